From an optimization exercise on the open Yosys and OpenROAD flow, aimed at small area; shortcuts taken in it are not production practice.
RTL that was checked went through simulation tests only; none was proved equivalent to the original.
Runs are listed by start time; runs that overlapped did not see each other's results, and the first one shown may already differ from the original design.
Some runs may be left out. An edit can pass the tests and still lose a function that they never use.
Function not checked in runs 2 and 3: the RTL went through the layout flow alone.
Power is estimated from default activity; no workload was simulated.

<file path="config.mk">
export PLATFORM = sky130hd
export DESIGN_NAME = register_file_mp
export DESIGN_NICKNAME = register_file_mp
export VERILOG_FILES = /design/flow/design.v
export SDC_FILE = /design/flow/constraint.sdc
export NUM_CORES = 8
export LEC_CHECK = 0
export CAP_MARGIN = 20
export CORE_MARGIN = 2
export CORE_UTILIZATION = 30
export SLEW_MARGIN = 20
</file>
<file path="constraint.sdc">
create_clock -name core_clock -period 7.0 [get_ports {clk}]
set_input_delay 1.4000 -clock core_clock [delete_from_list [all_inputs] [get_ports {clk}]]
set_output_delay 1.4000 -clock core_clock [all_outputs]
set_load 0.01 [all_outputs]
</file>
<file path="design.v">
package register_file_mp_pkg;
  localparam int RF_DATA_W   = 32;
  localparam int RF_ADDR_W   = 5;
  localparam int RF_N_WR     = 2;
  localparam int RF_N_RD     = 2;
  localparam int RF_ZERO_REG = 1;
  localparam int RF_BYPASS   = 1;
  localparam int RF_DEPTH    = 2 ** RF_ADDR_W;
endpackage
module rf_scoreboard #(
  parameter int ADDR_W   = 5,
  parameter int N_WR     = 2,
  parameter int N_RD     = 2,
  parameter int ZERO_REG = 1,
  parameter int BYPASS   = 1
) (
  input  logic                   clk,
  input  logic                   clr,
  input  logic [N_WR-1:0]        wr_act,
  input  logic [N_WR*ADDR_W-1:0] wr_index,
  input  logic                   rsv_en,
  input  logic [ADDR_W-1:0]      rsv_index,
  input  logic [N_RD*ADDR_W-1:0] rd_index,
  output logic                   rsv_ok,
  output logic [N_RD-1:0]        rd_busy
);
  localparam int DEPTH = 2 ** ADDR_W;
  logic [DEPTH-1:0] pending;
  logic [DEPTH-1:0] wr_mask;
  logic [DEPTH-1:0] set_mask;
  logic             rsv_zero;
  logic             rsv_set;
  always_comb begin
    wr_mask = '0;
    for (int p = 0; p < N_WR; p++)
      if (wr_act[p]) wr_mask[wr_index[p*ADDR_W +: ADDR_W]] = 1'b1;
  end
  assign rsv_zero = (ZERO_REG != 0) && (rsv_index == '0);
  assign rsv_ok   = rsv_en && (rsv_zero || !pending[rsv_index] || wr_mask[rsv_index]);
  assign rsv_set  = rsv_ok && !clr && !rsv_zero;
  always_comb begin
    set_mask = '0;
    if (rsv_set) set_mask[rsv_index] = 1'b1;
  end
  always_ff @(posedge clk) begin
    if (clr) pending <= '0;
    else     pending <= (pending & ~wr_mask) | set_mask;
  end
  always_comb begin
    rd_busy = '0;
    for (int r = 0; r < N_RD; r++) begin
      rd_busy[r] = pending[rd_index[r*ADDR_W +: ADDR_W]];
      if ((BYPASS != 0) && wr_mask[rd_index[r*ADDR_W +: ADDR_W]] &&
          !set_mask[rd_index[r*ADDR_W +: ADDR_W]])
        rd_busy[r] = 1'b0;
    end
  end
endmodule
module register_file_mp #(
  parameter int DATA_W   = register_file_mp_pkg::RF_DATA_W,
  parameter int ADDR_W   = register_file_mp_pkg::RF_ADDR_W,
  parameter int N_WR     = register_file_mp_pkg::RF_N_WR,
  parameter int N_RD     = register_file_mp_pkg::RF_N_RD,
  parameter int ZERO_REG = register_file_mp_pkg::RF_ZERO_REG,
  parameter int BYPASS   = register_file_mp_pkg::RF_BYPASS
) (
  input  logic                   clk,
  input  logic                   clr,
  input  logic [N_WR-1:0]        wr_en,
  input  logic [N_WR*ADDR_W-1:0] wr_index,
  input  logic [N_WR*DATA_W-1:0] wr_data,
  input  logic [N_RD*ADDR_W-1:0] rd_index,
  output logic [N_RD*DATA_W-1:0] rd_data,
  output logic [N_RD-1:0]        rd_busy,
  input  logic                   rsv_en,
  input  logic [ADDR_W-1:0]      rsv_index,
  output logic                   rsv_ok,
  output logic                   wr_conflict
);
  localparam int DEPTH = 2 ** ADDR_W;
  logic [DATA_W-1:0] mem [DEPTH];
  logic [N_WR-1:0]   wr_act;
  logic              conflict_c;
  always_comb begin
    wr_act = '0;
    for (int p = 0; p < N_WR; p++)
      wr_act[p] = wr_en[p] && !clr &&
                  !((ZERO_REG != 0) && (wr_index[p*ADDR_W +: ADDR_W] == '0));
  end
  always_comb begin
    conflict_c = 1'b0;
    for (int p = 1; p < N_WR; p++)
      for (int q = 0; q < p; q++)
        if (wr_act[p] && wr_act[q] &&
            (wr_index[p*ADDR_W +: ADDR_W] == wr_index[q*ADDR_W +: ADDR_W]))
          conflict_c = 1'b1;
  end
  always_ff @(posedge clk) begin
    if (clr) begin
      for (int i = 0; i < DEPTH; i++) mem[i] <= '0;
      wr_conflict <= 1'b0;
    end else begin
      for (int p = N_WR - 1; p >= 0; p--)
        if (wr_act[p]) mem[wr_index[p*ADDR_W +: ADDR_W]] <= wr_data[p*DATA_W +: DATA_W];
      wr_conflict <= conflict_c;
    end
  end
  always_comb begin
    rd_data = '0;
    for (int r = 0; r < N_RD; r++) begin
      rd_data[r*DATA_W +: DATA_W] = mem[rd_index[r*ADDR_W +: ADDR_W]];
      if (BYPASS != 0)
        for (int p = N_WR - 1; p >= 0; p--)
          if (wr_act[p] && (wr_index[p*ADDR_W +: ADDR_W] == rd_index[r*ADDR_W +: ADDR_W]))
            rd_data[r*DATA_W +: DATA_W] = wr_data[p*DATA_W +: DATA_W];
      if ((ZERO_REG != 0) && (rd_index[r*ADDR_W +: ADDR_W] == '0))
        rd_data[r*DATA_W +: DATA_W] = '0;
    end
  end
  rf_scoreboard #(
    .ADDR_W  (ADDR_W),
    .N_WR    (N_WR),
    .N_RD    (N_RD),
    .ZERO_REG(ZERO_REG),
    .BYPASS  (BYPASS)
  ) u_scoreboard (
    .clk      (clk),
    .clr      (clr),
    .wr_act   (wr_act),
    .wr_index (wr_index),
    .rsv_en   (rsv_en),
    .rsv_index(rsv_index),
    .rd_index (rd_index),
    .rsv_ok   (rsv_ok),
    .rd_busy  (rd_busy)
  );
endmodule
</file>
<file path="run.sh">
#!/bin/bash
# synth_recipe.tcl (not shown) runs the flow's synth.tcl, then flattens the netlist and writes it again
# the make line also repeats each setting of config.mk as NAME=value (left out here)
make -C /OpenROAD-flow-scripts/flow DESIGN_CONFIG=/design/flow/config.mk WORK_HOME=/design/flow/orfs CLKGATE_MAP_FILE= SYNTH_SCRIPT=/design/flow/synth_recipe.tcl finish
</file>
==> summary.md, run 1 <==
| Metric | Value |
|---|---|
| Largest net degree at the start of global routing | `75` |
| Reg-to-Reg End | `u_scoreboard.pending[16]` |
| Setup crit start kind | `primary input` |
| Switching power | `4.48 mW` |
| Pwr per Cell Area | `221 nW/um^2` |
| Launch point of the worst path | `wr_index[5]` |
| Final setup margin | `209 ps` |
| First-pass GRT wire length | `383000 um` |
| Asr flop ratio synth | `0%` |
| Max transition margin | `18.2%` |
| CP Buf/Inv Count | `7` |
| Ys flop type | `edfxtp_1` |
| Multi-input gate area | `30800 um^2` |
| Pre-CTS setup slack | `-454 ps` |
| Outcome | `timing/DRC/antenna clean` |
| Critical Path AT | `5390 ps` |
| DRC Markers | `0` |
| Req. time, crit path | `5600 ps` |
| Vias per cell | `6.76` |
| Most frequent CP cell | `buf_4` |
| Avg Cell Area, Syn | `14.7 um^2` |
| R2r worst-path depth | `12` |
| Min Tclk post-route | `6790 ps` |
| Sw frac | `27.2%` |
| Crit path capture | `rd_busy[1]` |
| Core Area | `212000 um^2` |
| Maxcap violations | `0` |
| Worst vdd ir | `0.000218 V` |
| Worst skew pair latency | `770 ps` |
| Mapped Cells | `4339` |
| Hold Path Class | `reg2reg` |
| R2R setup slack | `4530 ps` |
| PortBufs | `161` |
| TritonCTS Buffers | `108` |
| Worst path cell trace | `dlygate4sd2_1 > inv_1 > ha_1 > inv_1 > nor2_1 > ha_1 > and2_1 > buf_4 > mux2i_4 > o22ai_2 > mux4_2 > and3_4 > nor4_4 > a21o_1 > buf_4 > nor2_1 > nor4_1 > o211ai_1 > buf_4 > buf_4` |
| CTS HTree Levels | `3` |
| Register area | `31400 um^2` |
| Final wirelength | `278000 um` |
| CTS root buf | `clkbuf_16` |
| Routed Antenna Nets | `0` |
| RD Place Congestion | `0.926` |
| Sequential share of power | `45.4%` |
| Netlist cell types | `72` |
| WS Path Type | `in2out` |
| Slew Viols, Final | `0` |
| Final instance area | `74600 um^2` |
| Vias | `49.0k` |
| Initial DRC count | `7530` |
| Period utilization | `97.0%` |
| GRT overflow | `0` |
| Unrepaired setup endpoints after global routing | `no` |
| Layout Area Growth over Synthesis | `16.8%` |
| Pwr Total | `16.5 mW` |
| Pint | `12.0 mW` |
| Sequential share of the synthesized area | `49.2%` |
| Synthesized flop and latch total | `1057` |
| Drt pass-1 iters | `6` |
| Reg clk slew, reported paths | `60 ps` |
| Setup crit end kind | `output pin` |
| Worst path depth | `20` |
| GRT Util Overall | `24.9%` |
| Num ports | `162` |
| Final hold violations | `0` |
| Clock Skew | `14.8 ps` |
| Share of layout cells above drive strength 1 | `31.9%` |
| Initial antenna violation count | `14` |
| Max incr delay on CP | `490 ps` |
| Worst r2r src | `u_scoreboard.pending[3]` |
| Fin nets | `4426` |
| Cell Rows | `169` |
| Comb pwr share | `16.9%` |
| P_leak | `24.2 nW` |
| Die height | `466 um` |
| Commonest cells after routing, fill and taps aside | `1024 x a22o_1, 1024 x edfxtp_1, 677 x mux4_2` |
| Per-cell routed wire length | `38.4 um` |
| Final setup fails | `0` |
| Clk buf depth | `3` |
| DP Wirelength | `159000 um` |
| Initial Util | `30.2%` |
| Die X | `466 um` |
| Clock tree from TritonCTS | `done` |
| Fill cell total of the finished layout | `20.0k` |
| Worst-Margin Slew | `1220 ps` |
| Clk pwr share | `37.7%` |
| Crit path max fanout | `9` |
| Upper clock frequency limit | `147 MHz` |
| Yosys warns | `2` |
| Slowest cell on crit path | `mux4_2` |
| Synthesized cell area | `63900 um^2` |
| Final hold slack | `510 ps` |
| Cts hold-fix bufs | `0` |
| TritonCTS Sinks | `1057` |
| Number of global-route vias before repair | `48.1k` |
| Delay-heaviest family, CP | `simple AND/OR/NAND/NOR gates` |
| EDFF count, synth | `1024` |
| Area after DPL | `70800 um^2` |
| Die area | `217000 um^2` |
## state kept, by name, indices dropped and copies added, names as in the netlist
signal	cells
u_scoreboard.pending	32
wr_conflict	1
mem	1024
## how the worst min path moves through the flow
stage,from,end,cells past startpoint
6_report,u_scoreboard.pending[2],u_scoreboard.pending[2],2
5_1_grt,u_scoreboard.pending[1],u_scoreboard.pending[1],2
4_1_cts,u_scoreboard.pending[2],u_scoreboard.pending[2],2
3_5_place_dp,u_scoreboard.pending[1],u_scoreboard.pending[1],2
3_3_place_gp,u_scoreboard.pending[0],u_scoreboard.pending[0],2
2_1_floorplan,u_scoreboard.pending[2],u_scoreboard.pending[2],2
## final cells by class
| class | instances | area share [%] |
|---|---|---|
| Sequential cell | 1057 | 42.1 |
| Multi-Input combinational cell | 2554 | 41.3 |
| Timing Repair Buffer | 568 | 6.77 |
| Tap cell | 2821 | 4.73 |
| Clock buffer | 130 | 3.76 |
| Clock inverter | 68 | 1.13 |
| Inverter | 28 | 0.154 |
| Antenna cell | 11 | 0.0369 |
## logic make-up after synthesis
logic type | after synthesis | share of synthesized area (%)
adders and majority gates | 15 | 0.294
buffers and inverters | 728 | 4.34
muxes | 764 | 25.3
xor gates and xnor gates | 34 | 0.466
DFF | 1057 | 49.2
and+or+nand+nor | 410 | 3.01
AOI/OAI and AO/OA | 1331 | 17.5
## worst min-delay path, stage by stage, from the launching register on
cell and delay [ps]:
dfxtp_1 340, nand2_1 70, o21ai_0 60
## power by group through the flow
stage | clock network [mW] | logic (mW) | registers, mW
global route | 6.44 | 2.85 | 7.51
global placement | 0 | 2.70 | 7.57
finish | 6.22 | 2.78 | 7.47
detailed placement | 0 | 2.71 | 7.60
CTS | 6.22 | 2.72 | 7.47
floorplan | 0 | 1.58 | 7.55
## synth_stat cells, drive strengths merged, types with 5 or more instances
cell | n | area, um^2
nand4 | 12 | 87.6
nand3b | 9 | 67.6
buf | 135 | 546
o22ai | 20 | 125
o221ai | 44 | 385
nor3 | 41 | 205
a32oi | 16 | 140
o22a | 16 | 140
edfxtp | 1024 | 30700
nor2b | 12 | 75.1
mux4 | 678 | 15300
nand2 | 51 | 191
nand2b | 6 | 37.5
a22o | 1024 | 8970
a31oi | 5 | 31.3
o21ai | 16 | 80.1
a21oi | 82 | 410
nor4b | 5 | 43.8
a211oi | 70 | 526
nor4 | 5 | 46.3
nor2 | 211 | 792
inv | 25 | 93.8
dfxtp | 33 | 661
clkbuf | 565 | 2120
mux2i | 84 | 853
xor2 | 16 | 140
o2111ai | 5 | 43.8
and2 | 10 | 62.6
o32ai | 8 | 70.1
xnor2 | 18 | 158
or3 | 5 | 36.3
nand3 | 29 | 150
ha | 15 | 188
## timing repair
action                                 4_1_cts  5_1_grt
gates resized for setup                     12       21
endpoints found under the hold margin        0        0
setup endpoints to repair                    2        2
pin swaps                                    6       10
setup buffers                                1        2
## per-stage QoR
step	std cells	TNS [ps]	util, %
2_1_floorplan	4339	0	-
3_3_place_gp	7024	-879	33.4
3_5_place_dp	7025	-809	33.4
4_1_cts	7224	0	35.2
5_1_grt	7230	0	35.2
6_report	7237	0	35.2
## layer usage
| layer | track usage [%] | routed length (um) | up-vias |
|---|---|---|---|
| met3 | 7.77 | 38500 | 1097 |
| met4 | 16.6 | 21200 | 14 |
| met2 | 38.2 | 124000 | 4318 |
| li1 | - | - | 18400 |
| met1 | 30.2 | 94000 | 25100 |
| met5 | 0 | 89 | - |
==> run 2, diff against run 1 <==
==> design.v (replaced) <==
package register_file_mp_pkg;
  localparam int RF_DATA_W   = 32;
  localparam int RF_ADDR_W   = 5;
  localparam int RF_N_WR     = 2;
  localparam int RF_N_RD     = 2;
  localparam int RF_ZERO_REG = 1;
  localparam int RF_BYPASS   = 1;
  localparam int RF_DEPTH    = 2 ** RF_ADDR_W;
endpackage
module rf_aoi222 (
  input  logic a0, b0, a1, b1, a2, b2,
  output logic y
);
  assign y = ~((a0 & b0) | (a1 & b1) | (a2 & b2));
endmodule
module rf_aoi22 (
  input  logic a0, b0, a1, b1,
  output logic y
);
  assign y = ~((a0 & b0) | (a1 & b1));
endmodule
module rf_ao22 (
  input  logic a0, b0, a1, b1,
  output logic y
);
  assign y = (a0 & b0) | (a1 & b1);
endmodule
module rf_inv (
  input  logic a,
  output logic y
);
  assign y = ~a;
endmodule
module rf_nor2 (
  input  logic a, b,
  output logic y
);
  assign y = ~(a | b);
endmodule
module rf_nor3 (
  input  logic a, b, c,
  output logic y
);
  assign y = ~(a | b | c);
endmodule
module rf_nand11 (
  input  logic [10:0] a,
  output logic        y
);
  logic [2:0] u;
  rf_nand4 u_u0 (.a(a[0]), .b(a[1]), .c(a[2]),  .d(a[3]), .y(u[0]));
  rf_nand4 u_u1 (.a(a[4]), .b(a[5]), .c(a[6]),  .d(a[7]), .y(u[1]));
  rf_nand3 u_u2 (.a(a[8]), .b(a[9]), .c(a[10]),           .y(u[2]));
  rf_or3   u_o  (.a(u[0]), .b(u[1]), .c(u[2]), .y(y));
endmodule
module rf_nand4 (
  input  logic a, b, c, d,
  output logic y
);
  assign y = ~(a & b & c & d);
endmodule
module rf_nand3 (
  input  logic a, b, c,
  output logic y
);
  assign y = ~(a & b & c);
endmodule
module rf_or3 (
  input  logic a, b, c,
  output logic y
);
  assign y = a | b | c;
endmodule
module rf_mux32 (
  input  logic [31:0] sel,
  input  logic [31:0] src,
  output logic        y
);
  logic [10:0] t;
  for (genvar k = 0; k < 10; k++) begin : g_t
    rf_aoi222 u_t (.a0(sel[3*k]), .b0(src[3*k]), .a1(sel[3*k+1]), .b1(src[3*k+1]),
                   .a2(sel[3*k+2]), .b2(src[3*k+2]), .y(t[k]));
  end
  rf_aoi22 u_t10 (.a0(sel[30]), .b0(src[30]), .a1(sel[31]), .b1(src[31]), .y(t[10]));
  rf_nand11 u_or (.a(t), .y(y));
endmodule
module rf_mux31 (
  input  logic [30:0] sel,
  input  logic [30:0] src,
  output logic        y
);
  logic [10:0] t;
  for (genvar k = 0; k < 10; k++) begin : g_t
    rf_aoi222 u_t (.a0(sel[3*k]), .b0(src[3*k]), .a1(sel[3*k+1]), .b1(src[3*k+1]),
                   .a2(sel[3*k+2]), .b2(src[3*k+2]), .y(t[k]));
  end
  rf_nand2 u_t10 (.a(sel[30]), .b(src[30]), .y(t[10]));
  rf_nand11 u_or (.a(t), .y(y));
endmodule
module rf_nand2 (
  input  logic a, b,
  output logic y
);
  assign y = ~(a & b);
endmodule
module rf_mux33x (
  input  logic [32:0] sel,
  input  logic [32:0] src,
  input  logic        inv,
  output logic        y
);
  logic [10:0] t;
  logic [2:0]  u;
  for (genvar k = 0; k < 11; k++) begin : g_t
    rf_aoi222 u_t (.a0(sel[3*k]), .b0(src[3*k]), .a1(sel[3*k+1]), .b1(src[3*k+1]),
                   .a2(sel[3*k+2]), .b2(src[3*k+2]), .y(t[k]));
  end
  rf_nand4 u_u0 (.a(t[0]), .b(t[1]), .c(t[2]),  .d(t[3]), .y(u[0]));
  rf_nand4 u_u1 (.a(t[4]), .b(t[5]), .c(t[6]),  .d(t[7]), .y(u[1]));
  rf_nand3 u_u2 (.a(t[8]), .b(t[9]), .c(t[10]),           .y(u[2]));
  logic v;
  rf_or3   u_o  (.a(u[0]), .b(u[1]), .c(u[2]), .y(v));
  rf_xor2  u_x  (.a(v), .b(inv), .y(y));
endmodule
module rf_xor2 (
  input  logic a, b,
  output logic y
);
  assign y = a ^ b;
endmodule
module rf_dec (
  input  logic       en,
  input  logic [4:0] idx,
  output logic [31:1] y
);
  logic [3:0] lo_n;
  logic [7:0] hi_n;
  always_comb begin
    for (int j = 0; j < 4; j++) lo_n[j] = ~(idx[1:0] == 2'(j));
    for (int k = 0; k < 8; k++) hi_n[k] = ~(en & (idx[4:2] == 3'(k)));
  end
  for (genvar i = 1; i < 32; i++) begin : g_row
    rf_nor2 u_d (.a(lo_n[i % 4]), .b(hi_n[i / 4]), .y(y[i]));
  end
endmodule
module register_file_mp #(
  parameter int DATA_W   = register_file_mp_pkg::RF_DATA_W,
  parameter int ADDR_W   = register_file_mp_pkg::RF_ADDR_W,
  parameter int N_WR     = register_file_mp_pkg::RF_N_WR,
  parameter int N_RD     = register_file_mp_pkg::RF_N_RD,
  parameter int ZERO_REG = register_file_mp_pkg::RF_ZERO_REG,
  parameter int BYPASS   = register_file_mp_pkg::RF_BYPASS
) (
  input  logic                   clk,
  input  logic                   clr,
  input  logic [N_WR-1:0]        wr_en,
  input  logic [N_WR*ADDR_W-1:0] wr_index,
  input  logic [N_WR*DATA_W-1:0] wr_data,
  input  logic [N_RD*ADDR_W-1:0] rd_index,
  output logic [N_RD*DATA_W-1:0] rd_data,
  output logic [N_RD-1:0]        rd_busy,
  input  logic                   rsv_en,
  input  logic [ADDR_W-1:0]      rsv_index,
  output logic                   rsv_ok,
  output logic                   wr_conflict
);
  localparam int NROW = 31;              
  logic [4:0]        wi0, wi1, rsi;
  logic [31:0]       d0, d1, x0, x1;
  logic              phase;
  logic              act0, act1, act1x, conflict;
  logic [NROW:1]     w0, w1, hold, rdec;
  logic [31:0]       mem [1:NROW];
  logic [NROW:1]     pending;
  assign wi0      = wr_index[4:0];
  assign wi1      = wr_index[9:5];
  assign rsi      = rsv_index;
  assign d0       = wr_data[31:0];
  assign d1       = wr_data[63:32];
  assign act0     = wr_en[0] & ~clr & (wi0 != 5'd0);
  assign act1     = wr_en[1] & ~clr & (wi1 != 5'd0);
  assign conflict = act0 & act1 & (wi0 == wi1);
  assign act1x    = act1 & ~conflict;    
  always_ff @(posedge clk) phase <= clr | ~phase;
  for (genvar b = 0; b < 32; b++) begin : g_x
    rf_xor2 u_x0 (.a(d0[b]), .b(phase), .y(x0[b]));
    rf_xor2 u_x1 (.a(d1[b]), .b(phase), .y(x1[b]));
  end
  rf_dec u_dw0 (.en(act0),  .idx(wi0), .y(w0));
  rf_dec u_dw1 (.en(act1x), .idx(wi1), .y(w1));
  rf_dec u_dr  (.en(1'b1),  .idx(rsi), .y(rdec));
  for (genvar i = 1; i <= NROW; i++) begin : g_row
    logic [31:0] nxt;
    rf_nor3 u_hold (.a(clr), .b(w0[i]), .c(w1[i]), .y(hold[i]));
    for (genvar b = 0; b < 32; b++) begin : g_bit
      rf_aoi222 u_sel (.a0(w0[i]), .b0(x0[b]), .a1(w1[i]), .b1(x1[b]), .a2(hold[i]), .b2(mem[i][b]),
                       .y(nxt[b]));
    end
    always_ff @(posedge clk) mem[i] <= nxt;
  end
  always_ff @(posedge clk) wr_conflict <= conflict;
  logic pend_rsv, wr_rsv, rsv_set;
  rf_mux31 u_prsv (.sel(rdec), .src(pending), .y(pend_rsv));
  assign wr_rsv  = (act0 & (wi0 == rsi)) | (act1 & (wi1 == rsi));
  assign rsv_ok  = rsv_en & (~pend_rsv | wr_rsv);
  assign rsv_set = rsv_ok & ~clr & (rsi != 5'd0);
  for (genvar i = 1; i <= NROW; i++) begin : g_pend
    logic pnxt;
    rf_ao22 u_p (.a0(rsv_set), .b0(rdec[i]), .a1(pending[i]), .b1(hold[i]), .y(pnxt));
    always_ff @(posedge clk) pending[i] <= pnxt;
  end
  for (genvar r = 0; r < N_RD; r++) begin : g_rd
    logic [4:0]    ri;
    logic          byp0, byp1, byp;
    logic [NROW:1] sel;
    assign ri   = rd_index[r*5 +: 5];
    assign byp0 = act0  & (wi0 == ri);
    assign byp1 = act1x & (wi1 == ri);
    assign byp  = byp0 | byp1;
    rf_dec u_drd (.en(~byp), .idx(ri), .y(sel));
    logic phx;                           
    assign phx = phase & (ri != 5'd0);
    for (genvar b = 0; b < 32; b++) begin : g_bit
      logic [NROW:1] src;
      for (genvar i = 1; i <= NROW; i++) begin : g_src
        assign src[i] = mem[i][b];
      end
      rf_mux33x u_m (.sel({byp1, byp0, sel}), .src({x1[b], x0[b], src}), .inv(phx),
                     .y(rd_data[r*32 + b]));
    end
    logic keep;
    assign keep = byp & rsv_set & (rsi == ri) & pend_rsv;
    rf_mux32 u_b (.sel({1'b1, sel}), .src({keep, pending}), .y(rd_busy[r]));
  end
endmodule
==> flow/run.sh (new file) <==
#!/bin/bash
# Own flow: the standard layout (standard.sh, unchanged synthesis) with two changes:
#  - plain buf_2 cells as the port buffers, instead of the delay cells buffer_ports picks;
#  - a clock tree of a few large clusters driven by clkbuf_16, without dummy loads.
set -euo pipefail
export BUFFER_PORTS_ARGS="-buffer_cell sky130_fd_sc_hd__buf_2"
export CTS_ARGS="-sink_clustering_enable -repair_clock_nets -dont_use_dummy_load -sink_clustering_size 25 -sink_clustering_max_diameter 80 -buf_list sky130_fd_sc_hd__clkbuf_16"
bash standard.sh > standard.log 2>&1
==> standard.sh (new file) <==
#!/bin/bash
# synth_recipe.tcl (not shown) runs the flow's synth.tcl, then flattens the netlist and writes it again
# the make line also repeats each setting of config.mk as NAME=value (left out here)
make -C /OpenROAD-flow-scripts/flow DESIGN_CONFIG=/design/flow/config.mk WORK_HOME=/design/flow/orfs CLKGATE_MAP_FILE= SYNTH_SCRIPT=/design/flow/synth_recipe.tcl "${@:-finish}"
--- a/config.mk
+++ b/config.mk
@@ -6,6 +6,9 @@
 export NUM_CORES = 8
 export LEC_CHECK = 0
 export CAP_MARGIN = 20
+export CELL_PAD_IN_SITES_DETAIL_PLACEMENT = 1
 export CORE_MARGIN = 2
-export CORE_UTILIZATION = 30
+export CORE_UTILIZATION = 40
+export PLACE_DENSITY = 0.5
 export SLEW_MARGIN = 20
+export SYNTH_HIERARCHICAL = 1
removed: run.sh
==> run 2 against run 1 <==
Against the previous run: die area shrank 49%; count of clock-buffer cells in the layout shrank 74; the layout now fails its checks (negative setup slack); utilization grew 13 points; largest cell class is now multi-input combinational cells; sequential cell count shrank 32; register-to-register slack lost 620 ps; clock power shrank 44%; non-clock buffer count shrank 70; global-route usage grew 22 points; routed wire length shrank 0.46%; synthesized area shrank 33%; clock skew grew 39 ps.
==> summary.md, run 2 <==
| Metric | Value |
|---|---|
| GRT Util Overall | `47.1%` |
| Routed Antenna Nets | `0` |
| EDFF count, synth | `0` |
| Simple-Gate Fraction of Synth Area | `7.52%` |
| Max incr delay on CP | `600 ps` |
| Die area | `110000 um^2` |
| Pwr per Cell Area | `250 nW/um^2` |
| Number of global-route vias before repair | `50.7k` |
| Fill cell total of the finished layout | `11.0k` |
| Maxcap violations | `0` |
| GRT overflow | `0` |
| Hold Path Class | `reg2reg` |
| Final instance area | `51900 um^2` |
| Max transition margin | `11.0%` |
| First-pass GRT wire length | `382000 um` |
| Initial Util | `40.3%` |
| Final hold violations | `0` |
| Die height | `332 um` |
| Core Area | `107000 um^2` |
| Clock tree from TritonCTS | `done` |
| TritonCTS Buffers | `56` |
| Critical Path AT | `5660 ps` |
| Pwr Total | `13.0 mW` |
| Number of flip-flops under the largest register name | `992` |
| Drt pass-1 iters | `16` |
| Adder-cell share of the synthesized area | `0%` |
| Cell Rows | `120` |
| Die X | `332 um` |
| Multi-input gate area | `24200 um^2` |
| Outcome | `complete, but fails checks` |
| Clk pwr share | `27.1%` |
| Synth area leaders | `dfxtp_1 48%, a222oi_1 40%, xor2_1 3.0%` |
| Vias per cell | `9.45` |
| Violated Checks | `negative setup slack` |
| Largest family of logic cells by synthesized area | `compound AO/OA/AOI/OAI gates` |
| Register area | `20500 um^2` |
| Final setup fails | `1` |
| Synth top area share | `47.7%` |
| P_leak | `17.3 nW` |
| TritonCTS Sinks | `1025` |
| Area after DPL | `50100 um^2` |
| Worst vdd ir | `0.000199 V` |
| Netlist cell types | `38` |
| Commonest non-fill, non-tap cell in the layout | `a222oi_1` |
| Worst skew pair latency | `720 ps` |
| Fin nets | `4180` |
| Vias | `51.9k` |
| Worst path cell trace | `buf_2 > or4_4 > o21ai_4 > o31ai_4 > nor4_4 > nor2_4 > or4b_1 > nor2_4 > buf_4 > a222oi_1 > nand4_1 > or3_1 > xor2_1 > buf_2` |
| Mapped Cells | `3533` |
| Sequential share of the synthesized area | `47.7%` |
| DRC Markers | `0` |
| Biggest register | `mem` |
| Final setup margin | `-60.1 ps` |
| Setup crit end kind | `output pin` |
| RD Place Congestion | `0.977` |
| Min Tclk post-route | `7060 ps` |
| Slowest cell on crit path | `or3_1` |
| XOR/XNOR Fraction of Synth Area | `3.53%` |
| Avg Cell Area, Syn | `12.2 um^2` |
| Upper clock frequency limit | `142 MHz` |
| PortBufs | `161` |
| Synthesized cell area | `43000 um^2` |
| Synth area leader | `dfxtp_1` |
| Period utilization | `101%` |
| Clk buf depth | `3` |
| Final wirelength | `277000 um` |
| Setup crit start kind | `primary input` |
| Worst-Margin Slew | `1330 ps` |
| CTS HTree Levels | `2` |
| Cell with the most instances after synthesis | `a222oi_1` |
| Initial DRC count | `17.7k` |
| Reg clk slew, reported paths | `60 ps` |
| Crit path max fanout | `11` |
| Post-synth top cells | `1726 x a222oi_1, 1025 x dfxtp_1, 157 x nor2_1` |
| Comb pwr share | `21.1%` |
| Yosys warns | `10` |
| Switching power | `4.36 mW` |
| WS Path Type | `in2out` |
| Asr flop ratio synth | `0%` |
| Largest registers | `mem: 992 flops, pending: 31 flops` |
| Largest net degree at the start of global routing | `34` |
| Commonest cells after routing, fill and taps aside | `1726 x a222oi_1, 1024 x dfxtp_1, 290 x buf_4` |
| Pint | `8.62 mW` |
| Num ports | `162` |
| Layout Area Growth over Synthesis | `20.8%` |
| Clock Skew | `53.5 ps` |
| Unrepaired setup endpoints after global routing | `yes` |
| Complex-gate fraction of the synthesized area | `41.0%` |
| Sequential share of power | `51.9%` |
| Synthesized flop and latch total | `1025` |
| Multiplexer area fraction after synthesis | `0%` |
| CTS root buf | `clkbuf_16` |
| Cts hold-fix bufs | `0` |
| Per-cell routed wire length | `50.4 um` |
| Initial antenna violation count | `8` |
| Ys flop type | `dfxtp_1` |
| Slew Viols, Final | `0` |
| Sw frac | `33.6%` |
| DP Wirelength | `168000 um` |
| Share of layout cells above drive strength 1 | `19.8%` |
| Req. time, crit path | `5600 ps` |
run 2: cell count changes in the layout (fill, tap and decap cells not counted), sizes merged, moves of 142 or more:
cell / previous run / this run
dfxtp: 33 / 1025
clkdlybuf4s50: 142 / 0
a222oi: 0 / 1726
mux4: 678 / 0
edfxtp: 1024 / 0
a22o: 1024 / 31
run 2: area by class of cell:
| class | count | area share, % |
|---|---|---|
| multi-input cells | 2503 | 46.6 |
| flip-flops and latches | 1025 | 39.5 |
| repair buffers | 498 | 7.78 |
| well taps | 1403 | 3.38 |
| clock buffers | 56 | 2.70 |
| inverters | 2 | 0.0145 |
| diodes | 3 | 0.0145 |
run 2: per-layer routing:
metal	routed length (um)	track usage, %	part of all wire [%]	vias up
li1	-	-	-	19300
met1	92900	58.7	34	25700
met2	112000	67.5	40	5620
met3	46700	15.7	17	1257
met4	25400	35.3	9.2	10
met5	69	0.347	0.025	-
run 2: cells by family (layout without fill, tap and decap cells):
family / Yosys count / in the layout
AO/OA/AOI/OAI: 1765 / 1765
flip-flops: 1025 / 1025
buffers and inverters: 17 / 556
XOR/XNOR: 173 / 173
AND/OR/NAND/NOR: 552 / 555
other: 1 / 13
run 2: worst paths after layout:
check,start,endpoint,slack (ps),cells after the start
worst max-delay path,wr_index[0],rd_data[2],-60,14
worst min-delay path,mem[26][4],mem[26][4],490,1
worst max register to register,phase,mem[10][12],3910,4
worst min register to register,mem[26][4],mem[26][4],490,1
run 2: metrics by stage:
| stage | hold WS (ps) | worst slack [ps] | cells | TNS (ps) | utilization, % |
|---|---|---|---|---|---|
| final | 492 | -60.1 | 5490 | -60.1 | 48.7 |
| after global routing | 501 | -73.0 | 5488 | -214 | 48.7 |
| after CTS | 487 | 8.94 | 5468 | 0 | 48.2 |
| after detailed placement | 476 | 5.49 | 5412 | 0 | 46.9 |
| after global placement | 463 | -72.2 | 5389 | -116 | 46.4 |
| after floorplan | 456 | -801 | 3542 | -52510 | - |
run 2: power groups by stage:
stage	logic (mW)	registers, mW	clock network (mW)
finish	2.73	6.74	3.51
global route	2.76	6.79	3.69
CTS	2.57	6.71	3.49
detailed placement	2.56	6.84	0
global placement	2.47	6.79	0
floorplan	1.27	6.73	0
run 2: critical path, delay by kind of cell:
| family | cells | cell delay, ps |
|---|---|---|
| compound gates | 3 | 820 |
| simple gates | 7 | 2620 |
| buf+inv | 3 | 600 |
| xor+xnor | 1 | 180 |
run 2: repair_timing:
| item | in CTS | in global routing |
|---|---|---|
| endpoints found under the setup margin | 2 | 39 |
| resized for setup | 0 | 18 |
| gates cloned | 0 | 3 |
| pin swaps | 3 | 39 |
| setup buffers | 0 | 2 |
run 2: per-module statistics from Yosys (local to each module, per instance), excerpt:
module	area, um^2	copies in the design	flip-flops and latches
rf_xor2	8.76	128	0
rf_aoi222	10.0	1726	0
rf_nand4	6.26	134	0
rf_nand2	3.75	1	0
rf_aoi22	12.5	2	0
rf_dec	98.8	5	0
rf_or3	6.26	67	0
rf_nand3	5.00	67	0
rf_ao22	8.76	31	0
rf_nor2	3.75	155	0
register_file_mp	21300	1	1025
rf_nor3	10.0	31	0
==> run 3, diff against run 2 <==
--- a/design.v
+++ b/design.v
@@ -118,9 +118,15 @@
   rf_nand4 u_u0 (.a(t[0]), .b(t[1]), .c(t[2]),  .d(t[3]), .y(u[0]));
   rf_nand4 u_u1 (.a(t[4]), .b(t[5]), .c(t[6]),  .d(t[7]), .y(u[1]));
   rf_nand3 u_u2 (.a(t[8]), .b(t[9]), .c(t[10]),           .y(u[2]));
-  logic v;
-  rf_or3   u_o  (.a(u[0]), .b(u[1]), .c(u[2]), .y(v));
-  rf_xor2  u_x  (.a(v), .b(inv), .y(y));
+  logic vn;
+  rf_nor3  u_o  (.a(u[0]), .b(u[1]), .c(u[2]), .y(vn));
+  rf_xnor2 u_x  (.a(vn), .b(inv), .y(y));
+endmodule
+module rf_xnor2 (
+  input  logic a, b,
+  output logic y
+);
+  assign y = ~(a ^ b);
 endmodule
 module rf_xor2 (
   input  logic a, b,
@@ -133,14 +139,16 @@
   input  logic [4:0] idx,
   output logic [31:1] y
 );
-  logic [3:0] lo_n;
-  logic [7:0] hi_n;
+  logic [3:0] lo;
+  logic [7:0] hi;
   always_comb begin
-    for (int j = 0; j < 4; j++) lo_n[j] = ~(idx[1:0] == 2'(j));
-    for (int k = 0; k < 8; k++) hi_n[k] = ~(en & (idx[4:2] == 3'(k)));
+    for (int j = 0; j < 4; j++) lo[j] = (idx[1:0] == 2'(j));
+    for (int k = 0; k < 8; k++) hi[k] = en & (idx[4:2] == 3'(k));
   end
   for (genvar i = 1; i < 32; i++) begin : g_row
-    rf_nor2 u_d (.a(lo_n[i % 4]), .b(hi_n[i / 4]), .y(y[i]));
+    logic yn;
+    rf_nand2 u_d (.a(lo[i % 4]), .b(hi[i / 4]), .y(yn));
+    rf_inv   u_i (.a(yn), .y(y[i]));
   end
 endmodule
 module register_file_mp #(
@@ -183,15 +191,20 @@
   assign act1x    = act1 & ~conflict;    
   always_ff @(posedge clk) phase <= clr | ~phase;
   for (genvar b = 0; b < 32; b++) begin : g_x
-    rf_xor2 u_x0 (.a(d0[b]), .b(phase), .y(x0[b]));
-    rf_xor2 u_x1 (.a(d1[b]), .b(phase), .y(x1[b]));
+    logic x0n, x1n;                      
+    rf_xnor2 u_x0 (.a(d0[b]), .b(phase), .y(x0n));
+    rf_xnor2 u_x1 (.a(d1[b]), .b(phase), .y(x1n));
+    rf_inv   u_i0 (.a(x0n), .y(x0[b]));
+    rf_inv   u_i1 (.a(x1n), .y(x1[b]));
   end
   rf_dec u_dw0 (.en(act0),  .idx(wi0), .y(w0));
   rf_dec u_dw1 (.en(act1x), .idx(wi1), .y(w1));
   rf_dec u_dr  (.en(1'b1),  .idx(rsi), .y(rdec));
   for (genvar i = 1; i <= NROW; i++) begin : g_row
     logic [31:0] nxt;
-    rf_nor3 u_hold (.a(clr), .b(w0[i]), .c(w1[i]), .y(hold[i]));
+    logic busy_n;
+    rf_or3 u_busy (.a(clr), .b(w0[i]), .c(w1[i]), .y(busy_n));
+    rf_inv u_hold (.a(busy_n), .y(hold[i]));
     for (genvar b = 0; b < 32; b++) begin : g_bit
       rf_aoi222 u_sel (.a0(w0[i]), .b0(x0[b]), .a1(w1[i]), .b1(x1[b]), .a2(hold[i]), .b2(mem[i][b]),
                        .y(nxt[b]));
@@ -211,15 +224,18 @@
   end
   for (genvar r = 0; r < N_RD; r++) begin : g_rd
     logic [4:0]    ri;
-    logic          byp0, byp1, byp;
+    logic          hit0, hit1, rnz, byp0, byp1, byp;
     logic [NROW:1] sel;
     assign ri   = rd_index[r*5 +: 5];
-    assign byp0 = act0  & (wi0 == ri);
-    assign byp1 = act1x & (wi1 == ri);
+    assign hit0 = wr_en[0] & ~clr & (wi0 == ri);
+    assign hit1 = wr_en[1] & ~clr & (wi1 == ri);
+    assign rnz  = (ri != 5'd0);
+    assign byp0 = hit0 & rnz;
+    assign byp1 = hit1 & ~hit0 & rnz;
     assign byp  = byp0 | byp1;
-    rf_dec u_drd (.en(~byp), .idx(ri), .y(sel));
+    rf_dec u_drd (.en(~(hit0 | hit1)), .idx(ri), .y(sel));
     logic phx;                           
-    assign phx = phase & (ri != 5'd0);
+    assign phx = phase & rnz;
     for (genvar b = 0; b < 32; b++) begin : g_bit
       logic [NROW:1] src;
       for (genvar i = 1; i <= NROW; i++) begin : g_src
==> flow/run.sh (replaced) <==
#!/bin/bash
# Own flow: the standard layout (standard.sh, unchanged synthesis) with three changes:
#  - plain buf_2 cells as the port buffers, instead of the delay cells buffer_ports picks;
#  - before global placement, the inverters driving the long row and column lines are sized
#    for their fanout (flow/presize.tcl), so the lines need no buffer trees;
#  - a clock tree of a few large clusters driven by clkbuf_16, without dummy loads.
set -euo pipefail
HERE=$(cd "$(dirname "$0")" && pwd)
export BUFFER_PORTS_ARGS="-buffer_cell sky130_fd_sc_hd__buf_2"
export PRE_GLOBAL_PLACE_TCL="$HERE/presize.tcl"
export CTS_ARGS="-sink_clustering_enable -repair_clock_nets -dont_use_dummy_load -sink_clustering_size 25 -sink_clustering_max_diameter 80 -buf_list sky130_fd_sc_hd__clkbuf_16"
bash standard.sh > standard.log 2>&1
==> flow/presize.tcl (new file) <==
# Before global placement: size the inverters that drive the long row and column lines of
# the register file for their fanout, so the lines need no buffer trees.
set blk [ord::get_db_block]
set db [ord::get_db]
proc pick_inv {n} {
  if {$n <= 8} { return "" }
  if {$n <= 14} { return sky130_fd_sc_hd__inv_2 }
  if {$n <= 24} { return sky130_fd_sc_hd__inv_4 }
  return sky130_fd_sc_hd__inv_6
}
set cnt 0
foreach net [$blk getNets] {
  set drv ""
  set nl 0
  foreach it [$net getITerms] {
    if {[$it isOutputSignal]} { set drv $it } elseif {[$it isInputSignal]} { incr nl }
  }
  if {$drv eq ""} continue
  set inst [$drv getInst]
  set m [[$inst getMaster] getName]
  if {![regexp {__(clk)?inv_[0-9]+$} $m]} continue
  set new [pick_inv $nl]
  if {$new eq "" || $new eq $m} continue
  set nm [$db findMaster $new]
  if {$nm eq "NULL"} continue
  $inst swapMaster $nm
  incr cnt
}
puts "presize: resized $cnt line drivers"
--- a/config.mk
+++ b/config.mk
@@ -10,5 +10,6 @@
 export CORE_MARGIN = 2
 export CORE_UTILIZATION = 40
 export PLACE_DENSITY = 0.5
+export SETUP_SLACK_MARGIN = 0.1
 export SLEW_MARGIN = 20
 export SYNTH_HIERARCHICAL = 1
==> run 3 against run 2 <==
Against the previous run: the run now finishes clean; sequential cell count stayed put; maximum frequency is 4.8% higher; highest routed layer unchanged; global-route usage hardly changed; clock skew is 47 ps higher; final area is 4.7% lower.
==> summary.md, run 3 <==
| Metric | Value |
|---|---|
| Biggest register | `mem` |
| Synth area leaders | `dfxtp_1 46%, a222oi_1 39%, xnor2_1 2.9%` |
| Cell with the most instances after synthesis | `a222oi_1` |
| XOR/XNOR Fraction of Synth Area | `3.43%` |
| Sw frac | `34.4%` |
| Clk pwr share | `27.0%` |
| Post-synth top cells | `1726 x a222oi_1, 1025 x dfxtp_1, 251 x inv_1` |
| Die height | `336 um` |
| Unrepaired setup endpoints after global routing | `no` |
| Sequential share of power | `51.8%` |
| DP Wirelength | `158000 um` |
| WS Path Type | `in2out` |
| Complex-gate fraction of the synthesized area | `40.0%` |
| Req. time, crit path | `5600 ps` |
| Max transition margin | `18.3%` |
| Initial DRC count | `17.9k` |
| Outcome | `timing/DRC/antenna clean` |
| Setup crit end kind | `output pin` |
| R2r worst-path depth | `8` |
| Final setup fails | `0` |
| Fill cell total of the finished layout | `11.5k` |
| Crit path max fanout | `33` |
| P_leak | `16.6 nW` |
| Asr flop ratio synth | `0%` |
| Slew Viols, Final | `0` |
| Vias per cell | `9.39` |
| Period utilization | `96.3%` |
| Number of flip-flops under the largest register name | `992` |
| Synthesized cell area | `44100 um^2` |
| Number of global-route vias before repair | `49.5k` |
| GRT Util Overall | `47.1%` |
| Cts hold-fix bufs | `0` |
| Share of layout cells above drive strength 1 | `14.5%` |
| Clock Skew | `101 ps` |
| EDFF count, synth | `0` |
| Synth top area share | `46.5%` |
| DRC Markers | `0` |
| # Post-CTS Setup Buffers | `0` |
| Clock tree from TritonCTS | `done` |
| Worst skew pair latency | `750 ps` |
| TritonCTS Buffers | `56` |
| Comb pwr share | `21.2%` |
| Area after DPL | `48100 um^2` |
| First-pass GRT wire length | `384000 um` |
| Cell Rows | `121` |
| Pint | `8.54 mW` |
| Final wirelength | `282000 um` |
| Upper clock frequency limit | `148 MHz` |
| CTS HTree Levels | `2` |
| Post-CTS Resized | `0` |
| Pwr per Cell Area | `263 nW/um^2` |
| Initial antenna violation count | `9` |
| Largest registers | `mem: 992 flops, pending: 31 flops` |
| Final instance area | `49500 um^2` |
| Critical Path AT | `5340 ps` |
| Min Tclk post-route | `6740 ps` |
| GRT overflow | `0` |
| Initial Util | `40.4%` |
| CTS root buf | `clkbuf_16` |
| Reg clk slew, reported paths | `90 ps` |
| Yosys warns | `10` |
| Die X | `336 um` |
| Synth area leader | `dfxtp_1` |
| Sequential share of the synthesized area | `46.5%` |
| Drt pass-1 iters | `15` |
| Commonest non-fill, non-tap cell in the layout | `a222oi_1` |
| Routed Antenna Nets | `0` |
| Switching power | `4.47 mW` |
| Hold Path End | `mem[26][3]` |
| Hold path startpoint | `mem[26][3]` |
| R2R setup slack | `4290 ps` |
| Maxcap violations | `0` |
| Core Area | `109000 um^2` |
| RD Place Congestion | `0.967` |
| TritonCTS Sinks | `1025` |
| Vias | `51.7k` |
| PortBufs | `161` |
| Fin nets | `4121` |
| Adder-cell share of the synthesized area | `0%` |
| Largest net degree at the start of global routing | `36` |
| Final hold violations | `0` |
| Worst r2r src | `pending[16]` |
| Layout Area Growth over Synthesis | `12.2%` |
| Worst-Margin Slew | `1220 ps` |
| Per-cell routed wire length | `51.3 um` |
| Avg Cell Area, Syn | `11.7 um^2` |
| Clk buf depth | `3` |
| Die area | `113000 um^2` |
| Final setup margin | `262 ps` |
| Synthesized flop and latch total | `1025` |
| Multiplexer area fraction after synthesis | `0%` |
| Netlist cell types | `37` |
| Pre-CTS setup slack | `500 ps` |
| Simple-Gate Fraction of Synth Area | `7.79%` |
| Worst vdd ir | `0.000216 V` |
| Hold path cells | `1` |
| Commonest cells after routing, fill and taps aside | `1726 x a222oi_1, 1024 x dfxtp_1, 219 x inv_6` |
| Ys flop type | `dfxtp_1` |
| Reg-to-Reg End | `pending[1]` |
| Num ports | `162` |
| Setup crit start kind | `primary input` |
| Mapped Cells | `3787` |
| Final TNS setup | `0 ps` |
| Largest family of logic cells by synthesized area | `compound AO/OA/AOI/OAI gates` |
| Hold Path Class | `reg2reg` |
run 3: cell count changes in the layout (fill, tap and decap cells not counted), sizes merged, moves of 15 or more:
| cell | change |
|---|---|
| nor2 | -152 |
| xor2 | -123 |
| buf | -310 |
| nor3 | +27 |
| and4bb | +15 |
| nand4b | -16 |
| inv | +250 |
| xnor2 | +123 |
| nand2 | +148 |
| or3 | -33 |
| nand4bb | -15 |
run 3: power by group through the flow:
stage | combinational (mW) | clock [mW] | sequential [mW]
after floorplan | 1.36 | 0 | 6.72
after global placement | 2.52 | 0 | 6.79
after detailed placement | 2.59 | 0 | 6.84
after CTS | 2.59 | 3.50 | 6.71
after global routing | 2.76 | 3.71 | 6.78
final | 2.76 | 3.51 | 6.74
run 3: layout make-up:
cell class,instances,area (um^2),share of cell area (%)
Antenna cell,4,10.0,0.0202
Clock buffer,56,1400,2.83
Inverter,252,2040,4.12
Multi-Input combinational cell,2504,22700,45.8
Sequential cell,1025,20500,41.5
Tap cell,1476,1850,3.73
Timing Repair Buffer,188,1010,2.04
run 3: worst max-delay path by stage:
stage	from	end	depth (start not counted)
after floorplan	phase	rd_data[0]	2
after global placement	clr	rd_data[23]	12
after detailed placement	clr	rd_data[26]	12
after CTS	clr	rd_data[26]	12
after global routing	clr	rd_data[16]	12
final	clr	rd_data[26]	12
run 3: layer usage:
metal | part of all wire, % | global-route usage (%)
met2 | 40 | 66.5
met5 | 0.0096 | 0.298
met4 | 7.7 | 31.6
met1 | 35 | 58.8
met3 | 17 | 18.7
run 3: logic make-up (layout without fill, tap and decap cells):
logic type                count (synthesis)  in the layout
and+or+nand+nor                         554            554
xor gates and xnor gates                173            173
DFF                                    1025           1025
buffers and inverters                   267            496
AOI/OAI and AO/OA                      1767           1767
other                                     1             14
run 3: Yosys stat by module, one instance, submodules excluded, a selection:
module	times used	area (um^2)	flops+latches	cells
register_file_mp	1	21300	1025	1135
rf_dec	5	119	0	12
rf_aoi22	2	12.5	0	1
rf_aoi222	1726	10.0	0	1
rf_nor3	64	10.0	0	1
rf_ao22	31	8.76	0	1
rf_xnor2	128	8.76	0	1
rf_nand4	134	6.26	0	1
rf_or3	34	6.26	0	1
rf_nand3	67	5.00	0	1
rf_inv	250	3.75	0	1
rf_nand2	156	3.75	0	1
run 3: through the flow:
stage | util, % | total power [mW] | hold slack, ps | cells
after floorplan | - | 8.08 | 456 | 3796
after global placement | 44.1 | 9.30 | 462 | 5444
after detailed placement | 44.1 | 9.43 | 477 | 5444
after CTS | 45.3 | 12.8 | 486 | 5500
after global routing | 45.3 | 13.3 | 494 | 5501
final | 45.4 | 13.0 | 491 | 5505
run 3: critical path: stages:
cell and delay [ps]:
buf_2 380, nor2b_1 380, nand3_1 250, and2_1 350
and4bb_2 320, nand2_1 150, inv_6 200, a222oi_1 660
nand4_1 560, nor3_2 350, xnor2_1 150, buf_2 150
==> run 4, diff against run 3 <==
--- a/design.v
+++ b/design.v
@@ -71,9 +71,10 @@
 );
   assign y = a | b | c;
 endmodule
-module rf_mux32 (
-  input  logic [31:0] sel,
-  input  logic [31:0] src,
+module rf_mux31o (
+  input  logic [30:0] sel,
+  input  logic [30:0] src,
+  input  logic        extra,
   output logic        y
 );
   logic [10:0] t;
@@ -81,8 +82,14 @@
     rf_aoi222 u_t (.a0(sel[3*k]), .b0(src[3*k]), .a1(sel[3*k+1]), .b1(src[3*k+1]),
                    .a2(sel[3*k+2]), .b2(src[3*k+2]), .y(t[k]));
   end
-  rf_aoi22 u_t10 (.a0(sel[30]), .b0(src[30]), .a1(sel[31]), .b1(src[31]), .y(t[10]));
+  rf_aoi21 u_t10 (.a0(sel[30]), .b0(src[30]), .c(extra), .y(t[10]));
   rf_nand11 u_or (.a(t), .y(y));
+endmodule
+module rf_aoi21 (
+  input  logic a0, b0, c,
+  output logic y
+);
+  assign y = ~((a0 & b0) | c);
 endmodule
 module rf_mux31 (
   input  logic [30:0] sel,
@@ -145,6 +152,25 @@
     for (int j = 0; j < 4; j++) lo[j] = (idx[1:0] == 2'(j));
     for (int k = 0; k < 8; k++) hi[k] = en & (idx[4:2] == 3'(k));
   end
+  rf_dec_rows u_rows (.lo(lo), .hi(hi), .y(y));
+endmodule
+module rf_dec1 (
+  input  logic [4:0] idx,
+  output logic [31:1] y
+);
+  logic [3:0] lo;
+  logic [7:0] hi;
+  always_comb begin
+    for (int j = 0; j < 4; j++) lo[j] = (idx[1:0] == 2'(j));
+    for (int k = 0; k < 8; k++) hi[k] = (idx[4:2] == 3'(k));
+  end
+  rf_dec_rows u_rows (.lo(lo), .hi(hi), .y(y));
+endmodule
+module rf_dec_rows (
+  input  logic [3:0]  lo,
+  input  logic [7:0]  hi,
+  output logic [31:1] y
+);
   for (genvar i = 1; i < 32; i++) begin : g_row
     logic yn;
     rf_nand2 u_d (.a(lo[i % 4]), .b(hi[i / 4]), .y(yn));
@@ -199,7 +225,7 @@
   end
   rf_dec u_dw0 (.en(act0),  .idx(wi0), .y(w0));
   rf_dec u_dw1 (.en(act1x), .idx(wi1), .y(w1));
-  rf_dec u_dr  (.en(1'b1),  .idx(rsi), .y(rdec));
+  rf_dec1 u_dr (.idx(rsi), .y(rdec));
   for (genvar i = 1; i <= NROW; i++) begin : g_row
     logic [31:0] nxt;
     logic busy_n;
@@ -246,6 +272,6 @@
     end
     logic keep;
     assign keep = byp & rsv_set & (rsi == ri) & pend_rsv;
-    rf_mux32 u_b (.sel({1'b1, sel}), .src({keep, pending}), .y(rd_busy[r]));
-  end
-endmodule
+    rf_mux31o u_b (.sel(sel), .src(pending), .extra(keep), .y(rd_busy[r]));
+  end
+endmodule
==> flow/presize.tcl (replaced) <==
# Before global placement: size the inverters that drive the long row and column lines of
# the register file for their fanout, so the lines need no buffer trees. The read-select
# lines are on the input-to-output paths and get the larger size. Then take the gates that
# synthesis sized up for its default output load, and which drive only a gate or a few
# nearby ones here, back to their smallest size.
set blk [ord::get_db_block]
set db [ord::get_db]
set cnt 0
foreach net [$blk getNets] {
  set drv ""
  set nl 0
  foreach it [$net getITerms] {
    if {[$it isOutputSignal]} { set drv $it } elseif {[$it isInputSignal]} { incr nl }
  }
  if {$drv eq "" || $nl <= 8} continue
  set inst [$drv getInst]
  set m [[$inst getMaster] getName]
  if {![regexp {__(clk)?inv_[0-9]+$} $m]} continue
  set src ""
  foreach it [$inst getITerms] {
    if {[$it isInputSignal] && [$it getNet] ne "NULL"} { set src [[$it getNet] getName] }
  }
  if {[string match "*u_drd*" $src]} {
    set new [expr {$nl > 24 ? "sky130_fd_sc_hd__inv_6" : "sky130_fd_sc_hd__inv_4"}]
  } else {
    set new [expr {$nl > 14 ? "sky130_fd_sc_hd__inv_4" : "sky130_fd_sc_hd__inv_2"}]
  }
  if {$new eq $m} continue
  $inst swapMaster [$db findMaster $new]
  incr cnt
}
puts "presize: resized $cnt line drivers"

array set small {
  sky130_fd_sc_hd__nor3_2   sky130_fd_sc_hd__nor3_1
  sky130_fd_sc_hd__and4b_2  sky130_fd_sc_hd__and4b_1
  sky130_fd_sc_hd__and4bb_2 sky130_fd_sc_hd__and4bb_1
  sky130_fd_sc_hd__and4_2   sky130_fd_sc_hd__and4_1
  sky130_fd_sc_hd__nor4b_2  sky130_fd_sc_hd__nor4b_1
  sky130_fd_sc_hd__a22oi_2  sky130_fd_sc_hd__a22oi_1
}
set cnt 0
foreach inst [$blk getInsts] {
  set m [[$inst getMaster] getName]
  if {![info exists small($m)]} continue
  set nl 0
  foreach it [$inst getITerms] {
    if {[$it isOutputSignal] && [$it getNet] ne "NULL"} {
      foreach it2 [[$it getNet] getITerms] { if {[$it2 isInputSignal]} { incr nl } }
    }
  }
  if {$nl > 8} continue
  $inst swapMaster [$db findMaster $small($m)]
  incr cnt
}
puts "presize: downsized $cnt gates"
==> run 4 against run 3 <==
Against the previous run: still clean; critical path depth up 2; worst setup slack got worse by 9.6 ps; global-route usage is essentially flat; combinational power is 8.7% lower; count of clock-buffer cells in the layout up 1; sequential power about the same; sequential cell count stayed put; power fell by 1.4%; clock power up 1%; register-to-register slack gained 50 ps; via count hardly changed; critical endpoint is now rd_data[1]; largest cell class unchanged; largest power group unchanged; highest routed layer unchanged.
==> summary.md, run 4 <==
| Metric | Value |
|---|---|
| Outcome | `timing/DRC/antenna clean` |
| Vias per cell | `9.42` |
| Maxcap violations | `0` |
| Die X | `336 um` |
| Commonest non-fill, non-tap cell in the layout | `a222oi_1` |
| Routed Antenna Nets | `0` |
| Clock Skew | `77.0 ps` |
| GRT Util Overall | `47.1%` |
| Mapped Cells | `3786` |
| Avg Cell Area, Syn | `11.6 um^2` |
| First-pass GRT wire length | `381000 um` |
| Setup crit start kind | `primary input` |
| Number of global-route vias before repair | `48.6k` |
| Min Tclk post-route | `6750 ps` |
| WS Path Type | `in2out` |
| Worst-Margin Slew | `1230 ps` |
| Period utilization | `96.4%` |
| Pwr Total | `12.8 mW` |
| Clock tree from TritonCTS | `done` |
| Cts hold-fix bufs | `0` |
| Fill cell total of the finished layout | `11.7k` |
| Simple-Gate Fraction of Synth Area | `7.73%` |
| CTS HTree Levels | `2` |
| Biggest register | `mem` |
| Multiplexer area fraction after synthesis | `0%` |
| Netlist cell types | `38` |
| Req. time, crit path | `5600 ps` |
| Crit path capture | `rd_data[1]` |
| Asr flop ratio synth | `0%` |
| Hold path cells | `1` |
| Hold Path Class | `reg2reg` |
| Post-synth top cells | `1726 x a222oi_1, 1025 x dfxtp_1, 251 x inv_1` |
| TritonCTS Sinks | `1025` |
| Largest family of logic cells by synthesized area | `compound AO/OA/AOI/OAI gates` |
| Fin nets | `4103` |
| # Post-CTS Setup Buffers | `0` |
| Adder-cell share of the synthesized area | `0%` |
| Post-CTS Resized | `0` |
| Unrepaired setup endpoints after global routing | `no` |
| Synth top area share | `46.5%` |
| Layout Area Growth over Synthesis | `10.3%` |
| Final wirelength | `281000 um` |
| PortBufs | `161` |
| Launch point of the worst path | `wr_index[4]` |
| Die area | `113000 um^2` |
| DRC Markers | `0` |
| DP Wirelength | `143000 um` |
| Final setup fails | `0` |
| Largest registers | `mem: 992 flops, pending: 31 flops` |
| Complex-gate fraction of the synthesized area | `40.0%` |
| Setup crit end kind | `output pin` |
| EDFF count, synth | `0` |
| Synth area leaders | `dfxtp_1 47%, a222oi_1 39%, xnor2_1 2.9%` |
| Worst skew pair latency | `750 ps` |
| Drt pass-1 iters | `17` |
| Sequential share of the synthesized area | `46.5%` |
| Synth area leader | `dfxtp_1` |
| Core Area | `109000 um^2` |
| GRT overflow | `0` |
| Upper clock frequency limit | `148 MHz` |
| Initial antenna violation count | `2` |
| Synthesized cell area | `44100 um^2` |
| Worst vdd ir | `0.000191 V` |
| Crit path max fanout | `20` |
| Cell Rows | `121` |
| Critical Path AT | `5350 ps` |
| Reg-to-Reg End | `pending[22]` |
| Vias | `51.7k` |
| Final hold slack | `490 ps` |
| R2r worst-path depth | `8` |
| R2R setup slack | `4340 ps` |
| Cell with the most instances after synthesis | `a222oi_1` |
| RD Place Congestion | `0.967` |
| Initial Util | `40.4%` |
| Synthesized flop and latch total | `1025` |
| Final hold violations | `0` |
| Per-cell routed wire length | `51.3 um` |
| P_leak | `16.5 nW` |
| Post-layout util | `44.5%` |
| Share of layout cells above drive strength 1 | `11.8%` |
| Number of flip-flops under the largest register name | `992` |
| Reg clk slew, reported paths | `70 ps` |
| Slew Viols, Final | `0` |
| Num ports | `162` |
| Initial DRC count | `17.1k` |
| Max transition margin | `17.5%` |
| Yosys warns | `11` |
| Commonest cells after routing, fill and taps aside | `1726 x a222oi_1, 1024 x dfxtp_1, 161 x buf_2` |
| Die height | `336 um` |
| Clk buf depth | `3` |
| CTS root buf | `clkbuf_16` |
| Final TNS setup | `0 ps` |
| Pwr per Cell Area | `264 nW/um^2` |
| TritonCTS Buffers | `57` |
| Worst r2r src | `pending[22]` |
| Ys flop type | `dfxtp_1` |
| Pre-CTS setup slack | `619 ps` |
| Final setup margin | `253 ps` |
| Largest net degree at the start of global routing | `47` |
| XOR/XNOR Fraction of Synth Area | `3.44%` |
-- run 4: cell types whose count changed in the layout (fill, tap and decap cells not counted), moves of 4 or more --
cell | previous run | this run
and4b_2 | 15 | 0
nor3_1 | 1 | 66
inv_4 | 0 | 157
nor4b_1 | 0 | 4
nor3_2 | 64 | 0
and4_2 | 5 | 0
conb_1 | 10 | 0
and4bb_2 | 15 | 0
nor4b_2 | 5 | 0
buf_4 | 27 | 18
and4b_1 | 0 | 12
and4bb_1 | 0 | 12
inv_6 | 219 | 62
and4_1 | 0 | 4
-- run 4: metal layers --
metal	share of wire (%)	vias to the layer above	GRT usage, %
met5	0.075	-	1.11
met3	17	1257	18.6
met1	35	26000	58.6
met4	8.6	9	34.1
li1	-	19200	-
met2	40	5203	65.6
-- run 4: how the worst min path moves through the flow --
stage | end | slack (ps) | startpoint
after floorplan | mem[10][0] | 460 | mem[10][0]
after global placement | mem[19][7] | 460 | mem[19][7]
after detailed placement | mem[31][3] | 470 | mem[31][3]
after CTS | mem[14][8] | 490 | mem[14][8]
after global routing | mem[26][3] | 500 | mem[26][3]
final | mem[5][4] | 490 | mem[5][4]
-- run 4: area by class of cell --
| type | count | area, um^2 | share of cell area, % |
|---|---|---|---|
| Multi-Input combinational cell | 2494 | 22200 | 45.7 |
| Sequential cell | 1025 | 20500 | 42.2 |
| Tap cell | 1476 | 1850 | 3.80 |
| Inverter | 252 | 1650 | 3.39 |
| Clock buffer | 57 | 1430 | 2.93 |
| Timing Repair Buffer | 179 | 941 | 1.94 |
| Antenna cell | 3 | 7.51 | 0.0154 |
-- run 4: where the power goes --
part	internal [mW]	leakage [nW]	switching (mW)
clock network	1.44	0.702	2.12
registers	6.32	8.60	0.413
logic	0.756	7.24	1.77
-- run 4: Yosys stat by module (local to each module, per instance), a selection --
module     flops+latches  cell area [um^2]  times used
rf_aoi21               0              8.76           2
rf_aoi222              0              10.0        1726
rf_dec                 0               119           4
rf_dec1                0              87.6           1
rf_inv                 0              3.75         250
rf_nor3                0              10.0          64
rf_xnor2               0              8.76         128
-- run 4: cells by family after synthesis --
logic type,count (synthesis)
buffers and inverters,267
AOI/OAI and AO/OA,1767
and+or+nand+nor,554
DFF,1025
xor gates and xnor gates,173
-- run 4: critical path, stage by stage --
cell and delay, ps:
buf_2 180, xor2_1 190, nor4_1 280, nand3_1 230, and2_1 290, and4bb_1 280
nand2_1 160, inv_6 130, buf_4 260, a222oi_1 260, nand4_1 800, nor3_1 570
xnor2_1 160, buf_2 150
-- run 4: metrics by stage --
step,std cells,area [um^2]
floorplan,3786,44100
global route,5483,48600
CTS,5483,48600
detailed placement,5426,47200
finish,5486,48600
global placement,5426,47200
==> run 5, diff against run 4 <==
==> flow/run.sh (replaced) <==
#!/bin/bash
# Own flow: the standard layout (standard.sh, unchanged synthesis) with three changes:
#  - port buffers placed in flow/presize.tcl: buf_1, or larger on inputs with many loads;
#  - before global placement, the inverters driving the long row and column lines are sized
#    for their fanout (flow/presize.tcl), so the lines need no buffer trees;
#  - a clock tree of a few large clusters driven by clkbuf_16, without dummy loads.
set -euo pipefail
HERE=$(cd "$(dirname "$0")" && pwd)
export DONT_BUFFER_PORTS=1
export PRE_GLOBAL_PLACE_TCL="$HERE/presize.tcl"
export POST_GLOBAL_PLACE_TCL="$HERE/postplace.tcl"
export CTS_ARGS="-sink_clustering_enable -repair_clock_nets -dont_use_dummy_load -sink_clustering_size 25 -sink_clustering_max_diameter 80 -buf_list sky130_fd_sc_hd__clkbuf_16"
bash standard.sh > standard.log 2>&1
==> flow/postplace.tcl (new file) <==
# After global placement: let the later repair steps size the port buffers again.
foreach inst [[ord::get_db_block] getInsts] {
  if {[$inst isDoNotTouch]} { $inst setDoNotTouch 0 }
}
--- a/flow/presize.tcl
+++ b/flow/presize.tcl
@@ -54,3 +54,28 @@
   incr cnt
 }
 puts "presize: downsized $cnt gates"
+
+# Port buffers (the standard buffer_ports is turned off in run.sh): buf_1 on every port,
+# sized up to buf_2 or buf_4 on the inputs that fan out to many gates.
+buffer_ports -inputs -buffer_cell sky130_fd_sc_hd__buf_1
+buffer_ports -outputs -buffer_cell sky130_fd_sc_hd__buf_1
+set cnt 0
+foreach inst [$blk getInsts] {
+  if {[[$inst getMaster] getName] ne "sky130_fd_sc_hd__buf_1"} continue
+  set nl 0
+  foreach it [$inst getITerms] {
+    if {[$it isOutputSignal] && [$it getNet] ne "NULL"} {
+      foreach it2 [[$it getNet] getITerms] { if {[$it2 isInputSignal]} { incr nl } }
+    }
+  }
+  if {$nl <= 3} continue
+  $inst swapMaster [$db findMaster [expr {$nl > 8 ? "sky130_fd_sc_hd__buf_4" : "sky130_fd_sc_hd__buf_2"}]]
+  incr cnt
+}
+# keep global placement's remove_buffers off the port buffers; postplace.tcl lifts this
+foreach inst [$blk getInsts] {
+  if {[string match "input*" [$inst getName]] || [string match "output*" [$inst getName]]} {
+    $inst setDoNotTouch 1
+  }
+}
+puts "presize: sized $cnt port buffers"
==> run 5 against run 4 <==
Against the previous run: maximum frequency increased by 0.45%; register-to-register slack worse by 380 ps; still clean on timing, DRC and antenna; first-iteration DRC count rose by 2.7%; global-route usage shrank 0.68 points; sequential power about the same; via count down 1.3%; die area did not move; final cell count is essentially flat; critical endpoint is now rd_data[2]; synthesized area is the same; clock power is 1% lower.
==> summary.md, run 5 <==
| Metric | Value |
|---|---|
| Setup crit start kind | `primary input` |
| Synth area leader | `dfxtp_1` |
| Fin nets | `4100` |
| GRT Util Overall | `46.4%` |
| Initial antenna violation count | `6` |
| Cell with the most instances after synthesis | `a222oi_1` |
| Drt pass-1 iters | `17` |
| P_leak | `16.2 nW` |
| Final setup fails | `0` |
| Crit path max fanout | `33` |
| First-pass GRT wire length | `376000 um` |
| Commonest cells after routing, fill and taps aside | `1726 x a222oi_1, 1024 x dfxtp_1, 157 x nand2_1, 157 x inv_4, 148 x xnor2_1` |
| Final hold slack | `491 ps` |
| Req. time, crit path | `5600 ps` |
| Per-cell routed wire length | `50.5 um` |
| Vias per cell | `9.30` |
| Sequential share of the synthesized area | `46.5%` |
| Die area | `113000 um^2` |
| Synthesized cell area | `44100 um^2` |
| Reg clk slew, reported paths | `100 ps` |
| Biggest register | `mem` |
| CTS HTree Levels | `2` |
| Critical Path AT | `5320 ps` |
| Die X | `336 um` |
| Max transition margin | `16.4%` |
| Clock Skew | `56.5 ps` |
| Clk buf depth | `3` |
| Outcome | `timing/DRC/antenna clean` |
| EDFF count, synth | `0` |
| WS Path Type | `in2out` |
| Largest registers | `mem: 992 flops, pending: 31 flops` |
| Cts hold-fix bufs | `0` |
| CTS root buf | `clkbuf_16` |
| Share of layout cells above drive strength 1 | `8.39%` |
| Yosys warns | `11` |
| TritonCTS Buffers | `56` |
| Number of global-route vias before repair | `47.9k` |
| Hold path startpoint | `mem[5][27]` |
| Synthesized flop and latch total | `1025` |
| Post-CTS Resized | `0` |
| Unrepaired setup endpoints after global routing | `no` |
| Hold Path Class | `reg2reg` |
| GRT overflow | `0` |
| Hold Path End | `mem[5][27]` |
| Pwr per Cell Area | `263 nW/um^2` |
| Number of flip-flops under the largest register name | `992` |
| Initial Util | `40.4%` |
| Reg-to-Reg End | `pending[1]` |
| Die height | `336 um` |
| Post-synth top cells | `1726 x a222oi_1, 1025 x dfxtp_1, 251 x inv_1` |
| DRC Markers | `0` |
| Clock tree from TritonCTS | `done` |
| Period utilization | `96.0%` |
| Vias | `51.0k` |
| Core Area | `109000 um^2` |
| PortBufs | `161` |
| Asr flop ratio synth | `0%` |
| Largest net degree at the start of global routing | `44` |
| Layout Area Growth over Synthesis | `9.90%` |
| Num ports | `162` |
| Synth top area share | `46.5%` |
| Ys flop type | `dfxtp_1` |
| Final wirelength | `277000 um` |
| Worst skew pair latency | `750 ps` |
| Avg Cell Area, Syn | `11.6 um^2` |
| Initial DRC count | `17.6k` |
| Cell Rows | `121` |
| Commonest non-fill, non-tap cell in the layout | `a222oi_1` |
| Maxcap violations | `0` |
| Hold path cells | `1` |
| Mapped Cells | `3786` |
| R2R setup slack | `3960 ps` |
| TritonCTS Sinks | `1025` |
| Routed Antenna Nets | `0` |
| # Post-CTS Setup Buffers | `0` |
| Worst-Margin Slew | `1250 ps` |
| R2r worst-path depth | `8` |
| Worst vdd ir | `0.000185 V` |
| Min Tclk post-route | `6720 ps` |
| Slew Viols, Final | `0` |
| Setup crit end kind | `output pin` |
| DP Wirelength | `143000 um` |
| Worst r2r src | `pending[19]` |
| Final hold violations | `0` |
| Synth area leaders | `dfxtp_1 47%, a222oi_1 39%, xnor2_1 2.9%` |
| Final TNS setup | `0 ps` |
| Netlist cell types | `38` |
| Upper clock frequency limit | `149 MHz` |
[run 5: cell count changes in the layout (fill, tap and decap cells not counted)]
cell / change
buf_12: +1
buf_1: +135
buf_4: +13
buf_2: -151
clkbuf_16: -1
diode_2: -1
[run 5: final cells by class]
class	count	area [um^2]
sequential	1025	20500
inverter	252	1650
clock buffer	56	1400
multi-input combinational	2494	22200
timing repair buffer	177	810
antenna	2	5.00
fill	11700	60700
tap	1476	1850
[run 5: cells by family after synthesis]
group,Yosys count,share of synthesized area (%)
flops,1025,46.5
simple gates,554,7.73
compound gates,1767,40.0
buf+inv,267,2.33
xor+xnor,173,3.44
[run 5: routing by layer]
metal  routed length (um)  vias to the layer above  track usage (%)  part of all wire [%]
met5                  110                        -            0.468                 0.040
met4                23400                        6             32.9                   8.4
met3                44500                     1182             16.4                    16
met2               110000                     4982             65.6                    40
met1                98200                    25600             58.5                    35
li1                     -                    19200                -                     -
[run 5: worst max-delay path, cell delays in order]
cell and delay (ps):
buf_2 170, xor2_1 180, nor4_1 330, nand3_1 270, and2_1 300, and4bb_1 280, nand2_1 150, inv_6 150
a222oi_1 650, nand4_1 340, nor3_1 670, xnor2_1 210, buf_1 170
[run 5: how the worst max path moves through the flow]
stage                       to  slack (ps)        start
floorplan           rd_data[0]         850        phase
global placement    rd_data[2]         580  wr_index[1]
detailed placement  rd_data[2]         570  wr_index[1]
CTS                 rd_data[2]         550  wr_index[1]
global route        rd_data[2]         240  wr_index[1]
finish              rd_data[2]         280  wr_index[1]
[run 5: Yosys stat by module, one instance, submodules excluded, excerpt]
module | flip-flops and latches | cells
rf_ao22 | 0 | 1
rf_aoi21 | 0 | 1
rf_inv | 0 | 1
rf_nand2 | 0 | 1
rf_nand3 | 0 | 1
rf_nand4 | 0 | 1
rf_nor3 | 0 | 1
rf_or3 | 0 | 1
rf_xnor2 | 0 | 1
[run 5: through the flow]
stage               power, mW  cell area, um^2  instances  setup slack (ps)  util, %
floorplan                8.09            44100       3786               855        -
global placement         9.14            47000       5423               575     43.1
detailed placement       9.18            47100       5424               572     43.1
CTS                      12.6            48500       5480               555     44.4
global route             13.0            48500       5480               237     44.4
finish                   12.7            48500       5482               283     44.4
[run 5: power by group]
group          leakage (nW)  switching [mW]  total, mW  internal, mW
logic                  6.87            1.75       2.48         0.725
registers              8.60           0.414       6.74          6.32
clock network         0.690            2.10       3.52          1.42
==> run 6, diff against run 5 <==
--- a/flow/presize.tcl
+++ b/flow/presize.tcl
@@ -1,6 +1,6 @@
 # Before global placement: size the inverters that drive the long row and column lines of
-# the register file for their fanout, so the lines need no buffer trees. The read-select
-# lines are on the input-to-output paths and get the larger size. Then take the gates that
+# the register file for their fanout, so the lines need no buffer trees (inv_4; inv_2
+# for the shorter ones off the read paths). Then take the gates that
 # synthesis sized up for its default output load, and which drive only a gate or a few
 # nearby ones here, back to their smallest size.
 set blk [ord::get_db_block]
@@ -21,7 +21,7 @@
     if {[$it isInputSignal] && [$it getNet] ne "NULL"} { set src [[$it getNet] getName] }
   }
   if {[string match "*u_drd*" $src]} {
-    set new [expr {$nl > 24 ? "sky130_fd_sc_hd__inv_6" : "sky130_fd_sc_hd__inv_4"}]
+    set new sky130_fd_sc_hd__inv_4
   } else {
     set new [expr {$nl > 14 ? "sky130_fd_sc_hd__inv_4" : "sky130_fd_sc_hd__inv_2"}]
   }
==> run 6 against run 5 <==
Against the previous run: combinational power about the same; synthesized cell count unchanged; die area unchanged; sequential share of layout area up 0.15 points; final cell count about the same; clock skew up 16 ps; critical path type unchanged; critical endpoint is now rd_data[12]; largest power group unchanged.
==> summary.md, run 6 <==
| Metric | Value |
|---|---|
| Outcome | `timing/DRC/antenna clean` |
| TritonCTS Buffers | `54` |
| Die X | `336 um` |
| Routed Antenna Nets | `0` |
| GRT Util Overall | `46.3%` |
| Multi-input gate area | `22200 um^2` |
| Slew Viols, Final | `0` |
| Final hold violations | `0` |
| XOR/XNOR Fraction of Synth Area | `3.44%` |
| Multiplexer area fraction after synthesis | `0%` |
| Largest net degree at the start of global routing | `45` |
| Area after DPL | `46900 um^2` |
| Final wirelength | `276000 um` |
| Vias | `51.0k` |
| Synth top area share | `46.5%` |
| Commonest non-fill, non-tap cell in the layout | `a222oi_1` |
| Hold Path Class | `reg2reg` |
| Asr flop ratio synth | `0%` |
| Initial antenna violation count | `7` |
| Max transition margin | `18.7%` |
| Slowest cell on crit path | `nor3_1` |
| Sequential share of the synthesized area | `46.5%` |
| Max incr delay on CP | `690 ps` |
| Die area | `113000 um^2` |
| Unrepaired setup endpoints after global routing | `no` |
| Synth area leaders | `dfxtp_1 47%, a222oi_1 39%, xnor2_1 2.9%` |
| R2r worst-path depth | `8` |
| Number of global-route vias before repair | `47.5k` |
| Cell Rows | `121` |
| Largest family of logic cells by synthesized area | `compound AO/OA/AOI/OAI gates` |
| Share of layout cells above drive strength 1 | `8.46%` |
| Synth area leader | `dfxtp_1` |
| Worst-Margin Slew | `1220 ps` |
| Netlist cell types | `38` |
| Cts hold-fix bufs | `0` |
| Initial DRC count | `16.7k` |
| Complex-gate fraction of the synthesized area | `40.0%` |
| Layout Area Growth over Synthesis | `9.50%` |
| Synthesized flop and latch total | `1025` |
| Avg Cell Area, Syn | `11.6 um^2` |
| Hold path cells | `1` |
| Drt pass-1 iters | `22` |
| Post-synth top cells | `1726 x a222oi_1, 1025 x dfxtp_1, 251 x inv_1` |
| Fin nets | `4101` |
| Upper clock frequency limit | `148 MHz` |
| Per-cell routed wire length | `50.3 um` |
| Fill cell total of the finished layout | `11.8k` |
| CTS HTree Levels | `2` |
| Vias per cell | `9.30` |
| Largest registers | `mem: 992 flops, pending: 31 flops` |
| Min Tclk post-route | `6770 ps` |
| First-pass GRT wire length | `375000 um` |
| Clk buf depth | `3` |
| Clock Skew | `72.7 ps` |
| Synthesized cell area | `44100 um^2` |
| Setup crit end kind | `output pin` |
| WS Path Type | `in2out` |
| Delay-heaviest family, CP | `simple AND/OR/NAND/NOR gates` |
| Final instance area | `48300 um^2` |
| Die height | `336 um` |
| Commonest cells after routing, fill and taps aside | `1726 x a222oi_1, 1024 x dfxtp_1, 219 x inv_4` |
| PortBufs | `161` |
| Biggest register | `mem` |
| R2R setup slack | `3700 ps` |
| Maxcap violations | `0` |
| Core Area | `109000 um^2` |
| Crit path max fanout | `26` |
| Worst path depth | `14` |
| Pwr per Cell Area | `263 nW/um^2` |
| TritonCTS Sinks | `1025` |
| Setup crit start kind | `primary input` |
| EDFF count, synth | `0` |
| Clock tree from TritonCTS | `done` |
| Cell with the most instances after synthesis | `a222oi_1` |
| Simple-Gate Fraction of Synth Area | `7.73%` |
| Initial Util | `40.4%` |
| Number of flip-flops under the largest register name | `992` |
| Adder-cell share of the synthesized area | `0%` |
| Final TNS setup | `0 ps` |
| Critical Path AT | `5370 ps` |
| Worst skew pair latency | `780 ps` |
| Register area | `20500 um^2` |
| Worst vdd ir | `0.000215 V` |
| DP Wirelength | `144000 um` |
| CTS root buf | `clkbuf_16` |
| DRC Markers | `0` |
| Num ports | `162` |
| P_leak | `16.2 nW` |
| Reg clk slew, reported paths | `90 ps` |
| GRT overflow | `0` |
| Req. time, crit path | `5600 ps` |
| CP Buf/Inv Count | `4` |
| Worst path cell trace | `buf_2 > xor2_1 > nor4_1 > nand3_1 > and2_1 > and4bb_1 > nand2_1 > inv_4 > buf_4 > a222oi_1 > nand4_1 > nor3_1 > xnor2_1 > buf_1` |
| Ys flop type | `dfxtp_1` |
| Final setup fails | `0` |
| Period utilization | `96.7%` |
| Yosys warns | `11` |
| Mapped Cells | `3786` |
[run 6: logic make-up (layout without fill, tap and decap cells)]
| logic type | after synthesis | in the layout |
|---|---|---|
| buf+inv | 267 | 486 |
| xor+xnor | 173 | 173 |
| compound gates | 1767 | 1767 |
| flops | 1025 | 1025 |
| simple gates | 554 | 554 |
| other cells | 0 | 6 |
[run 6: worst reg2reg max path: cells and delay by family (launching register included)]
family          cells  cell delay [ps]
flops               1              360
compound gates      4             1400
simple gates        2              950
buf+inv             2              520
[run 6: metal layers]
layer | up-vias | wire, um | GRT usage [%]
li1 | 19200 | - | -
met2 | 5003 | 110000 | 64.6
met1 | 25700 | 98900 | 58.8
met5 | - | 23 | 0.0426
met3 | 1132 | 44400 | 16.9
met4 | 4 | 23200 | 32.7
[run 6: stage by stage]
| stage | std cells | hold slack [ps] | util, % | setup WS [ps] | power, mW |
|---|---|---|---|---|---|
| CTS | 5481 | 486 | 44.2 | 429 | 12.5 |
| floorplan | 3786 | 456 | - | 855 | 8.09 |
| global placement | 5427 | 464 | 43.0 | 504 | 9.14 |
| global route | 5482 | 496 | 44.2 | 156 | 12.9 |
| finish | 5487 | 489 | 44.2 | 234 | 12.7 |
| detailed placement | 5427 | 476 | 43.0 | 432 | 9.18 |
[run 6: repair_timing]
| item | in CTS | in global routing |
|---|---|---|
| resized for setup | 0 | 2 |
| endpoints found under the setup margin | 0 | 2 |
| setup buffers | 0 | 0 |
[run 6: area by class of cell]
| cell class | count | share of cell area, % |
|---|---|---|
| tap | 1476 | 3.82 |
| multi-input combinational | 2494 | 46.1 |
| sequential | 1025 | 42.5 |
| antenna | 6 | 0.0311 |
| clock buffer | 54 | 2.80 |
| timing repair buffer | 180 | 1.70 |
| inverter | 252 | 3.09 |
[run 6: path summary, 6_finish.rpt]
path,start,endpoint
worst max register to register,pending[22],pending[1]
worst min register to register,mem[10][4],mem[10][4]
worst min-delay path,mem[10][4],mem[10][4]
worst max-delay path,wr_index[1],rd_data[12]
[run 6: power breakdown]
group | internal [mW] | switching [mW]
clock network | 1.37 | 2.11
registers | 6.32 | 0.412
logic | 0.724 | 1.75
[run 6: Yosys stat by module (local to each module, per instance), a selection]
| module | flip-flops and latches | times used |
|---|---|---|
| rf_nand4 | 0 | 134 |
| rf_aoi222 | 0 | 1726 |
| rf_dec | 0 | 4 |
| rf_nor3 | 0 | 64 |
| rf_nand3 | 0 | 67 |
| rf_ao22 | 0 | 31 |
| rf_or3 | 0 | 34 |
| rf_aoi21 | 0 | 2 |
| rf_nand2 | 0 | 156 |
| rf_xnor2 | 0 | 128 |

re-timing with driven ports:
No port has a modelled driver above. Below, the same layouts with a new extraction and two added sets of constraints.
Step 1: set_driving_cell puts a clkbuf_16 on clk and a buf_2 on each other input, an assumption about the parent block.
Step 2 moves the port delays by t, midway between the first and last clock arrival at a register: inputs arrive t later, outputs are due t later. That takes back most of the time a late clock gives input paths.
a / b / c = ideal / step 1 / step 2; a / b = the first two.
run	shift t [ns]	setup WS [ns]	worst hold slack (ns)	pins driven straight from the clock port
run 1	0.847	0.209 / 0.186 / 0.186	0.510 / 0.510 / 0.510	1
run 2	0.777	-0.060 / -0.086 / -0.086	0.492 / 0.492 / 0.492	1
run 3	0.780	0.262 / 0.243 / 0.243	0.491 / 0.491 / 0.491	1
run 4	0.782	0.253 / 0.233 / 0.233	0.490 / 0.490 / 0.490	1
run 5	0.777	0.283 / 0.259 / 0.259	0.491 / 0.491 / 0.491	1
run 6	0.806	0.234 / 0.211 / 0.211	0.489 / 0.489 / 0.489	1
The setup slack of run 2, which loses most, moves by -0.026 ns with the drivers and by -0.026 ns with both steps.
